From an optimization exercise on the open Yosys and OpenROAD flow, aimed at small area, a short achievable clock period and few clock cycles; shortcuts taken in it are not production practice.
In this exercise RTL edits were held to simulation tests only and were not proved equivalent to the original.
Runs are listed by start time; runs that overlapped did not see each other's results, and the first one shown may already differ from the original design.
Not every run is shown, and edits may drop behaviour that the tests do not exercise.
Power is estimated from default activity; no workload was simulated.

**design/flow/design.v**
```verilog
package ucaspian_pkg;
  localparam int CHARGE_WIDTH_DEF = 16;
  localparam int NEURON_AW        = 8;
  localparam int DEND_CHARGE_W    = 9;
endpackage
module dendrite_charge_ram #(
  parameter int DEPTH = 256,
  parameter int WIDTH = 16,
  parameter int AW    = 8
) (
  input  logic               clk,
  input  logic               reset,
  input  logic               we_i,
  input  logic [AW-1:0]      waddr_i,
  input  logic [WIDTH-1:0]   wdata_i,
  input  logic [DEPTH-1:0]   rsel_i,
  output logic [WIDTH-1:0]   rdata_o
);
  localparam int NH = 1 << (AW / 2);
  localparam int NL = 1 << (AW - AW / 2);
  logic [NH-1:0]    whi_n_q;
  logic [NL-1:0]    wlo_n_q;
  logic [WIDTH-1:0] wdata_q;
  logic [WIDTH-1:0] store [DEPTH];
  always_ff @(posedge clk or posedge reset) begin
    if (reset) begin
      whi_n_q <= '1;
    end else begin
      whi_n_q <= ~({{(NH-1){1'b0}}, we_i} << waddr_i[AW-1:AW/2]);
    end
  end
  always_ff @(posedge clk) begin
    wlo_n_q <= ~({{(NL-1){1'b0}}, 1'b1} << waddr_i[AW/2-1:0]);
    wdata_q <= wdata_i;
  end
  for (genvar i = 0; i < DEPTH; i++) begin : g_row
    logic row_we;
    assign row_we = ~(whi_n_q[i / NL] | wlo_n_q[i % NL]);
    always_ff @(posedge clk) begin
      if (row_we) store[i] <= wdata_q;
    end
  end
  for (genvar b = 0; b < WIDTH; b++) begin : g_bit
    logic [DEPTH-1:0] col;
    for (genvar i = 0; i < DEPTH; i++) begin : g_col
      assign col[i] = store[i][b];
    end
    dendrite_ohmux u_mux (
      .sel_i(rsel_i),
      .d_i  (col),
      .y_o  (rdata_o[b])
    );
  end
endmodule
module dendrite_ohmux (
  input  logic [255:0] sel_i,
  input  logic [255:0] d_i,
  output logic         y_o
);
  logic [85:0] l1_n;
  logic [21:0] l2;
  logic [10:0] l3_n;
  logic [2:0]  l4;
  for (genvar g = 0; g < 84; g++) begin : g_l1
    dendrite_aoi222 u_g (
      .a0(sel_i[3*g]),   .b0(d_i[3*g]),
      .a1(sel_i[3*g+1]), .b1(d_i[3*g+1]),
      .a2(sel_i[3*g+2]), .b2(d_i[3*g+2]),
      .y (l1_n[g])
    );
  end
  dendrite_aoi22 u_l1a (.a0(sel_i[252]), .b0(d_i[252]), .a1(sel_i[253]), .b1(d_i[253]), .y(l1_n[84]));
  dendrite_aoi22 u_l1b (.a0(sel_i[254]), .b0(d_i[254]), .a1(sel_i[255]), .b1(d_i[255]), .y(l1_n[85]));
  for (genvar g = 0; g < 21; g++) begin : g_l2
    dendrite_nand4 u_g (.a(l1_n[4*g]), .b(l1_n[4*g+1]), .c(l1_n[4*g+2]), .d(l1_n[4*g+3]), .y(l2[g]));
  end
  dendrite_nand2 u_l2 (.a(l1_n[84]), .b(l1_n[85]), .y(l2[21]));
  for (genvar g = 0; g < 11; g++) begin : g_l3
    dendrite_nor2 u_g (.a(l2[2*g]), .b(l2[2*g+1]), .y(l3_n[g]));
  end
  dendrite_nand4 u_l4a (.a(l3_n[0]), .b(l3_n[1]), .c(l3_n[2]), .d(l3_n[3]), .y(l4[0]));
  dendrite_nand4 u_l4b (.a(l3_n[4]), .b(l3_n[5]), .c(l3_n[6]), .d(l3_n[7]), .y(l4[1]));
  dendrite_nand3 u_l4c (.a(l3_n[8]), .b(l3_n[9]), .c(l3_n[10]), .y(l4[2]));
  assign y_o = l4[0] | l4[1] | l4[2];
endmodule
module dendrite_aoi222 (
  input  logic a0, b0, a1, b1, a2, b2,
  output logic y
);
  assign y = ~((a0 & b0) | (a1 & b1) | (a2 & b2));
endmodule
module dendrite_aoi22 (
  input  logic a0, b0, a1, b1,
  output logic y
);
  assign y = ~((a0 & b0) | (a1 & b1));
endmodule
module dendrite_nand4 (
  input  logic a, b, c, d,
  output logic y
);
  assign y = ~(a & b & c & d);
endmodule
module dendrite_nand3 (
  input  logic a, b, c,
  output logic y
);
  assign y = ~(a & b & c);
endmodule
module dendrite_nand2 (
  input  logic a, b,
  output logic y
);
  assign y = ~(a & b);
endmodule
module dendrite_nor2 (
  input  logic a, b,
  output logic y
);
  assign y = ~(a | b);
endmodule
module dendrite_accum #(
  parameter int CHARGE_WIDTH = ucaspian_pkg::CHARGE_WIDTH_DEF,
  parameter int MAX_ADDR     = 255
) (
  input  logic                           clk,
  input  logic                           reset,
  input  logic [ucaspian_pkg::NEURON_AW-1:0]           dend_addr,
  input  logic signed [ucaspian_pkg::DEND_CHARGE_W-1:0] dend_charge,
  input  logic                           dend_vld,
  output logic                           dend_rdy,
  input  logic                           drain_start,
  output logic [ucaspian_pkg::NEURON_AW-1:0]           neuron_addr,
  output logic signed [CHARGE_WIDTH-1:0] neuron_charge,
  output logic                           neuron_vld,
  input  logic                           neuron_rdy,
  output logic                           drain_done,
  output logic                           busy
);
  localparam int AW    = ucaspian_pkg::NEURON_AW;
  localparam int CW    = ucaspian_pkg::DEND_CHARGE_W;
  localparam int W     = CHARGE_WIDTH;
  localparam int DEPTH = MAX_ADDR + 1;
  localparam int NG    = 16;             
  localparam int GS    = DEPTH / NG;     
  logic             in_drain_q;
  logic             dend_rdy_q;
  logic             busy_q;
  logic             done_q;
  logic [DEPTH-1:0] act_q;               
  logic             v1_q;                
  logic             d1_q;                
  logic [AW-1:0]    a1_q;
  logic [CW-1:0]    c1_q;
  logic             v2_q;
  logic             f2_q;                
  logic [AW-1:0]    a2_q;
  logic [CW-1:0]    c2_q;
  logic [W-1:0]     r2_q;
  logic             v3_q;
  logic [AW-1:0]    a3_q;
  logic [W-1:0]     w3_q;
  logic [2:0]       qv_q;
  logic [AW-1:0]    qa_q [3];
  logic [W-1:0]     qc_q [3];
  logic [NG-1:0]    hi1_n;
  logic [GS-1:0]    lo1_n;
  logic [DEPTH-1:0] rsel;
  logic [W-1:0]     rd;
  logic             act_hit;
  logic             fwd3;
  logic [W-1:0]     rval;
  for (genvar i = 0; i < DEPTH; i++) begin : g_rsel
    assign rsel[i] = ~(hi1_n[i / GS] | lo1_n[i % GS]);
  end
  dendrite_charge_ram #(
    .DEPTH(DEPTH),
    .WIDTH(W),
    .AW   (AW)
  ) u_ram (
    .clk     (clk),
    .reset   (reset),
    .we_i    (v2_q),
    .waddr_i (a2_q),
    .wdata_i (sum_val),
    .rsel_i  (rsel),
    .rdata_o (rd)
  );
  dendrite_ohmux u_act_mux (
    .sel_i(rsel),
    .d_i  (act_q),
    .y_o  (act_hit)
  );
  assign fwd3 = v3_q && (a3_q == a1_q);
  assign rval = fwd3 ? w3_q : ((act_hit || d1_q) ? rd : '0);
  logic [W-1:0] old_val;
  logic [W:0]   sum_x;
  logic [W-1:0] sum_val;
  assign old_val = f2_q ? w3_q : r2_q;
  assign sum_x   = {old_val[W-1], old_val} + {{(W+1-CW){c2_q[CW-1]}}, c2_q};
  always_comb begin
    if (sum_x[W] != sum_x[W-1]) sum_val = sum_x[W] ? {1'b1, {(W-1){1'b0}}} : {1'b0, {(W-1){1'b1}}};
    else                        sum_val = sum_x[W-1:0];
  end
  logic [NG-1:0]    gne;
  logic [NG-1:0]    gfirst;
  logic [GS-1:0]    lfirst [NG];
  logic [DEPTH-1:0] iso;
  logic [GS-1:0]    lsel;
  logic [AW-1:0]    ffs_addr;
  logic             act_any;
  always_comb begin
    logic [GS-1:0] x;
    logic          seen;
    for (int j = 0; j < NG; j++) begin
      x = act_q[j*GS +: GS];
      gne[j] = |x;
      seen = 1'b0;
      for (int k = 0; k < GS; k++) begin
        lfirst[j][k] = x[k] && !seen;
        seen = seen || x[k];
      end
    end
    seen = 1'b0;
    for (int j = 0; j < NG; j++) begin
      gfirst[j] = gne[j] && !seen;
      seen = seen || gne[j];
    end
    act_any = seen;
    lsel = '0;
    for (int j = 0; j < NG; j++) begin
      lsel = lsel | (lfirst[j] & {GS{gfirst[j]}});
      for (int k = 0; k < GS; k++) iso[j*GS+k] = gfirst[j] && lfirst[j][k];
    end
    ffs_addr = '0;
    for (int j = 0; j < NG; j++) if (gfirst[j]) ffs_addr[AW-1:AW/2] = ffs_addr[AW-1:AW/2] | 4'(j);
    for (int k = 0; k < GS; k++) if (lsel[k])   ffs_addr[AW/2-1:0]  = ffs_addr[AW/2-1:0]  | 4'(k);
  end
  logic accept;
  logic issue;
  logic pop;
  logic in_drain_d;
  logic done_d;
  logic [2:0] q_used;
  assign accept     = dend_vld && dend_rdy_q;
  assign pop        = qv_q[0] && neuron_rdy;
  assign q_used     = {2'b0, d1_q} + {2'b0, qv_q[0]} + {2'b0, qv_q[1]} + {2'b0, qv_q[2]};
  assign issue      = in_drain_q && !done_q && !v1_q && act_any && (q_used <= 3'd2);
  assign in_drain_d = in_drain_q ? !done_q : drain_start;
  assign done_d     = in_drain_q && !done_q && !act_any && !v1_q && !d1_q && !qv_q[1] &&
                      (!qv_q[0] || neuron_rdy);
  always_ff @(posedge clk or posedge reset) begin
    if (reset) begin
      in_drain_q <= 1'b0;
      dend_rdy_q <= 1'b0;
      busy_q     <= 1'b0;
      done_q     <= 1'b0;
      act_q      <= '0;
      v1_q       <= 1'b0;
      d1_q       <= 1'b0;
      v2_q       <= 1'b0;
      f2_q       <= 1'b0;
      v3_q       <= 1'b0;
      qv_q       <= '0;
    end else begin
      in_drain_q <= in_drain_d;
      dend_rdy_q <= !in_drain_d;
      busy_q     <= in_drain_d || accept || v1_q || v2_q;
      done_q     <= done_d;
      act_q      <= (act_q | (v1_q ? rsel : '0)) & ~(issue ? iso : '0);
      v1_q       <= accept;
      d1_q       <= issue;
      v2_q       <= v1_q;
      f2_q       <= v2_q && (a2_q == a1_q);
      v3_q       <= v2_q;
      if (pop) qv_q <= {1'b0, qv_q[2:1]} | ({3{d1_q}} & (qv_q[2] ? 3'b100 : (qv_q[1] ? 3'b010 : 3'b001)));
      else     qv_q <= qv_q | ({3{d1_q}} & (qv_q[1] ? 3'b100 : (qv_q[0] ? 3'b010 : 3'b001)));
    end
  end
  always_ff @(posedge clk) begin
    if (in_drain_q) begin
      a1_q  <= ffs_addr;
      hi1_n <= ~gfirst;
      lo1_n <= ~lsel;
    end else begin
      a1_q  <= dend_addr;
      hi1_n <= ~(NG'(1) << dend_addr[AW-1:AW/2]);
      lo1_n <= ~(GS'(1) << dend_addr[AW/2-1:0]);
    end
    c1_q <= dend_charge;
    a2_q <= a1_q;
    c2_q <= c1_q;
    r2_q <= rval;
    a3_q <= a2_q;
    w3_q <= sum_val;
  end
  always_ff @(posedge clk) begin
    if (pop) begin
      qa_q[0] <= qv_q[1] ? qa_q[1] : a1_q;
      qc_q[0] <= qv_q[1] ? qc_q[1] : rval;
      qa_q[1] <= qv_q[2] ? qa_q[2] : a1_q;
      qc_q[1] <= qv_q[2] ? qc_q[2] : rval;
      qa_q[2] <= a1_q;
      qc_q[2] <= rval;
    end else begin
      if (!qv_q[0]) begin
        qa_q[0] <= a1_q;
        qc_q[0] <= rval;
      end
      if (!qv_q[1]) begin
        qa_q[1] <= a1_q;
        qc_q[1] <= rval;
      end
      if (!qv_q[2]) begin
        qa_q[2] <= a1_q;
        qc_q[2] <= rval;
      end
    end
  end
  assign dend_rdy      = dend_rdy_q;
  assign busy          = busy_q;
  assign drain_done    = done_q;
  assign neuron_vld    = qv_q[0];
  assign neuron_addr   = qa_q[0];
  assign neuron_charge = qc_q[0];
endmodule
```
**design/flow/flow/run.sh**
```bash
#!/bin/bash
# Standard layout, with repair_timing aiming past the clock period: the setup margin makes
# ORFS's repair_timing work towards a shorter achieved period. Constraints are unchanged.
set -euo pipefail
bash standard.sh SETUP_SLACK_MARGIN=6.5 finish > standard_flow.log 2>&1
```
**design/flow/standard.sh**
```bash
#!/bin/bash
# synth_recipe.tcl (not shown) runs the flow's synth.tcl, then flattens the netlist and writes it again
# the make line also repeats each setting of config.mk as NAME=value (left out here)
make -C /OpenROAD-flow-scripts/flow DESIGN_CONFIG=/design/flow/config.mk WORK_HOME=/design/flow/orfs CLKGATE_MAP_FILE= SYNTH_SCRIPT=/design/flow/synth_recipe.tcl "${@:-finish}"
```
**design/flow/config.mk**
```make
export PLATFORM = sky130hd
export DESIGN_NAME = dendrite_accum
export DESIGN_NICKNAME = dendrite_accum
export VERILOG_FILES = /design/flow/design.v
export SDC_FILE = /design/flow/constraint.sdc
export NUM_CORES = 4
export LEC_CHECK = 0
export CAP_MARGIN = 20
export CORE_MARGIN = 2
export CORE_UTILIZATION = 40
export SLEW_MARGIN = 20
export SYNTH_HIERARCHICAL = 1
export TNS_END_PERCENT = 10
```
**design/flow/constraint.sdc**
```tcl
create_clock -name core_clock -period 10.0 [get_ports {clk}]
set_input_delay 2.0000 -clock core_clock [delete_from_list [all_inputs] [get_ports {clk}]]
set_output_delay 2.0000 -clock core_clock [all_outputs]
set_load 0.01 [all_outputs]
```
==> flow_summary.json, run 1 <==
{
  "core_um2": 417000,
  "fin_util": 0.477,
  "worst_r2r_path_depth": 16,
  "cp-end-kind": "register",
  "synthMuxAreaShare": 0.00234,
  "synth_compound_gate_area_share": 0.113,
  "fin_nets": 10600,
  "clock_path_buffers": 4,
  "grt_max_degree": 147,
  "synth.largest_area_cell": "edfxtp_1",
  "vias": 108000,
  "dpl.hpwl_um": 353000,
  "report.power.total_uw": 53400,
  "grt_pass1_wl_um": 779000,
  "holdPathStages": 0,
  "yosysSeqAreaShare": 0.804,
  "required_ns": 10.90,
  "drive_gt1_frac": 0.192,
  "tightest_slew_ns": 1.31,
  "yosysWarnings": 12,
  "synth_edf_count": 4120,
  "timing.final.crit_period_ns": 4.33,
  "synthSimpleGateAreaFrac": 0.0697,
  "finalHoldViolCount": 0,
  "synthAdderAreaFrac": 0.00166,
  "routed_via_density": 6.55,
  "cts_hold_buf": 0,
  "routed_wl_um": 565000,
  "clock-root-buffer": "clkbuf_16",
  "synth_area_leaders": "edfxtp_1 (74%), a222oi_1 (8.6%), dfrtp_1 (4.0%)",
  "grt_setup_unrepaired": "yes",
  "antenna_found_initial": 37,
  "relSlewSlack": 0.130,
  "synth-seq-cells": 4590,
  "hold_class": "register to register",
  "power.density_nw_per_um2": 269,
  "start_util": 0.402,
  "yosysUniqueCellTypes": 98,
  "finalSetupViolations": 0,
  "area_growth_pct": 18.6,
  "dieHeight_um": 651,
  "avgSynthCellArea_um2": 17.7,
  "post-route-period-util": 0.433,
  "ir_drop_mv": 0.386,
  "htreeDepth": 5,
  "cp_max_fo": 8,
  "drtAntennaViolNets": 0,
  "first_pass_iters": 9,
  "num_rows": 237,
  "drtIter0Drc": 21900,
  "wl_per_cell_um": 34.3,
  "fin_worst_skew_ns": 0.0862,
  "status": "timing/DRC/antenna clean",
  "slew_violations": 0,
  "crit_path_start_kind": "register",
  "synthFlopType": "edfxtp_1",
  "die_area_um2": 424000,
  "clkLatencyLatePin_ns": 1.04,
  "cts.clk_slew.worst_paths_ns": 0.07,
  "async_flop_share": 0.0619,
  "p_leak_uw": 0.0642,
  "grt-ovfl-total": 0,
  "die_w_um": 651,
  "crit_arrival_ns": 5.24,
  "yosys.area.top_type_share": 0.739,
  "hold_slack_ns": 0.331,
  "pin_count": 50,
  "fin_setup_tns_ns": 0,
  "crit_type": "register to register",
  "max-cap-violations": 0,
  "synth_fp_nets": 9520,
  "fin_ws_ns": 5.67,
  "cts_made_buffers": 455,
  "max_freq_mhz": 231,
  "syn_inst": 9477,
  "synth_comb_area_leader": "compound AO/OA/AOI/OAI gates",
  "first_global_vias": 101000,
  "grt_usage": 0.255,
  "numPortBuffers": 49,
  "gp_congestion": 1.01,
  "netlist_area_um2": 167000,
  "place_ws_ns": 4.29,
  "cts_tree": "done",
  "drcViolationCount": 0,
  "cts_sinks": 4590,
  "synthXorXnorAreaFrac": 0.00152
}
through the flow:
stage | cells | cell area, um2
floorplan | 9477 | 167000
global placement | 15300 | 178000
detailed placement | 15300 | 178000
CTS | 16400 | 197000
global route | 16500 | 199000
finish | 16500 | 199000
power breakdown:
part / leakage (uW) / total, uW / internal [uW] / switching, uW
clock network: 0.00726 / 17100 / 9770 / 7320
registers: 0.0424 / 25000 / 23600 / 1420
logic: 0.0145 / 11300 / 2930 / 8370
state kept, by name, summed over array words and instances (netlist names), 3 cells and up:
signal	cells
qa_q	24
hi1_n	16
lo1_n	16
u_ram.wdata_q	16
r2_q	16
u_ram.wlo_n_q	16
c1_q	9
a2_q	8
a1_q	8
act_q	256
qv_q	3
u_ram.whi_n_q	16
c2_q	9
u_ram.store	4096
a3_q	8
w3_q	16
qc_q	48
Yosys stat by module (local to each module, per instance), excerpt:
module           area, um2  cells inside  times used  flip-flops and latches
dendrite_nand4        6.26             1         391                       0
dendrite_nand2        3.75             1          17                       0
dendrite_ohmux        6.26             1          17                       0
dendrite_nor2         3.75             1         187                       0
dendrite_nand3        5.00             1          17                       0
dendrite_aoi222       10.0             1        1428                       0
dendrite_aoi22        12.5             1          34                       0
dendrite_accum       23700          2876           1                     446
synthesized netlist by cell type (64+ instances only):
library cell	n
a21oi_1	155
nand2_1	183
o31ai_1	96
nor2_1	1226
nor4_1	72
clkbuf_1	153
a31oi_1	93
nand4_1	423
edfxtp_1	4120
a222oi_1	1431
nand3_1	85
nor3_1	93
dfrtp_1	268
inv_1	64
dfxtp_1	186
o21ai_0	90
metal layers:
metal	track usage	vias to the layer above	routed length (um)
met1	0.361	55500	219000
met3	0.0517	1171	67200
met5	0	-	195
li1	-	43700	-
met2	0.384	7567	251000
met4	0.113	27	28200
worst paths after layout:
| check | startpoint | slack (ns) | end |
|---|---|---|---|
| max in group asynchronous | reset | 6.36 | act_q[160] |
| worst min-delay path | c1_q[1] | 0.33 | c2_q[1] |
| worst max-delay path | hi1_n[8] | 5.67 | qc_q[1][6] |
| worst max register to register | hi1_n[8] | 5.67 | qc_q[1][6] |
| min in group asynchronous | reset | 1.65 | u_ram.whi_n_q[2] |
| worst min register to register | c1_q[1] | 0.33 | c2_q[1] |
critical path, cell delays in order, from the launching register on:
cell and delay, ns:
dfxtp_4 0.38, buf_12 0.12, buf_16 0.12, buf_8 0.14, nor2_4 0.10, buf_4 0.15, a222oi_1 0.33, nand4_1 0.34
nor2_4 0.43, nand4_1 0.71, or3_4 0.65, nand2_2 0.08, nor2_1 0.06, a21oi_2 0.18, inv_1 0.08, o211ai_1 0.17
o21ai_1 0.10
repair_timing:
action / in CTS / in global routing
setup endpoints to repair: 483 / 454
setup buffers: 185 / 81
pin swaps: 151 / 181
gates resized for setup: 448 / 218
cloned: 13 / 10
layout make-up:
| cell class | count | area, um2 |
|---|---|---|
| Antenna cell | 31 | 77.6 |
| Clock inverter | 269 | 2860 |
| Fill cell | 34500 | 218000 |
| Tap cell | 5497 | 6880 |
| Timing Repair Buffer | 897 | 8130 |
| Multi-Input combinational cell | 4571 | 33600 |
| Clock buffer | 564 | 12000 |
| Inverter | 65 | 248 |
| Sequential cell | 4590 | 135000 |
cell usage in the layout (no fill, tap or decap), types with 59 or more instances in the layout:
cell type	netlist	final
dfrtp_1	268	254
o21ai_0	90	64
clkinv_1	0	82
nand2b_1	61	61
buf_4	6	707
nor3_1	93	74
nand3_1	85	82
nand2_1	183	172
clkbuf_1	153	91
clkinv_2	0	83
dfxtp_1	186	122
nor4_1	72	59
nand4_1	423	423
a21oi_1	155	133
o31ai_1	96	93
nor2_2	2	139
a31oi_1	93	90
a222oi_1	1431	1431
nor2_1	1226	1014
edfxtp_1	4120	4120
clkbuf_16	0	463
nor2_4	1	79
logic make-up after synthesis:
group           count (synthesis)
flops                        4590
simple gates                 2390
compound gates               2093
buf+inv                       319
mux                            35
xor+xnor                       29
fa+ha+maj                      21
Testbench counts, summed over its fixed seeds: cycles 8,441.
==> run 2, diff against run 1 <==
--- a/design/flow/design.v
+++ b/design/flow/design.v
@@ -58,9 +58,10 @@
   output logic         y_o
 );
   logic [85:0] l1_n;
-  logic [21:0] l2;
-  logic [10:0] l3_n;
-  logic [2:0]  l4;
+  logic [42:0] l2;
+  logic [20:0] l3_n;
+  logic [6:0]  l4;
+  logic [2:0]  l5_n;
   for (genvar g = 0; g < 84; g++) begin : g_l1
     dendrite_aoi222 u_g (
       .a0(sel_i[3*g]),   .b0(d_i[3*g]),
@@ -71,17 +72,20 @@
   end
   dendrite_aoi22 u_l1a (.a0(sel_i[252]), .b0(d_i[252]), .a1(sel_i[253]), .b1(d_i[253]), .y(l1_n[84]));
   dendrite_aoi22 u_l1b (.a0(sel_i[254]), .b0(d_i[254]), .a1(sel_i[255]), .b1(d_i[255]), .y(l1_n[85]));
-  for (genvar g = 0; g < 21; g++) begin : g_l2
-    dendrite_nand4 u_g (.a(l1_n[4*g]), .b(l1_n[4*g+1]), .c(l1_n[4*g+2]), .d(l1_n[4*g+3]), .y(l2[g]));
+  for (genvar g = 0; g < 43; g++) begin : g_l2
+    dendrite_nand2 u_g (.a(l1_n[2*g]), .b(l1_n[2*g+1]), .y(l2[g]));
   end
-  dendrite_nand2 u_l2 (.a(l1_n[84]), .b(l1_n[85]), .y(l2[21]));
-  for (genvar g = 0; g < 11; g++) begin : g_l3
+  for (genvar g = 0; g < 20; g++) begin : g_l3
     dendrite_nor2 u_g (.a(l2[2*g]), .b(l2[2*g+1]), .y(l3_n[g]));
   end
-  dendrite_nand4 u_l4a (.a(l3_n[0]), .b(l3_n[1]), .c(l3_n[2]), .d(l3_n[3]), .y(l4[0]));
-  dendrite_nand4 u_l4b (.a(l3_n[4]), .b(l3_n[5]), .c(l3_n[6]), .d(l3_n[7]), .y(l4[1]));
-  dendrite_nand3 u_l4c (.a(l3_n[8]), .b(l3_n[9]), .c(l3_n[10]), .y(l4[2]));
-  assign y_o = l4[0] | l4[1] | l4[2];
+  dendrite_nor3 u_l3 (.a(l2[40]), .b(l2[41]), .c(l2[42]), .y(l3_n[20]));
+  for (genvar g = 0; g < 7; g++) begin : g_l4
+    dendrite_nand3 u_g (.a(l3_n[3*g]), .b(l3_n[3*g+1]), .c(l3_n[3*g+2]), .y(l4[g]));
+  end
+  dendrite_nor3 u_l5a (.a(l4[0]), .b(l4[1]), .c(l4[2]), .y(l5_n[0]));
+  dendrite_nor2 u_l5b (.a(l4[3]), .b(l4[4]), .y(l5_n[1]));
+  dendrite_nor2 u_l5c (.a(l4[5]), .b(l4[6]), .y(l5_n[2]));
+  dendrite_nand3 u_l6 (.a(l5_n[0]), .b(l5_n[1]), .c(l5_n[2]), .y(y_o));
 endmodule
 module dendrite_aoi222 (
   input  logic a0, b0, a1, b1, a2, b2,
@@ -95,12 +99,6 @@
 );
   assign y = ~((a0 & b0) | (a1 & b1));
 endmodule
-module dendrite_nand4 (
-  input  logic a, b, c, d,
-  output logic y
-);
-  assign y = ~(a & b & c & d);
-endmodule
 module dendrite_nand3 (
   input  logic a, b, c,
   output logic y
@@ -119,6 +117,12 @@
 );
   assign y = ~(a | b);
 endmodule
+module dendrite_nor3 (
+  input  logic a, b, c,
+  output logic y
+);
+  assign y = ~(a | b | c);
+endmodule
 module dendrite_accum #(
   parameter int CHARGE_WIDTH = ucaspian_pkg::CHARGE_WIDTH_DEF,
   parameter int MAX_ADDR     = 255
@@ -149,8 +153,11 @@
   logic             done_q;
   logic [DEPTH-1:0] act_q;               
   logic             v1_q;                
+  logic             low1_q;              
+  logic [GS-1:0]    grp1_q;              
   logic             d1_q;                
-  logic [AW-1:0]    a1_q;
+  logic [NG-1:0]    hi1_n;
+  logic [GS-1:0]    lo1_n;
   logic [CW-1:0]    c1_q;
   logic             v2_q;
   logic             f2_q;                
@@ -160,19 +167,25 @@
   logic             v3_q;
   logic [AW-1:0]    a3_q;
   logic [W-1:0]     w3_q;
-  logic [2:0]       qv_q;
-  logic [AW-1:0]    qa_q [3];
-  logic [W-1:0]     qc_q [3];
-  logic [NG-1:0]    hi1_n;
-  logic [GS-1:0]    lo1_n;
+  logic [1:0]       qv_q;
+  logic [AW-1:0]    qa_q [2];
+  logic [W-1:0]     qc_q [2];
   logic [DEPTH-1:0] rsel;
+  logic [AW-1:0]    a1;
   logic [W-1:0]     rd;
-  logic             act_hit;
+  logic             hit1;
   logic             fwd3;
-  logic [W-1:0]     rval;
+  logic [W-1:0]     rq;
   for (genvar i = 0; i < DEPTH; i++) begin : g_rsel
     assign rsel[i] = ~(hi1_n[i / GS] | lo1_n[i % GS]);
   end
+  always_comb begin
+    a1 = '0;
+    for (int j = 0; j < NG; j++) if (!hi1_n[j]) a1[AW-1:AW/2] = a1[AW-1:AW/2] | 4'(j);
+    for (int k = 0; k < GS; k++) if (!lo1_n[k]) a1[AW/2-1:0]  = a1[AW/2-1:0]  | 4'(k);
+  end
+  logic [W:0] sum_x;
+  logic [W-1:0] sum_val;
   dendrite_charge_ram #(
     .DEPTH(DEPTH),
     .WIDTH(W),
@@ -186,16 +199,10 @@
     .rsel_i  (rsel),
     .rdata_o (rd)
   );
-  dendrite_ohmux u_act_mux (
-    .sel_i(rsel),
-    .d_i  (act_q),
-    .y_o  (act_hit)
-  );
-  assign fwd3 = v3_q && (a3_q == a1_q);
-  assign rval = fwd3 ? w3_q : ((act_hit || d1_q) ? rd : '0);
+  assign hit1 = |(grp1_q & ~lo1_n);
+  assign fwd3 = v3_q && (a3_q == a1);
+  assign rq   = fwd3 ? w3_q : rd;
   logic [W-1:0] old_val;
-  logic [W:0]   sum_x;
-  logic [W-1:0] sum_val;
   assign old_val = f2_q ? w3_q : r2_q;
   assign sum_x   = {old_val[W-1], old_val} + {{(W+1-CW){c2_q[CW-1]}}, c2_q};
   always_comb begin
@@ -207,48 +214,57 @@
   logic [GS-1:0]    lfirst [NG];
   logic [DEPTH-1:0] iso;
   logic [GS-1:0]    lsel;
-  logic [AW-1:0]    ffs_addr;
   logic             act_any;
   always_comb begin
     logic [GS-1:0] x;
-    logic          seen;
     for (int j = 0; j < NG; j++) begin
       x = act_q[j*GS +: GS];
       gne[j] = |x;
-      seen = 1'b0;
-      for (int k = 0; k < GS; k++) begin
-        lfirst[j][k] = x[k] && !seen;
-        seen = seen || x[k];
-      end
-    end
-    seen = 1'b0;
-    for (int j = 0; j < NG; j++) begin
-      gfirst[j] = gne[j] && !seen;
-      seen = seen || gne[j];
+      lfirst[j][0] = x[0];
+      for (int k = 1; k < GS; k++) lfirst[j][k] = x[k] && !(|(x & ((GS'(1) << k) - GS'(1))));
     end
-    act_any = seen;
+    gfirst[0] = gne[0];
+    for (int j = 1; j < NG; j++) gfirst[j] = gne[j] && !(|(gne & ((NG'(1) << j) - NG'(1))));
+    act_any = |gne;
     lsel = '0;
     for (int j = 0; j < NG; j++) begin
       lsel = lsel | (lfirst[j] & {GS{gfirst[j]}});
       for (int k = 0; k < GS; k++) iso[j*GS+k] = gfirst[j] && lfirst[j][k];
     end
-    ffs_addr = '0;
-    for (int j = 0; j < NG; j++) if (gfirst[j]) ffs_addr[AW-1:AW/2] = ffs_addr[AW-1:AW/2] | 4'(j);
-    for (int k = 0; k < GS; k++) if (lsel[k])   ffs_addr[AW/2-1:0]  = ffs_addr[AW/2-1:0]  | 4'(k);
+  end
+  logic [NG-1:0]    in_hi;
+  logic [GS-1:0]    in_lo;
+  logic [NG-1:0]    in_gt;               
+  logic [GS-1:0]    in_ge;               
+  logic [DEPTH-1:0] in_sel;
+  logic [GS-1:0]    in_grp;
+  assign in_hi = NG'(1) << dend_addr[AW-1:AW/2];
+  assign in_lo = GS'(1) << dend_addr[AW/2-1:0];
+  assign in_gt = ~((NG'(2) << dend_addr[AW-1:AW/2]) - NG'(1));
+  assign in_ge = ~((GS'(1) << dend_addr[AW/2-1:0]) - GS'(1));
+  for (genvar i = 0; i < DEPTH; i++) begin : g_in_sel
+    assign in_sel[i] = in_hi[i / GS] && in_lo[i % GS];
+  end
+  always_comb begin
+    in_grp = '0;
+    for (int j = 0; j < NG; j++) in_grp = in_grp | (act_q[j*GS +: GS] & {GS{in_hi[j]}});
   end
   logic accept;
+  logic issue_ok;
   logic issue;
   logic pop;
   logic in_drain_d;
   logic done_d;
-  logic [2:0] q_used;
+  logic [1:0] q_push;
   assign accept     = dend_vld && dend_rdy_q;
   assign pop        = qv_q[0] && neuron_rdy;
-  assign q_used     = {2'b0, d1_q} + {2'b0, qv_q[0]} + {2'b0, qv_q[1]} + {2'b0, qv_q[2]};
-  assign issue      = in_drain_q && !done_q && !v1_q && act_any && (q_used <= 3'd2);
+  assign issue_ok   = in_drain_q ? (!done_q && !v1_q && (pop ? !(qv_q[1] && d1_q) : !(qv_q[0] && (qv_q[1] || d1_q))))
+                                 : (drain_start && !accept && !(v1_q && low1_q));
+  assign issue      = issue_ok && act_any;
   assign in_drain_d = in_drain_q ? !done_q : drain_start;
   assign done_d     = in_drain_q && !done_q && !act_any && !v1_q && !d1_q && !qv_q[1] &&
                       (!qv_q[0] || neuron_rdy);
+  assign q_push     = pop ? (qv_q[1] ? 2'b10 : 2'b01) : (qv_q[0] ? 2'b10 : 2'b01);
   always_ff @(posedge clk or posedge reset) begin
     if (reset) begin
       in_drain_q <= 1'b0;
@@ -257,6 +273,7 @@
       done_q     <= 1'b0;
       act_q      <= '0;
       v1_q       <= 1'b0;
+      low1_q     <= 1'b0;
       d1_q       <= 1'b0;
       v2_q       <= 1'b0;
       f2_q       <= 1'b0;
@@ -267,54 +284,40 @@
       dend_rdy_q <= !in_drain_d;
       busy_q     <= in_drain_d || accept || v1_q || v2_q;
       done_q     <= done_d;
-      act_q      <= (act_q | (v1_q ? rsel : '0)) & ~(issue ? iso : '0);
+      act_q      <= (act_q | (accept ? in_sel : '0)) & ~(issue_ok ? iso : '0);
       v1_q       <= accept;
+      low1_q     <= !act_any || (|(gfirst & in_gt)) || ((|(gfirst & in_hi)) && (|(lsel & in_ge)));
       d1_q       <= issue;
       v2_q       <= v1_q;
-      f2_q       <= v2_q && (a2_q == a1_q);
+      f2_q       <= v2_q && (a2_q == a1);
       v3_q       <= v2_q;
-      if (pop) qv_q <= {1'b0, qv_q[2:1]} | ({3{d1_q}} & (qv_q[2] ? 3'b100 : (qv_q[1] ? 3'b010 : 3'b001)));
-      else     qv_q <= qv_q | ({3{d1_q}} & (qv_q[1] ? 3'b100 : (qv_q[0] ? 3'b010 : 3'b001)));
+      qv_q       <= (pop ? {1'b0, qv_q[1]} : qv_q) | ({2{d1_q}} & q_push);
     end
   end
   always_ff @(posedge clk) begin
-    if (in_drain_q) begin
-      a1_q  <= ffs_addr;
+    if (in_drain_q || issue_ok) begin
       hi1_n <= ~gfirst;
       lo1_n <= ~lsel;
     end else begin
-      a1_q  <= dend_addr;
-      hi1_n <= ~(NG'(1) << dend_addr[AW-1:AW/2]);
-      lo1_n <= ~(GS'(1) << dend_addr[AW/2-1:0]);
+      hi1_n <= ~in_hi;
+      lo1_n <= ~in_lo;
     end
+    grp1_q <= in_grp;
     c1_q <= dend_charge;
-    a2_q <= a1_q;
+    a2_q <= a1;
     c2_q <= c1_q;
-    r2_q <= rval;
+    r2_q <= (fwd3 || hit1) ? rq : '0;
     a3_q <= a2_q;
     w3_q <= sum_val;
   end
   always_ff @(posedge clk) begin
-    if (pop) begin
-      qa_q[0] <= qv_q[1] ? qa_q[1] : a1_q;
-      qc_q[0] <= qv_q[1] ? qc_q[1] : rval;
-      qa_q[1] <= qv_q[2] ? qa_q[2] : a1_q;
-      qc_q[1] <= qv_q[2] ? qc_q[2] : rval;
-      qa_q[2] <= a1_q;
-      qc_q[2] <= rval;
-    end else begin
-      if (!qv_q[0]) begin
-        qa_q[0] <= a1_q;
-        qc_q[0] <= rval;
-      end
-      if (!qv_q[1]) begin
-        qa_q[1] <= a1_q;
-        qc_q[1] <= rval;
-      end
-      if (!qv_q[2]) begin
-        qa_q[2] <= a1_q;
-        qc_q[2] <= rval;
-      end
+    if (!qv_q[0] || neuron_rdy) begin
+      qa_q[0] <= qv_q[1] ? qa_q[1] : a1;
+      qc_q[0] <= qv_q[1] ? qc_q[1] : rq;
+    end
+    if (pop || !qv_q[1]) begin
+      qa_q[1] <= a1;
+      qc_q[1] <= rq;
     end
   end
   assign dend_rdy      = dend_rdy_q;
==> design/flow/flow/run.sh (replaced) <==
#!/bin/bash
# Standard layout (standard.sh, ORFS from synthesis to finish) with two changes to how it is
# made, none to the constraints: repair_timing aims at a setup margin past the clock period,
# so it keeps shortening the critical paths, and the port buffers are plain buffers.
set -euo pipefail
bash standard.sh SETUP_SLACK_MARGIN=6.5 \
  "BUFFER_PORTS_ARGS=-buffer_cell sky130_fd_sc_hd__buf_4" \
  finish > standard_flow.log 2>&1
--- a/design/flow/config.mk
+++ b/design/flow/config.mk
@@ -10,4 +10,3 @@
 export CORE_UTILIZATION = 40
 export SLEW_MARGIN = 20
 export SYNTH_HIERARCHICAL = 1
-export TNS_END_PERCENT = 10
==> run 2 against run 1 <==
Net effect: still clean; routed wire length shrank 0.24%; clock power is essentially flat; synthesized area up 1.0%; synthesized cell count rose by 6.4%; fmax grew 5.7%; critical path depth is 2 lower; combinational power fell by 29%; clock-buffer cell count is 14 higher; non-clock buffer count up 58; sequential power decreased by 2%.
==> flow_summary.json, run 2 <==
{
  "grt_setup_unrepaired": "yes",
  "clock-root-buffer": "clkbuf_16",
  "holdPathStages": 0,
  "largest_register_ffs": 4096,
  "routed_via_density": 6.34,
  "synth_area_leaders": "edfxtp_1 (74%), a222oi_1 (8.0%), dfrtp_1 (4.0%)",
  "top_regs": "u_ram.store: 4096 flops, act_q: 256 flops, qc_q: 32 flops",
  "num_rows": 238,
  "worst_r2r_path_depth": 14,
  "drtAntennaViolNets": 0,
  "routed_wl_um": 564000,
  "synth.largest_area_cell": "edfxtp_1",
  "tightest_slew_ns": 1.29,
  "cts_tree": "done",
  "start_util": 0.402,
  "cts_made_buffers": 452,
  "yosysWarnings": 12,
  "clkLatencyLatePin_ns": 1.00,
  "power.switching_uw": 14200,
  "hold_path.startpoint": "c1_q[6]",
  "htreeDepth": 5,
  "yosys.area.top_type_share": 0.736,
  "numPortBuffers": 49,
  "vias": 109000,
  "antenna_found_initial": 34,
  "syn_inst": 10100,
  "gp_congestion": 0.973,
  "p_leak_uw": 0.0695,
  "crit_arrival_ns": 4.96,
  "grt_max_degree": 176,
  "fin_util": 0.483,
  "fin_worst_skew_ns": 0.0828,
  "drive_gt1_frac": 0.220,
  "cp-end-kind": "register",
  "ir_drop_mv": 0.328,
  "clock_path_buffers": 4,
  "crit_path_start_kind": "register",
  "avgSynthCellArea_um2": 16.8,
  "die_w_um": 654,
  "synth_commonest_cells": "edfxtp_1 (4144), a222oi_1 (1347), nor2_1 (1088)",
  "dpl.hpwl_um": 347000,
  "pin_count": 50,
  "post-route-period-util": 0.410,
  "cts.clk_slew.worst_paths_ns": 0.07,
  "synth_edf_count": 4144,
  "layout_commonest_cell": "edfxtp_1",
  "core_um2": 420000,
  "synth-seq-cells": 4574,
  "finalSetupViolations": 0,
  "area_growth_pct": 20.0,
  "synthFlopType": "edfxtp_1",
  "p_clk_frac": 0.341,
  "finalHoldViolCount": 0,
  "timing.final.crit_period_ns": 4.10,
  "status": "timing/DRC/antenna clean",
  "max-cap-violations": 0,
  "cts_hold_buf": 0,
  "worstReg2RegEnd": "low1_q",
  "grt_pass1_wl_um": 777000,
  "crit_type": "register to register",
  "grt-ovfl-total": 0,
  "switching_share": 0.288,
  "relSlewSlack": 0.141,
  "drtIter0Drc": 19500,
  "grt_usage": 0.253,
  "drcViolationCount": 0,
  "max_freq_mhz": 244,
  "synth_fp_nets": 10100,
  "cts_sinks": 4574,
  "dieHeight_um": 654,
  "power.density_nw_per_um2": 243,
  "yosysUniqueCellTypes": 100,
  "p_seq_frac": 0.496,
  "r2r_slack_ns": 5.90,
  "netlist_area_um2": 169000,
  "cp_max_fo": 20,
  "p_comb_frac": 0.163,
  "yosysSeqAreaShare": 0.795,
  "power.internal_uw": 35200,
  "fin_setup_tns_ns": 0,
  "hold_class": "register to register",
  "first_pass_iters": 11,
  "fin_nets": 11200,
  "required_ns": 10.87,
  "wl_per_cell_um": 32.7,
  "hold_slack_ns": 0.324,
  "top_register": "u_ram.store",
  "slew_violations": 0,
  "layout_common_cells": "edfxtp_1 (4144), a222oi_1 (1347), nand2_1 (891)",
  "whs_endpoint": "c2_q[6]",
  "die_area_um2": 428000,
  "synth_most_common_cell": "edfxtp_1",
  "first_global_vias": 104000,
  "async_flop_share": 0.0621,
  "timing.rr.start": "act_q[9]"
}
==> run 2: through the flow <==
| stage | total power, uW | cells | cell area [um2] | worst slack [ns] |
|---|---|---|---|---|
| detailed placement | 31200 | 16000 | 180000 | 3.31 |
| finish | 49400 | 17200 | 203000 | 5.90 |
| CTS | 48900 | 17100 | 201000 | 5.93 |
| global placement | 31000 | 16000 | 180000 | 3.49 |
| floorplan | 27300 | 10100 | 170000 | 4.46 |
| global route | 50500 | 17200 | 203000 | 5.87 |
==> run 2: area by class of cell <==
type | instances | area (um2)
well taps | 5640 | 7060
clock inverters | 259 | 2590
multi-input cells | 5123 | 37200
fillers | 35100 | 218000
clock buffers | 578 | 12100
flip-flops and latches | 4574 | 135000
repair buffers | 955 | 8850
diodes | 15 | 37.5
inverters | 89 | 353
==> run 2: kinds of logic after synthesis <==
kind of cell | share of synthesized area
mux | 0.00414
buf+inv | 0.00932
compound gates | 0.115
flops | 0.795
simple gates | 0.0732
xor+xnor | 0.00145
fa+ha+maj | 0.00151
==> run 2: worst max-delay path, cell delays in order (launching register included) <==
cell       delay (ns)
dfrtp_1          0.54
nor4_2           0.12
and4b_2          0.28
nand2_1          0.14
buf_12           0.19
nor2_1           0.06
buf_4            0.21
a221oi_4         0.36
nand4b_1         0.30
a311o_1          0.43
a311oi_4         0.47
nand2_1          0.12
o2bb2ai_1        0.18
nor4_4           0.44
o21ai_1          0.15
==> run 2: worst max-delay path by stage <==
stage               slack [ns]    startpoint  endpoint
finish                    5.90      act_q[9]    low1_q
global route              5.87     act_q[81]    low1_q
floorplan                 4.46         reset  act_q[0]
CTS                       5.93     act_q[45]    low1_q
global placement          3.49  dend_addr[2]    low1_q
detailed placement        3.31  dend_addr[2]    low1_q
==> run 2: metal layers <==
layer,up-vias,global-route usage,share of wire
met3,1222,0.0520,0.11
met2,7020,0.396,0.46
li1,44900,-,-
met4,20,0.113,0.051
met1,56100,0.342,0.38
met5,-,0,0.00025
==> run 2: timing repair <==
action / in CTS / in global routing
setup endpoints to repair: 370 / 275
resized for setup: 808 / 259
gates cloned: 10 / 5
pin swaps: 250 / 197
endpoints found under the hold margin: 0 / 0
setup buffers: 231 / 101
==> run 2: Yosys stat by module (local to each module, per instance), excerpt <==
module	cells inside	times used
dendrite_aoi222	1	1344
dendrite_nand3	1	128
dendrite_nor3	1	32
dendrite_nand2	1	688
dendrite_nor2	1	352
dendrite_aoi22	1	32
dendrite_accum	2994	1
==> run 2: power groups by stage <==
stage                     clock network, uW  logic (uW)  registers (uW)
after global routing                  17800        8210           24500
after CTS                             17000        7300           24600
after detailed placement                  0        6220           25000
final                                 16800        8050           24500
after global placement                    0        6050           24900
after floorplan                           0        1880           25400
Testbench counts for the RTL of run 2, summed over its fixed seeds: cycles 8,393.
==> run 3, diff against run 2 <==
--- a/design/flow/config.mk
+++ b/design/flow/config.mk
@@ -7,6 +7,7 @@
 export LEC_CHECK = 0
 export CAP_MARGIN = 20
 export CORE_MARGIN = 2
-export CORE_UTILIZATION = 40
+export CORE_UTILIZATION = 55
+export CTS_CLUSTER_SIZE = 30
 export SLEW_MARGIN = 20
 export SYNTH_HIERARCHICAL = 1
==> run 3 against run 2 <==
Net effect: still clean; synthesized area unchanged; core utilization up 17 points; global-route usage up 11 points; cell area down 1.8%; critical path type unchanged.
==> flow_summary.json, run 3 <==
{
  "cts_tree": "done",
  "yosys.area.top_type_share": 0.736,
  "gp_congestion": 1.02,
  "grt-ovfl-total": 0,
  "async_flop_share": 0.0621,
  "avgSynthCellArea_um2": 16.8,
  "clkLatencyLatePin_ns": 0.98,
  "critical-path-slowest-cell": "dfrtp_1",
  "routed_via_density": 7.03,
  "netlist_area_um2": 169000,
  "wl_met2_um": 258000,
  "antenna_found_initial": 31,
  "place_ws_ns": 4.61,
  "hold_path.startpoint": "c1_q[6]",
  "slew_violations": 0,
  "cp_max_fo": 6,
  "dieHeight_um": 558,
  "fin_setup_tns_ns": 0,
  "layout_commonest_cell": "edfxtp_1",
  "crit_path_start_kind": "register",
  "vias": 110000,
  "wl_per_cell_um": 36.8,
  "synthFlopType": "edfxtp_1",
  "yosysWarnings": 12,
  "drcViolationCount": 0,
  "first_global_vias": 102000,
  "htreeDepth": 5,
  "cp.buffers_inverters": 2,
  "timing.final.crit_period_ns": 4.11,
  "cp-end-kind": "register",
  "timing.rr.start": "act_q[115]",
  "yosysSeqAreaShare": 0.795,
  "ir_drop_mv": 0.261,
  "numPortBuffers": 49,
  "largest_register_ffs": 4096,
  "cpPeakStageDelay_ns": 0.54,
  "max_freq_mhz": 243,
  "die_w_um": 558,
  "cts_sinks": 4574,
  "synth_edf_count": 4144,
  "crit_type": "register to register",
  "fill_cells": 21500,
  "fin_ws_ns": 5.89,
  "syn_inst": 10100,
  "num_rows": 203,
  "status": "timing/DRC/antenna clean",
  "clock_path_buffers": 4,
  "grt_max_degree": 203,
  "grt_pass1_wl_um": 783000,
  "synth_most_common_cell": "edfxtp_1",
  "area_growth_pct": 17.9,
  "relSlewSlack": 0.157,
  "pin_count": 50,
  "grt_usage": 0.359,
  "tightest_slew_ns": 1.26,
  "met1Wirelength_um": 219000,
  "wl_met3_um": 67000,
  "layout_common_cells": "edfxtp_1 (4144), a222oi_1 (1347), nand2_1 (886)",
  "crit_chain": "nor4_4 > and4_2 > and2_4 > nor3_1 > buf_4 > a41oi_1 > o21ai_0 > a211oi_1 > nand4_1 > a22oi_1 > o2bb2ai_1 > nor4_4 > buf_4 > o21ai_2",
  "fin_worst_skew_ns": 0.0778,
  "power.density_nw_per_um2": 245,
  "hold_class": "register to register",
  "top_regs": "u_ram.store: 4096 flops, act_q: 256 flops, qc_q: 32 flops",
  "finalSetupViolations": 0,
  "worstReg2RegEnd": "low1_q",
  "clock-root-buffer": "clkbuf_16",
  "post-route-period-util": 0.411,
  "drtAntennaViolNets": 0,
  "fin_nets": 11100,
  "synth_commonest_cells": "edfxtp_1 (4144), a222oi_1 (1347), nor2_1 (1088)",
  "dpl.hpwl_um": 356000,
  "core_um2": 306000,
  "cts.clk_slew.worst_paths_ns": 0.06,
  "routed_wl_um": 573000,
  "required_ns": 10.85,
  "maxUsedRoutingLayer": "met5",
  "cts_hold_buf": 0,
  "drive_gt1_frac": 0.206,
  "synth_fp_nets": 10100,
  "crit_arrival_ns": 4.96,
  "first_pass_iters": 7,
  "top_register": "u_ram.store",
  "r2r_slack_ns": 5.89,
  "register_area_um2": 135000,
  "synth.largest_area_cell": "edfxtp_1",
  "finalHoldViolCount": 0,
  "synth-seq-cells": 4574,
  "whs_endpoint": "c2_q[6]",
  "holdPathStages": 0,
  "grt_setup_unrepaired": "yes",
  "p_leak_uw": 0.0684,
  "worst_r2r_path_depth": 14,
  "yosysUniqueCellTypes": 100,
  "die_area_um2": 312000,
  "multi_input_area_um2": 36600,
  "start_util": 0.553,
  "cts_made_buffers": 449,
  "synth_area_leaders": "edfxtp_1 (74%), a222oi_1 (8.0%), dfrtp_1 (4.0%)",
  "max-cap-violations": 0,
  "drtIter0Drc": 21200,
  "cp_top_family": "simple AND/OR/NAND/NOR gates"
}
==> run 3: cell count changes in the layout (fill, tap and decap cells not counted), moves of 17 or more <==
cell / previous run / this run
buf_12: 81 / 50
nand3_4: 36 / 19
buf_4: 758 / 681
nor2_1: 766 / 804
nand3_1: 100 / 131
clkinv_1: 81 / 98
nor2_4: 118 / 86
==> run 3: worst max path at each step <==
stage	cells past startpoint	endpoint	start
floorplan	1	act_q[0]	reset
global placement	16	low1_q	dend_addr[2]
detailed placement	16	low1_q	dend_addr[2]
CTS	12	low1_q	act_q[225]
global route	13	low1_q	act_q[241]
finish	14	low1_q	act_q[115]
==> run 3: logic make-up (layout without fill, tap and decap cells) <==
group,after synthesis,count (layout),share of synthesized area
xor+xnor,28,28,0.00145
flops,4574,4574,0.795
compound gates,2243,2243,0.115
simple gates,2766,2768,0.0732
buf+inv,386,1760,0.00932
mux,63,63,0.00414
fa+ha+maj,20,20,0.00151
other cells,0,23,0
==> run 3: final cells by class <==
cell class | instances | area share
diodes | 23 | 0.000289
clock inverters | 278 | 0.0155
flip-flops and latches | 4574 | 0.676
inverters | 89 | 0.00176
clock buffers | 549 | 0.0589
multi-input cells | 5122 | 0.184
repair buffers | 844 | 0.0385
well taps | 4100 | 0.0257
==> run 3: worst register-to-register path, stage by stage, from the launching register on <==
cell and delay [ns]:
dfrtp_1 0.54, nor4_4 0.36, and4_2 0.35, and2_4 0.24, nor3_1 0.07, buf_4 0.19, a41oi_1 0.22, o21ai_0 0.20
a211oi_1 0.53, nand4_1 0.33, a22oi_1 0.27, o2bb2ai_1 0.14, nor4_4 0.33, buf_4 0.18, o21ai_2 0.04
==> run 3: per-layer routing <==
layer | vias to the layer above | global-route usage
li1 | 44700 | -
met4 | 14 | 0.157
met5 | - | 0
met3 | 1154 | 0.0766
met1 | 56400 | 0.515
met2 | 7367 | 0.536
==> run 3: per-module statistics from Yosys, one instance, submodules excluded, a selection <==
module / cells inside / copies in the design
dendrite_accum: 2994 / 1
dendrite_aoi22: 1 / 32
dendrite_aoi222: 1 / 1344
dendrite_nand2: 1 / 688
dendrite_nand3: 1 / 128
dendrite_nor2: 1 / 352
dendrite_nor3: 1 / 32
==> run 3: stage by stage <==
stage,hold slack [ns],area (um2),utilization,cells,power (uW)
floorplan,0.310,170000,-,10100,27300
global placement,0.316,178000,0.582,14500,30800
detailed placement,0.314,178000,0.583,14500,31000
CTS,0.322,198000,0.646,15500,48400
global route,0.332,199000,0.652,15600,49900
finish,0.319,199000,0.652,15600,48800
==> run 3: where the power goes <==
group / leakage (uW) / switching [uW] / internal (uW) / total (uW)
registers: 0.0422 / 963 / 23600 / 24500
clock network: 0.00719 / 7240 / 9680 / 16900
logic: 0.0190 / 5630 / 1700 / 7330
==> run 3: repair_timing <==
item | in CTS | in global routing
setup buffers | 166 | 58
setup endpoints to repair | 324 | 168
gates resized for setup | 645 | 244
cloned | 5 | 3
pin swaps | 150 | 178
==> run 4, diff against run 3 <==
--- a/design/flow/design.v
+++ b/design/flow/design.v
@@ -170,6 +170,12 @@
   logic [1:0]       qv_q;
   logic [AW-1:0]    qa_q [2];
   logic [W-1:0]     qc_q [2];
+  function automatic logic [W-1:0] sat_add(input logic [W-1:0] a, input logic [CW-1:0] c);
+    logic [W:0] x;
+    x = {a[W-1], a} + {{(W+1-CW){c[CW-1]}}, c};
+    if (x[W] != x[W-1]) sat_add = x[W] ? {1'b1, {(W-1){1'b0}}} : {1'b0, {(W-1){1'b1}}};
+    else                sat_add = x[W-1:0];
+  endfunction
   logic [DEPTH-1:0] rsel;
   logic [AW-1:0]    a1;
   logic [W-1:0]     rd;
@@ -184,7 +190,6 @@
     for (int j = 0; j < NG; j++) if (!hi1_n[j]) a1[AW-1:AW/2] = a1[AW-1:AW/2] | 4'(j);
     for (int k = 0; k < GS; k++) if (!lo1_n[k]) a1[AW/2-1:0]  = a1[AW/2-1:0]  | 4'(k);
   end
-  logic [W:0] sum_x;
   logic [W-1:0] sum_val;
   dendrite_charge_ram #(
     .DEPTH(DEPTH),
@@ -202,30 +207,30 @@
   assign hit1 = |(grp1_q & ~lo1_n);
   assign fwd3 = v3_q && (a3_q == a1);
   assign rq   = fwd3 ? w3_q : rd;
-  logic [W-1:0] old_val;
-  assign old_val = f2_q ? w3_q : r2_q;
-  assign sum_x   = {old_val[W-1], old_val} + {{(W+1-CW){c2_q[CW-1]}}, c2_q};
-  always_comb begin
-    if (sum_x[W] != sum_x[W-1]) sum_val = sum_x[W] ? {1'b1, {(W-1){1'b0}}} : {1'b0, {(W-1){1'b1}}};
-    else                        sum_val = sum_x[W-1:0];
-  end
+  logic [W-1:0] sum_fwd;
+  logic [W-1:0] sum_rd;
+  assign sum_fwd = sat_add(w3_q, c2_q);
+  assign sum_rd  = sat_add(r2_q, c2_q);
+  assign sum_val = f2_q ? sum_fwd : sum_rd;
   logic [NG-1:0]    gne;
   logic [NG-1:0]    gfirst;
   logic [GS-1:0]    lfirst [NG];
   logic [DEPTH-1:0] iso;
   logic [GS-1:0]    lsel;
   logic             act_any;
+  for (genvar j = 0; j < NG; j++) begin : g_ffs
+    dendrite_ffs16 u_ffs (
+      .x_i    (act_q[j*GS +: GS]),
+      .any_o  (gne[j]),
+      .first_o(lfirst[j])
+    );
+  end
+  dendrite_ffs16 u_ffs_grp (
+    .x_i    (gne),
+    .any_o  (act_any),
+    .first_o(gfirst)
+  );
   always_comb begin
-    logic [GS-1:0] x;
-    for (int j = 0; j < NG; j++) begin
-      x = act_q[j*GS +: GS];
-      gne[j] = |x;
-      lfirst[j][0] = x[0];
-      for (int k = 1; k < GS; k++) lfirst[j][k] = x[k] && !(|(x & ((GS'(1) << k) - GS'(1))));
-    end
-    gfirst[0] = gne[0];
-    for (int j = 1; j < NG; j++) gfirst[j] = gne[j] && !(|(gne & ((NG'(1) << j) - NG'(1))));
-    act_any = |gne;
     lsel = '0;
     for (int j = 0; j < NG; j++) begin
       lsel = lsel | (lfirst[j] & {GS{gfirst[j]}});
@@ -327,3 +332,92 @@
   assign neuron_addr   = qa_q[0];
   assign neuron_charge = qc_q[0];
 endmodule
+module dendrite_ffs16 (
+  input  logic [15:0] x_i,
+  output logic        any_o,
+  output logic [15:0] first_o
+);
+  logic [3:0] q_n;       
+  logic [3:0] nb;        
+  for (genvar m = 0; m < 4; m++) begin : g_q
+    dendrite_nor4 u_q (.a(x_i[4*m]), .b(x_i[4*m+1]), .c(x_i[4*m+2]), .d(x_i[4*m+3]), .y(q_n[m]));
+  end
+  dendrite_nand4 u_any (.a(q_n[0]), .b(q_n[1]), .c(q_n[2]), .d(q_n[3]), .y(any_o));
+  assign nb[0] = 1'b1;
+  assign nb[1] = q_n[0];
+  dendrite_and2 u_nb2 (.a(q_n[0]), .b(q_n[1]), .y(nb[2]));
+  dendrite_and3 u_nb3 (.a(q_n[0]), .b(q_n[1]), .c(q_n[2]), .y(nb[3]));
+  for (genvar m = 0; m < 4; m++) begin : g_first
+    if (m == 0) begin : g_m0
+      assign first_o[0] = x_i[0];
+      dendrite_andn1 u_f1 (.a(x_i[1]), .n0(x_i[0]), .y(first_o[1]));
+      dendrite_andn2 u_f2 (.a(x_i[2]), .n0(x_i[0]), .n1(x_i[1]), .y(first_o[2]));
+      dendrite_andn3 u_f3 (.a(x_i[3]), .n0(x_i[0]), .n1(x_i[1]), .n2(x_i[2]), .y(first_o[3]));
+    end else begin : g_m
+      dendrite_and2   u_f0 (.a(x_i[4*m]), .b(nb[m]), .y(first_o[4*m]));
+      dendrite_and2b1 u_f1 (.a(x_i[4*m+1]), .b(nb[m]), .n0(x_i[4*m]), .y(first_o[4*m+1]));
+      dendrite_first2 u_f2 (.x(x_i[4*m+2]), .nb(nb[m]), .l0(x_i[4*m]), .l1(x_i[4*m+1]), .y(first_o[4*m+2]));
+      dendrite_first  u_f3 (.x(x_i[4*m+3]), .nb(nb[m]), .l0(x_i[4*m]), .l1(x_i[4*m+1]), .l2(x_i[4*m+2]), .y(first_o[4*m+3]));
+    end
+  end
+endmodule
+module dendrite_nor4 (
+  input  logic a, b, c, d,
+  output logic y
+);
+  assign y = ~(a | b | c | d);
+endmodule
+module dendrite_nand4 (
+  input  logic a, b, c, d,
+  output logic y
+);
+  assign y = ~(a & b & c & d);
+endmodule
+module dendrite_and2 (
+  input  logic a, b,
+  output logic y
+);
+  assign y = a & b;
+endmodule
+module dendrite_and3 (
+  input  logic a, b, c,
+  output logic y
+);
+  assign y = a & b & c;
+endmodule
+module dendrite_and2b1 (
+  input  logic a, b, n0,
+  output logic y
+);
+  assign y = a & b & ~n0;
+endmodule
+module dendrite_first (
+  input  logic x, nb, l0, l1, l2,
+  output logic y
+);
+  assign y = x & nb & ~(l0 | l1 | l2);
+endmodule
+module dendrite_first2 (
+  input  logic x, nb, l0, l1,
+  output logic y
+);
+  assign y = x & nb & ~(l0 | l1);
+endmodule
+module dendrite_andn1 (
+  input  logic a, n0,
+  output logic y
+);
+  assign y = a & ~n0;
+endmodule
+module dendrite_andn2 (
+  input  logic a, n0, n1,
+  output logic y
+);
+  assign y = a & ~(n0 | n1);
+endmodule
+module dendrite_andn3 (
+  input  logic a, n0, n1, n2,
+  output logic y
+);
+  assign y = a & ~(n0 | n1 | n2);
+endmodule
--- a/design/flow/config.mk
+++ b/design/flow/config.mk
@@ -8,6 +8,5 @@
 export CAP_MARGIN = 20
 export CORE_MARGIN = 2
 export CORE_UTILIZATION = 55
-export CTS_CLUSTER_SIZE = 30
 export SLEW_MARGIN = 20
 export SYNTH_HIERARCHICAL = 1
==> run 4 against run 3 <==
Net effect: synthesized area rose by 0.77%; die area rose by 0.76%; synthesized cell count fell by 1.1%; combinational power rose by 8.3%; clock-buffer cell count rose by 29; clock power barely moved; via count fell by 1.8%; fmax rose by 4.7%; non-clock buffer count fell by 61; register-to-register slack improved by 0.18 ns; largest power group unchanged; highest routed layer unchanged.
==> flow_summary.json, run 4 <==
{
  "status": "timing/DRC/antenna clean",
  "power.density_nw_per_um2": 238,
  "grt_setup_unrepaired": "yes",
  "antenna_found_initial": 33,
  "p_clk_frac": 0.356,
  "relSlewSlack": 0.182,
  "finalSetupViolations": 0,
  "drtAntennaViolNets": 0,
  "synthFlopType": "edfxtp_1",
  "first_global_vias": 101000,
  "synth_edf_count": 4144,
  "routed_wl_um": 547000,
  "cts_sinks": 4574,
  "cts_tree": "done",
  "slew_violations": 0,
  "top_regs": "u_ram.store: 4096 flops, act_q: 256 flops, qc_q: 32 flops",
  "tightest_slew_ns": 1.23,
  "clkLatencyLatePin_ns": 1.00,
  "post-route-period-util": 0.393,
  "grt.busiest_layer": "met2",
  "layout_common_cells": "edfxtp_1 (4144), a222oi_1 (1361), nand2_1 (851)",
  "yosysSeqAreaShare": 0.789,
  "dieHeight_um": 561,
  "gp_congestion": 0.967,
  "netlist_area_um2": 170000,
  "ir_drop_mv": 0.301,
  "synth_area_leaders": "edfxtp_1 (73%), a222oi_1 (8.0%), dfrtp_1 (3.9%)",
  "switching_share": 0.287,
  "drtIter0Drc": 20000,
  "crit_path_start_kind": "register",
  "p_comb_frac": 0.168,
  "power.switching_uw": 13600,
  "synth-seq-cells": 4574,
  "max_freq_mhz": 255,
  "drive_gt1_frac": 0.203,
  "largest_register_ffs": 4096,
  "cp-end-kind": "register",
  "crit_arrival_ns": 4.78,
  "die_area_um2": 314000,
  "max-cap-violations": 0,
  "synth_most_common_cell": "edfxtp_1",
  "grt_pass1_wl_um": 755000,
  "critical-path-slowest-cell": "nor4_4",
  "fin_nets": 10900,
  "synth_commonest_cells": "edfxtp_1 (4144), a222oi_1 (1361), nor2_1 (945)",
  "grt_use_met2": 0.519,
  "die_w_um": 561,
  "clock_path_buffers": 4,
  "cp.buffers_inverters": 2,
  "yosysUniqueCellTypes": 77,
  "yosysWarnings": 14,
  "start_util": 0.552,
  "fin_setup_tns_ns": 0,
  "p_leak_uw": 0.0685,
  "finalHoldViolCount": 0,
  "fin_util": 0.645,
  "routed_via_density": 6.98,
  "top_register": "u_ram.store",
  "p_seq_frac": 0.476,
  "num_rows": 204,
  "core_um2": 309000,
  "required_ns": 10.85,
  "hold_class": "register to register",
  "cts_hold_buf": 0,
  "cts.clk_slew.worst_paths_ns": 0.06,
  "cts_made_buffers": 453,
  "use_met1": 0.480,
  "timing.final.crit_period_ns": 3.93,
  "numPortBuffers": 49,
  "pin_count": 50,
  "cp_max_fo": 7,
  "drcViolationCount": 0,
  "crit_chain": "nor4_4 > nand4_1 > nand2_1 > nor4_4 > clkbuf_16 > buf_4 > a22o_1 > a221oi_2 > nand3_2 > nor2_4 > o22ai_1 > nor4_2 > a31oi_2 > a2111o_1",
  "cpPeakStageDelay_ns": 0.57,
  "wl_per_cell_um": 35.5,
  "first_pass_iters": 10,
  "grtUsageMet3": 0.0609,
  "grt_usage": 0.337,
  "vias": 108000,
  "async_flop_share": 0.0621,
  "power.internal_uw": 33800,
  "path_common_cell": "nor4_4",
  "layout_commonest_cell": "edfxtp_1",
  "htreeDepth": 5,
  "dpl.hpwl_um": 321000,
  "area_growth_pct": 16.8,
  "fin_worst_skew_ns": 0.0431,
  "clock-root-buffer": "clkbuf_16",
  "grt-ovfl-total": 0,
  "synth.largest_area_cell": "edfxtp_1",
  "yosys.area.top_type_share": 0.730,
  "cp_top_family": "simple AND/OR/NAND/NOR gates",
  "crit_type": "register to register",
  "synth_fp_nets": 10000,
  "avgSynthCellArea_um2": 17.1,
  "grt_max_degree": 191,
  "syn_inst": 9973
}
-- run 4: changes by cell type after synthesis, moves of 51 or more --
cell      delta
nor4_2     +111
nor2_1     -143
and2_1      +53
a22oi_1    +146
nor4_1      -54
nand2_1     -56
o21ai_0     -55
and4bb_2    +51
nor3_1      -99
a31oi_1    +135
-- run 4: final cells by class --
class	instances	area [um2]
Sequential cell	4574	135000
Fill cell	21700	110000
Multi-Input combinational cell	5013	36800
Inverter	61	235
Antenna cell	18	45.0
Tap cell	4120	5150
Clock buffer	578	12100
Timing Repair Buffer	783	7420
Clock inverter	260	2600
-- run 4: worst paths after layout --
| check | startpoint | to | slack (ns) | cells after the start |
|---|---|---|---|---|
| worst max register to register | act_q[180] | low1_q | 6.07 | 14 |
| worst max-delay path | act_q[180] | low1_q | 6.07 | 14 |
| worst min-delay path | c1_q[0] | c2_q[0] | 0.33 | 0 |
| worst min register to register | c1_q[0] | c2_q[0] | 0.33 | 0 |
| max in group asynchronous | reset | act_q[4] | 6.96 | 4 |
| min in group asynchronous | reset | act_q[81] | 1.23 | 3 |
-- run 4: modules after synthesis, one instance, submodules excluded, excerpt --
module	cells	copies in the design
dendrite_and2	1	68
dendrite_and2b1	1	51
dendrite_and3	1	17
dendrite_aoi22	1	32
dendrite_aoi222	1	1344
dendrite_first	2	51
dendrite_nand2	1	688
dendrite_nand3	1	128
dendrite_nand4	1	17
dendrite_nor2	1	352
dendrite_nor3	1	32
-- run 4: worst register-to-register path, cell delays in order (launching register included) --
cell	delay [ns]
dfrtp_1	0.51
nor4_4	0.57
nand4_1	0.25
nand2_1	0.18
nor4_4	0.07
clkbuf_16	0.18
buf_4	0.14
a22o_1	0.22
a221oi_2	0.25
nand3_2	0.19
nor2_4	0.25
o22ai_1	0.16
nor4_2	0.37
a31oi_2	0.15
a2111o_1	0.30
-- run 4: cell families (layout without fill, tap and decap cells) --
| family | count (synthesis) | after routing | share of synthesized area |
|---|---|---|---|
| flops | 4574 | 4574 | 0.789 |
| simple gates | 2540 | 2540 | 0.0755 |
| compound gates | 2314 | 2314 | 0.116 |
| buf+inv | 389 | 1682 | 0.00955 |
| mux | 75 | 78 | 0.00482 |
| xor+xnor | 44 | 44 | 0.00231 |
| fa+ha+maj | 37 | 37 | 0.00279 |
| other cells | 0 | 18 | 0 |
-- run 4: power by group through the flow --
| stage | combinational, uW | sequential (uW) | clock (uW) |
|---|---|---|---|
| 4_1_cts | 7160 | 22600 | 17000 |
| 2_1_floorplan | 2890 | 22800 | 0 |
| 3_5_place_dp | 6230 | 22900 | 0 |
| 5_1_grt | 8070 | 22600 | 17800 |
| 6_report | 7940 | 22600 | 16900 |
| 3_3_place_gp | 6130 | 22900 | 0 |
-- run 4: repair_timing --
item	4_1_cts	5_1_grt
pin swaps	58	101
endpoints found under the setup margin	360	213
setup buffers	92	73
cloned	6	4
resized for setup	394	200
-- run 4: metrics by stage --
step                hold slack [ns]  power, uW  std cells  setup WS (ns)  cell area, um2
floorplan                     0.310      25600       9973           4.46          171000
CTS                           0.325      46800      15300           6.05          197000
detailed placement            0.315      29200      14400           3.93          180000
global placement              0.310      29000      14400           4.01          179000
global route                  0.332      48400      15400           6.07          199000
finish                        0.326      47400      15400           6.07          199000
-- run 4: metal layers --
layer  share of wire  vias up
li1                -    44300
met1            0.38    55500
met2            0.46     6672
met3            0.11     1066
met4           0.046       10
met5         0.00013        -
Testbench counts for the RTL of run 4, summed over its fixed seeds: cycles 8,393.
==> run 5, diff against run 4 <==
--- a/design/flow/design.v
+++ b/design/flow/design.v
@@ -239,14 +239,14 @@
   end
   logic [NG-1:0]    in_hi;
   logic [GS-1:0]    in_lo;
-  logic [NG-1:0]    in_gt;               
-  logic [GS-1:0]    in_ge;               
+  logic [NG-1:0]    in_lt;               
+  logic [GS-1:0]    in_blt;              
   logic [DEPTH-1:0] in_sel;
   logic [GS-1:0]    in_grp;
   assign in_hi = NG'(1) << dend_addr[AW-1:AW/2];
   assign in_lo = GS'(1) << dend_addr[AW/2-1:0];
-  assign in_gt = ~((NG'(2) << dend_addr[AW-1:AW/2]) - NG'(1));
-  assign in_ge = ~((GS'(1) << dend_addr[AW/2-1:0]) - GS'(1));
+  assign in_lt  = (NG'(1) << dend_addr[AW-1:AW/2]) - NG'(1);
+  assign in_blt = (GS'(1) << dend_addr[AW/2-1:0]) - GS'(1);
   for (genvar i = 0; i < DEPTH; i++) begin : g_in_sel
     assign in_sel[i] = in_hi[i / GS] && in_lo[i % GS];
   end
@@ -291,7 +291,7 @@
       done_q     <= done_d;
       act_q      <= (act_q | (accept ? in_sel : '0)) & ~(issue_ok ? iso : '0);
       v1_q       <= accept;
-      low1_q     <= !act_any || (|(gfirst & in_gt)) || ((|(gfirst & in_hi)) && (|(lsel & in_ge)));
+      low1_q     <= !(|(gne & in_lt)) && !(|(in_grp & in_blt));    
       d1_q       <= issue;
       v2_q       <= v1_q;
       f2_q       <= v2_q && (a2_q == a1);
@@ -315,11 +315,16 @@
     a3_q <= a2_q;
     w3_q <= sum_val;
   end
-  always_ff @(posedge clk) begin
-    if (!qv_q[0] || neuron_rdy) begin
+  always_ff @(posedge clk or posedge reset) begin
+    if (reset) begin
+      qa_q[0] <= '0;
+      qc_q[0] <= '0;
+    end else if (!qv_q[0] || neuron_rdy) begin
       qa_q[0] <= qv_q[1] ? qa_q[1] : a1;
       qc_q[0] <= qv_q[1] ? qc_q[1] : rq;
     end
+  end
+  always_ff @(posedge clk) begin
     if (pop || !qv_q[1]) begin
       qa_q[1] <= a1;
       qc_q[1] <= rq;
==> run 5 against run 4 <==
Net effect: still clean; via count up 1.9%; die area up 0.72%; sequential cell count unchanged; sequential power up 9.7%; core utilization up 0.22 points; first-iteration DRC count up 5.6%.
==> flow_summary.json, run 5 <==
{
  "antenna_found_initial": 17,
  "status": "timing/DRC/antenna clean",
  "cts_made_buffers": 454,
  "fin_nets": 11200,
  "grt_setup_unrepaired": "yes",
  "drtIter0Drc": 21100,
  "cts_tree": "done",
  "synth-seq-cells": 4574,
  "fin_worst_skew_ns": 0.0573,
  "cp.buffers_inverters": 1,
  "crit_chain": "buf_6",
  "yosysSeqAreaShare": 0.783,
  "post-route-period-util": 0.368,
  "cp_max_fo": 2,
  "vias": 110000,
  "crit_type": "register to primary output",
  "synth_commonest_cells": "edfxtp_1 (4120), a222oi_1 (1345), nor2_1 (951)",
  "syn_inst": 10200,
  "synth.largest_area_cell": "edfxtp_1",
  "routed_wl_um": 553000,
  "grt-ovfl-total": 0,
  "clkLatencyLatePin_ns": 1.00,
  "core_um2": 311000,
  "area_growth_pct": 17.3,
  "p_leak_uw": 0.0693,
  "drtAntennaViolNets": 0,
  "yosys.area.top_type_share": 0.721,
  "fin_util": 0.647,
  "slew_violations": 0,
  "relSlewSlack": 0.190,
  "finalHoldViolCount": 0,
  "layout_common_cells": "edfxtp_1 (4120), a222oi_1 (1345), nand2_1 (846)",
  "start_util": 0.552,
  "synth_edf_count": 4120,
  "synthFlopType": "edfxtp_1",
  "synth_most_common_cell": "edfxtp_1",
  "cp-end-kind": "primary output",
  "grtUsageMet3": 0.0674,
  "clock-root-buffer": "clkbuf_16",
  "first_global_vias": 103000,
  "drcViolationCount": 0,
  "finalSetupViolations": 0,
  "r2r_slack_ns": 6.36,
  "crit_arrival_ns": 1.68,
  "max-cap-violations": 0,
  "grt_use_met2": 0.513,
  "use_met1": 0.490,
  "critical-path-slowest-cell": "dfrtp_2",
  "top_regs": "u_ram.store: 4096 flops, act_q: 256 flops, qc_q: 32 flops",
  "cts.clk_slew.worst_paths_ns": 0.06,
  "dpl.hpwl_um": 337000,
  "pin_count": 50,
  "timing.final.crit_period_ns": 3.68,
  "synth_area_leaders": "edfxtp_1 (72%), a222oi_1 (7.8%), dfrtp_1 (4.3%)",
  "report.power.total_uw": 52700,
  "grt_usage": 0.339,
  "max_freq_mhz": 272,
  "first_pass_iters": 10,
  "fin_setup_tns_ns": 0,
  "tightest_slew_ns": 1.21,
  "drive_gt1_frac": 0.208,
  "die_w_um": 563,
  "grt_pass1_wl_um": 763000,
  "async_flop_share": 0.0673,
  "num_rows": 205,
  "dieHeight_um": 563,
  "largest_register_ffs": 4096,
  "avgSynthCellArea_um2": 16.9,
  "routed_via_density": 6.98,
  "cpPeakStageDelay_ns": 0.56,
  "yosysWarnings": 14,
  "hold_slack_ns": 0.329,
  "crit_path_start_kind": "register",
  "top_register": "u_ram.store",
  "gp_congestion": 0.974,
  "yosysUniqueCellTypes": 92,
  "clock_path_buffers": 4,
  "netlist_area_um2": 172000,
  "numPortBuffers": 49,
  "cts_sinks": 4574,
  "hold_class": "register to register",
  "layout_commonest_cell": "edfxtp_1",
  "power.density_nw_per_um2": 262,
  "grt_max_degree": 191,
  "htreeDepth": 5,
  "die_area_um2": 317000,
  "required_ns": 8.00,
  "cp_top_family": "flip-flops",
  "grt.busiest_layer": "met2",
  "synth_fp_nets": 10200,
  "ir_drop_mv": 0.237,
  "wl_per_cell_um": 35.2
}
[run 5: cell types whose count changed in the layout (fill, tap and decap cells not counted), sizes merged, moves of 15 or more]
cell / delta
buf: +111
xnor2: -15
a31oi: +21
o21ai: +23
a22oi: -75
a222oi: -16
bufinv: +18
dfrtp: +24
nand3: +26
mux2i: -15
a22o: +39
a21oi: +19
edfxtp: -24
[run 5: cell families after synthesis]
family                     after synthesis  share of synthesized area
AOI/OAI and AO/OA                     2405                      0.119
muxes                                   76                    0.00502
DFF                                   4574                      0.783
buffers and inverters                  398                     0.0104
and+or+nand+nor                       2633                     0.0787
xor gates and xnor gates                29                    0.00148
adders and majority gates               36                    0.00271
[run 5: power by group]
group          internal (uW)  switching [uW]  total (uW)
logic                   2660            7870       10500
registers              23700            1140       24800
clock network          10100            7210       17300
total                  36500           16200       52700
[run 5: metal layers]
| layer | part of all wire | vias to the layer above |
|---|---|---|
| li1 | - | 45200 |
| met1 | 0.39 | 56400 |
| met2 | 0.45 | 6997 |
| met3 | 0.12 | 994 |
| met4 | 0.042 | 10 |
| met5 | 0.00011 | - |
[run 5: final cells by class]
type | count | area [um2]
diodes | 21 | 52.6
well taps | 4140 | 5180
clock buffers | 566 | 12100
clock inverters | 276 | 3080
multi-input cells | 5180 | 37700
repair buffers | 903 | 8470
inverters | 55 | 220
fillers | 21900 | 110000
flip-flops and latches | 4574 | 135000
[run 5: path summary, 6_finish.rpt]
check | from | endpoint | cells past startpoint
min reg2reg | c1_q[3] | c2_q[3] | 0
min | c1_q[3] | c2_q[3] | 0
max | qa_q[0][1] | neuron_addr[1] | 1
max reg2reg | hi1_n[5] | qc_q[0][8] | 13
min in group asynchronous | reset | act_q[145] | 2
max in group asynchronous | reset | act_q[12] | 3
[run 5: repair_timing]
action,4_1_cts,5_1_grt
setup buffers,131,105
resized for setup,532,193
hold buffers,0,0
pin swaps,114,136
setup endpoints to repair,463,215
gates cloned,8,12
[run 5: through the flow]
stage / setup WS (ns) / std cells / instance area (um2)
6_report: 6.32 / 15700 / 201000
2_1_floorplan: 4.12 / 10200 / 172000
3_3_place_gp: 4.42 / 14600 / 180000
4_1_cts: 6.29 / 15600 / 199000
3_5_place_dp: 4.44 / 14600 / 181000
5_1_grt: 6.32 / 15700 / 201000
[run 5: Yosys stat by module, one instance, submodules excluded, excerpt]
module | flip-flops and latches | cell area, um2 | times used | cells
dendrite_accum | 430 | 23100 | 1 | 2623
dendrite_and2 | 0 | 6.26 | 68 | 1
dendrite_and2b1 | 0 | 8.76 | 51 | 1
dendrite_and3 | 0 | 6.26 | 17 | 1
dendrite_andn1 | 0 | 13.8 | 17 | 1
dendrite_andn3 | 0 | 15.0 | 17 | 1
dendrite_aoi22 | 0 | 12.5 | 32 | 1
dendrite_ffs16 | 0 | 7.51 | 17 | 1
dendrite_first | 0 | 16.3 | 51 | 2
dendrite_first2 | 0 | 12.5 | 51 | 1
dendrite_nand2 | 0 | 3.75 | 688 | 1
dendrite_nand3 | 0 | 5.00 | 128 | 1
dendrite_nand4 | 0 | 6.26 | 17 | 1
dendrite_nor2 | 0 | 3.75 | 352 | 1
dendrite_nor3 | 0 | 10.0 | 32 | 1
dendrite_nor4 | 0 | 12.5 | 68 | 1
Testbench counts for the RTL of run 5, summed over its fixed seeds: cycles 8,393.
==> run 6, diff against run 5 <==
--- a/design/flow/design.v
+++ b/design/flow/design.v
@@ -315,15 +315,26 @@
     a3_q <= a2_q;
     w3_q <= sum_val;
   end
+  logic          q0_ld;
+  logic [AW-1:0] qa0_d;
+  logic [W-1:0]  qc0_d;
+  assign q0_ld = !qv_q[0] || neuron_rdy;
+  assign qa0_d = q0_ld ? (qv_q[1] ? qa_q[1] : a1) : qa_q[0];
+  assign qc0_d = q0_ld ? (qv_q[1] ? qc_q[1] : rq) : qc_q[0];
   always_ff @(posedge clk or posedge reset) begin
     if (reset) begin
       qa_q[0] <= '0;
       qc_q[0] <= '0;
-    end else if (!qv_q[0] || neuron_rdy) begin
-      qa_q[0] <= qv_q[1] ? qa_q[1] : a1;
-      qc_q[0] <= qv_q[1] ? qc_q[1] : rq;
+    end else begin
+      qa_q[0] <= qa0_d;
+      qc_q[0] <= qc0_d;
     end
   end
+  dendrite_outreg #(.WIDTH(AW + W)) u_out (
+    .clk(clk),
+    .d_i({qa0_d, qc0_d}),
+    .q_o({neuron_addr, neuron_charge})
+  );
   always_ff @(posedge clk) begin
     if (pop || !qv_q[1]) begin
       qa_q[1] <= a1;
@@ -334,8 +345,6 @@
   assign busy          = busy_q;
   assign drain_done    = done_q;
   assign neuron_vld    = qv_q[0];
-  assign neuron_addr   = qa_q[0];
-  assign neuron_charge = qc_q[0];
 endmodule
 module dendrite_ffs16 (
   input  logic [15:0] x_i,
@@ -426,3 +435,14 @@
 );
   assign y = a & ~(n0 | n1 | n2);
 endmodule
+module dendrite_outreg #(
+  parameter int WIDTH = 24
+) (
+  input  logic             clk,
+  input  logic [WIDTH-1:0] d_i,
+  output logic [WIDTH-1:0] q_o
+);
+  always_ff @(posedge clk) begin
+    q_o <= d_i;
+  end
+endmodule
==> run 6 against run 5 <==
Net effect: hold slack worse by 0.0018 ns; clock power down 5%; synthesized area about the same; cell area down 0.79%; die area about the same; synthesized cell count down 0.36%; fmax up 2.3%; sequential cell count up 24; via count down 0.60%; sequential power down 3%; critical path type unchanged; critical endpoint is now neuron_charge[7]; largest cell class unchanged; largest power group unchanged.
==> flow_summary.json, run 6 <==
{
  "status": "timing/DRC/antenna clean",
  "first_pass_iters": 10,
  "yosysUniqueCellTypes": 87,
  "fill_cells": 22000,
  "fin_setup_tns_ns": 0,
  "r2r_slack_ns": 6.42,
  "netlist_area_um2": 172000,
  "yosys.area.top_type_share": 0.721,
  "cp.buffers_inverters": 1,
  "cts.clk_slew.worst_paths_ns": 0.06,
  "cpPeakStageDelay_ns": 0.42,
  "top_regs": "u_ram.store: 4096 flops, act_q: 256 flops, qc_q: 32 flops",
  "die_area_um2": 317000,
  "yosysSeqAreaShare": 0.786,
  "largest_register_ffs": 4096,
  "synth_edf_count": 4120,
  "dp.cells": 14600,
  "syn_inst": 10100,
  "fin_nets": 11200,
  "switching_share": 0.300,
  "synth_fp_nets": 10200,
  "drive_gt1_frac": 0.192,
  "required_ns": 8.00,
  "area_growth_pct": 16.4,
  "dieHeight_um": 563,
  "fin_worst_skew_ns": 0.0670,
  "gp_congestion": 0.974,
  "max-cap-violations": 0,
  "hold_slack_ns": 0.327,
  "routed_via_density": 6.96,
  "core_um2": 311000,
  "cp_top_family": "flip-flops",
  "async_flop_share": 0.0670,
  "grt_setup_unrepaired": "yes",
  "grt_max_degree": 181,
  "die_w_um": 563,
  "clock-root-buffer": "clkbuf_16",
  "synth_most_common_cell": "edfxtp_1",
  "clkLatencyLatePin_ns": 1.03,
  "finalSetupViolations": 0,
  "vias": 109000,
  "drtIter0Drc": 19900,
  "cts_tree": "done",
  "grt_usage": 0.346,
  "synth_area_leaders": "edfxtp_1 (72%), a222oi_1 (7.9%), dfrtp_1 (4.3%)",
  "relSlewSlack": 0.130,
  "synthFlopType": "edfxtp_1",
  "top_register": "u_ram.store",
  "finalHoldViolCount": 0,
  "pin_count": 50,
  "p_comb_frac": 0.180,
  "slew_violations": 0,
  "crit_type": "register to primary output",
  "wl_per_cell_um": 35.8,
  "drcViolationCount": 0,
  "tightest_slew_ns": 1.27,
  "p_leak_uw": 0.0686,
  "htreeDepth": 5,
  "synth.largest_area_cell": "edfxtp_1",
  "layout_common_cells": "edfxtp_1 (4120), a222oi_1 (1349), nor2_1 (865)",
  "max_freq_mhz": 278,
  "grt-ovfl-total": 0,
  "p_seq_frac": 0.486,
  "power.switching_uw": 14900,
  "power.internal_uw": 34600,
  "cts_made_buffers": 456,
  "cts_sinks": 4598,
  "synth-seq-cells": 4598,
  "cp-end-kind": "primary output",
  "drtAntennaViolNets": 0,
  "start_util": 0.552,
  "clock_path_buffers": 4,
  "p_clk_frac": 0.334,
  "ir_drop_mv": 0.252,
  "avgSynthCellArea_um2": 17.0,
  "crit_path_start_kind": "register",
  "critical-path-slowest-cell": "dfxtp_4",
  "numPortBuffers": 49,
  "yosysWarnings": 15,
  "layout.cells.non_filler": 15700,
  "cp_max_fo": 1,
  "crit_chain": "buf_6",
  "post-route-period-util": 0.360,
  "crit_arrival_ns": 1.60,
  "power.density_nw_per_um2": 248,
  "grt_pass1_wl_um": 773000,
  "dpl.hpwl_um": 339000,
  "synth_commonest_cells": "edfxtp_1 (4120), a222oi_1 (1349), nor2_1 (996)",
  "first_global_vias": 103000,
  "layout_commonest_cell": "edfxtp_1",
  "routed_wl_um": 561000,
  "num_rows": 205,
  "antenna_found_initial": 25,
  "timing.final.crit_period_ns": 3.60,
  "cts_hold_buf": 0,
  "hold_class": "register to register"
}
## run 6: cell type report
cell class / instances / area (um2) / area share
clock inverter: 252 / 2250 / 0.0113
sequential: 4598 / 135000 / 0.676
antenna: 14 / 35.0 / 0.000175
timing repair buffer: 888 / 8100 / 0.0406
inverter: 61 / 238 / 0.00119
tap: 4140 / 5180 / 0.0259
multi-input combinational: 5123 / 36600 / 0.183
clock buffer: 596 / 12200 / 0.0613
## run 6: path summary, 6_finish.rpt
path,startpoint,to,cells past startpoint
min in group asynchronous,reset,done_q,2
setup reg to reg,lo1_n[6],qc_q[0][5],11
setup / recovery,u_out.q_o[7],neuron_charge[7],1
max in group asynchronous,reset,act_q[16],4
hold reg to reg,c1_q[3],c2_q[3],0
hold / removal,c1_q[3],c2_q[3],0
## run 6: routing by layer
layer,vias up,GRT usage,wire (um)
met2,6857,0.539,262000
li1,45000,-,-
met1,56200,0.481,210000
met3,1007,0.0684,62600
met5,-,0,27
met4,4,0.145,25400
## run 6: per-stage QoR
| step | total power [uW] | instance area, um2 | setup slack (ns) | util |
|---|---|---|---|---|
| CTS | 49100 | 198000 | 6.37 | 0.638 |
| global route | 50600 | 200000 | 6.38 | 0.642 |
| detailed placement | 31800 | 181000 | 4.29 | 0.581 |
| global placement | 31600 | 181000 | 4.25 | 0.581 |
| floorplan | 27400 | 172000 | 4.12 | - |
| finish | 49500 | 200000 | 6.40 | 0.642 |
## run 6: power groups by stage
stage / clock (uW) / sequential (uW) / combinational [uW]
floorplan: 0 / 24500 / 2990
global placement: 0 / 24400 / 7140
detailed placement: 0 / 24500 / 7320
CTS: 16700 / 24100 / 8330
global route: 17500 / 24000 / 9100
finish: 16500 / 24000 / 8900
## run 6: logic make-up after synthesis
| logic type | count (synthesis) | share of synthesized area |
|---|---|---|
| mux | 86 | 0.00545 |
| compound gates | 2370 | 0.118 |
| buf+inv | 397 | 0.0100 |
| xor+xnor | 37 | 0.00189 |
| simple gates | 2589 | 0.0763 |
| fa+ha+maj | 37 | 0.00277 |
| flops | 4598 | 0.786 |
## run 6: timing repair
action	CTS	global route
gates cloned	15	4
gates resized for setup	370	124
setup endpoints to repair	441	238
hold endpoints to repair	0	0
setup buffers	119	69
pin swaps	45	63
## run 6: per-module statistics from Yosys (local to each module, per instance), excerpt
module,copies in the design,cell area [um2]
dendrite_ffs16,17,7.51
dendrite_andn3,17,15.0
dendrite_and2b1,51,8.76
dendrite_aoi222,1344,10.0
dendrite_andn2,17,12.5
dendrite_nand3,128,5.00
dendrite_first2,51,12.5
dendrite_nand4,17,6.26
Testbench counts for the RTL of run 6, summed over its fixed seeds: cycles 8,393.

==> afterwards: timing with drivers on the ports <==
Ports are ideal in the flow. The routed layouts listed here were re-timed in OpenROAD. Step 1: set_driving_cell puts a clkbuf_16 on clk and a buf_2 on each other input, an assumption about the parent block. Step 2, shift: input delay + t, output delay - t, t = (earliest + latest rising clock arrival at the registers) / 2. This alone moves slack from input paths to output paths. Slacks: no drivers / after step 1 / after step 2; pairs: no drivers / after step 1.
run | t (ns) | slack for setup (ns) | hold slack, ns
run 1 | 1.099 | 5.667 / 5.667 / 5.328 | 0.331 / 0.331 / 0.331
run 2 | 1.077 | 5.901 / 5.901 / 4.979 | 0.324 / 0.324 / 0.324
run 3 | 1.046 | 5.889 / 5.889 / 4.931 | 0.319 / 0.319 / 0.319
run 4 | 1.065 | 6.072 / 6.050 / 5.273 | 0.326 / 0.326 / 0.326
run 5 | 1.062 | 6.322 / 6.220 / 5.343 | 0.329 / 0.329 / 0.329
run 6 | 1.081 | 6.403 / 6.317 / 5.248 | 0.327 / 0.327 / 0.327
After both steps setup and hold are still met in every run listed. The setup slack of run 6, which loses most, moves by -0.086 ns with the drivers and by -1.155 ns with both steps. Setup slack includes reset recovery checks.
